What follows belongs to an exercise in optimizing a design on an open flow for small area, a short achievable clock period and few clock cycles; a production flow would make more cautious choices.
In this exercise RTL edits were held to simulation tests only and were not proved equivalent to the original.
Runs are listed by start time; runs that overlapped did not see each other's results, and the first one shown may already differ from the original design.
The series may have gaps, and a smaller design here may also do less where the tests do not look.
No activity file was given, so power comes from the tool's default toggle rates.

--- design/flow/config.mk ---
export PLATFORM = sky130hd
export DESIGN_NAME = positional_list_store_top
export DESIGN_NICKNAME = positional_list_store_top
export VERILOG_FILES = /design/flow/design.v
export SDC_FILE = /design/flow/constraint.sdc
export NUM_CORES = 4
export LEC_CHECK = 0
export CAP_MARGIN = 20
export CORE_MARGIN = 2
export CORE_UTILIZATION = 40
export SLEW_MARGIN = 20
--- design/flow/constraint.sdc ---
create_clock -name core_clock -period 5.0 [get_ports {i_clk}]
set_input_delay 1.0000 -clock core_clock [delete_from_list [all_inputs] [get_ports {i_clk}]]
set_output_delay 1.0000 -clock core_clock [all_outputs]
set_load 0.01 [all_outputs]
--- design/flow/design.v ---
package pls_pkg;
    typedef enum logic [1:0] {
        CMD_INSERT = 2'd0,
        CMD_DELETE = 2'd1,
        CMD_LENGTH = 2'd2,
        CMD_STREAM = 2'd3
    } t_cmd;
    typedef enum logic [1:0] {
        ST_OK      = 2'd0,
        ST_BAD_POS = 2'd1,
        ST_EMPTY   = 2'd2,
        ST_FULL    = 2'd3
    } t_status;
    typedef struct packed {
        t_cmd               command;
        logic [5:0]         position;
        logic signed [31:0] value;
    } t_request;
    typedef struct packed {
        t_status            status;
        logic signed [31:0] entry;
        logic [6:0]         length;
        logic               last;
    } t_result;
    typedef enum logic [2:0] {
        S_IDLE,
        S_SHIFT_UP,
        S_INS_WRITE,
        S_SHIFT_DOWN,
        S_STREAM,
        S_DRAIN
    } t_state;
endpackage
module pls_step #(
    parameter int AW = 5
) (
    input  logic [AW-1:0] i_src,
    input  logic          i_up,
    input  logic [AW-1:0] i_bound,
    output logic [AW-1:0] o_next,
    output logic          o_hit
);
    assign o_next = i_up ? (i_src + AW'(1)) : (i_src - AW'(1));
    assign o_hit  = (i_src == i_bound);
endmodule
module pls_ram #(
    parameter int DEPTH = 32,
    parameter int AW    = 5
) (
    input  logic               i_clk,
    input  logic               i_we,
    input  logic [AW-1:0]      i_waddr,
    input  logic signed [31:0] i_wdata,
    input  logic [AW-1:0]      i_raddr,
    output logic signed [31:0] o_rdata
);
    logic signed [31:0] r_mem [DEPTH];
    logic signed [31:0] r_rdata;
    always_ff @(posedge i_clk) begin
        if (i_we) begin
            r_mem[i_waddr] <= i_wdata;
        end
    end
    always_ff @(posedge i_clk) begin
        r_rdata <= r_mem[i_raddr];
    end
    assign o_rdata = r_rdata;
endmodule
import pls_pkg::*;
module pls_ctrl
#(
    parameter int CAPACITY = 32
) (
    input  logic                                   i_clk,
    input  logic                                   i_rst_n,
    input  logic                                   i_start,
    input  pls_pkg::t_request                      i_req,
    output logic                                   o_busy,
    output logic                                   o_strobe,
    output pls_pkg::t_result                       o_result,
    output logic                                   o_we,
    output logic [$clog2(CAPACITY)-1:0]            o_waddr,
    output logic signed [31:0]                     o_wdata,
    output logic [$clog2(CAPACITY)-1:0]            o_raddr,
    input  logic signed [31:0]                     i_rdata
);
    localparam int AW = $clog2(CAPACITY);
    localparam int CW = $clog2(CAPACITY + 1);
    pls_pkg::t_state    r_state, n_state;
    logic [CW-1:0]      r_count, n_count;
    logic [AW-1:0]      r_src, n_src;
    logic [AW-1:0]      r_prev, n_prev;
    logic [AW-1:0]      r_bound, n_bound;
    logic signed [31:0] r_value, n_value;
    logic               r_we, n_we;
    logic [AW-1:0]      r_waddr, n_waddr;
    logic               r_wr_value, n_wr_value;
    logic               r_pend, n_pend;
    logic               r_pend_last, n_pend_last;
    logic               r_strobe, n_strobe;
    pls_pkg::t_result   r_result, n_result;
    logic [7:0]         w_pos_ext;
    logic [7:0]         w_cnt_ext;
    logic [5:0]         w_pos_m1;
    logic [CW-1:0]      w_cnt_m1;
    logic [CW-1:0]      w_cnt_p1;
    logic               w_up;
    logic [AW-1:0]      w_next;
    logic               w_hit;
    assign w_up = (r_state != S_SHIFT_UP);
    pls_step #(
        .AW (AW)
    ) u_step (
        .i_src   (r_src),
        .i_up    (w_up),
        .i_bound (r_bound),
        .o_next  (w_next),
        .o_hit   (w_hit)
    );
    assign w_pos_ext = {2'b00, i_req.position};
    assign w_cnt_ext = 8'(r_count);
    assign w_pos_m1  = i_req.position - 6'd1;
    assign w_cnt_m1  = r_count - CW'(1);
    assign w_cnt_p1  = r_count + CW'(1);
    assign o_raddr = r_src;
    assign o_we    = r_we;
    assign o_waddr = r_waddr;
    assign o_wdata = r_wr_value ? r_value : i_rdata;
    always_ff @(posedge i_clk) begin
        if (!i_rst_n) begin
            r_state  <= S_IDLE;
            r_count  <= '0;
            r_we     <= 1'b0;
            r_pend   <= 1'b0;
            r_strobe <= 1'b0;
        end else begin
            r_state  <= n_state;
            r_count  <= n_count;
            r_we     <= n_we;
            r_pend   <= n_pend;
            r_strobe <= n_strobe;
        end
    end
    always_ff @(posedge i_clk) begin
        r_src       <= n_src;
        r_prev      <= n_prev;
        r_bound     <= n_bound;
        r_value     <= n_value;
        r_waddr     <= n_waddr;
        r_wr_value  <= n_wr_value;
        r_pend_last <= n_pend_last;
        r_result    <= n_result;
    end
    always_comb begin
        n_state     = r_state;
        n_count     = r_count;
        n_src       = r_src;
        n_prev      = r_prev;
        n_bound     = r_bound;
        n_value     = r_value;
        n_we        = 1'b0;
        n_waddr     = r_waddr;
        n_wr_value  = r_wr_value;
        n_pend      = 1'b0;
        n_pend_last = r_pend_last;
        n_strobe    = 1'b0;
        n_result    = r_result;
        if (r_pend) begin
            n_strobe = 1'b1;
            n_result.status = ST_OK;
            n_result.entry  = i_rdata;
            n_result.length = 7'(r_count);
            n_result.last   = r_pend_last;
        end
        unique case (r_state)
            S_IDLE: begin
                if (i_start) begin
                    unique case (i_req.command)
                        CMD_INSERT: begin
                            n_strobe = 1'b1;
                            n_result.status = ST_OK;
                            n_result.entry  = '0;
                            n_result.length = 7'(r_count);
                            n_result.last   = 1'b1;
                            if (r_count >= CW'(CAPACITY)) begin
                                n_result.status = ST_FULL;
                            end else if (i_req.position == 6'd0 ||
                                         w_pos_ext > (w_cnt_ext + 8'd1)) begin
                                n_result.status = ST_BAD_POS;
                            end else if (w_pos_ext == (w_cnt_ext + 8'd1)) begin
                                n_we            = 1'b1;
                                n_waddr         = r_count[AW-1:0];
                                n_wr_value      = 1'b1;
                                n_value         = i_req.value;
                                n_count         = w_cnt_p1;
                                n_result.length = 7'(w_cnt_p1);
                            end else begin
                                n_strobe   = 1'b0;
                                n_value    = i_req.value;
                                n_bound    = w_pos_m1[AW-1:0];
                                n_src      = w_cnt_m1[AW-1:0];
                                n_prev     = r_count[AW-1:0];
                                n_state    = S_SHIFT_UP;
                            end
                        end
                        CMD_DELETE: begin
                            n_strobe = 1'b1;
                            n_result.status = ST_OK;
                            n_result.entry  = '0;
                            n_result.length = 7'(r_count);
                            n_result.last   = 1'b1;
                            if (r_count == '0) begin
                                n_result.status = ST_EMPTY;
                            end else if (i_req.position == 6'd0 ||
                                         w_pos_ext > w_cnt_ext) begin
                                n_result.status = ST_BAD_POS;
                            end else if (w_pos_ext == w_cnt_ext) begin
                                n_count         = w_cnt_m1;
                                n_result.length = 7'(w_cnt_m1);
                            end else begin
                                n_strobe = 1'b0;
                                n_src    = i_req.position[AW-1:0];
                                n_prev   = w_pos_m1[AW-1:0];
                                n_bound  = w_cnt_m1[AW-1:0];
                                n_state  = S_SHIFT_DOWN;
                            end
                        end
                        CMD_LENGTH: begin
                            n_strobe = 1'b1;
                            n_result.status = ST_OK;
                            n_result.entry  = '0;
                            n_result.length = 7'(r_count);
                            n_result.last   = 1'b1;
                        end
                        CMD_STREAM: begin
                            if (r_count == '0) begin
                                n_strobe = 1'b1;
                                n_result.status = ST_EMPTY;
                                n_result.entry  = '0;
                                n_result.length = 7'd0;
                                n_result.last   = 1'b1;
                            end else begin
                                n_src   = '0;
                                n_bound = w_cnt_m1[AW-1:0];
                                n_state = S_STREAM;
                            end
                        end
                        default: begin
                            n_state = S_IDLE;
                        end
                    endcase
                end
            end
            S_SHIFT_UP: begin
                n_we       = 1'b1;
                n_waddr    = r_prev;
                n_wr_value = 1'b0;
                n_prev     = r_src;
                n_src      = w_next;
                if (w_hit) begin
                    n_state = S_INS_WRITE;
                end
            end
            S_INS_WRITE: begin
                n_we       = 1'b1;
                n_waddr    = r_bound;
                n_wr_value = 1'b1;
                n_count    = w_cnt_p1;
                n_strobe   = 1'b1;
                n_result.status = ST_OK;
                n_result.entry  = '0;
                n_result.length = 7'(w_cnt_p1);
                n_result.last   = 1'b1;
                n_state    = S_IDLE;
            end
            S_SHIFT_DOWN: begin
                n_we       = 1'b1;
                n_waddr    = r_prev;
                n_wr_value = 1'b0;
                n_prev     = r_src;
                n_src      = w_next;
                if (w_hit) begin
                    n_count  = w_cnt_m1;
                    n_strobe = 1'b1;
                    n_result.status = ST_OK;
                    n_result.entry  = '0;
                    n_result.length = 7'(w_cnt_m1);
                    n_result.last   = 1'b1;
                    n_state  = S_IDLE;
                end
            end
            S_STREAM: begin
                n_pend      = 1'b1;
                n_pend_last = w_hit;
                n_src       = w_next;
                if (w_hit) begin
                    n_state = S_DRAIN;
                end
            end
            S_DRAIN: begin
                n_state = S_IDLE;
            end
            default: begin
                n_state = S_IDLE;
            end
        endcase
    end
    assign o_busy   = (r_state != S_IDLE);
    assign o_strobe = r_strobe;
    assign o_result = r_result;
endmodule
import pls_pkg::*;
module positional_list_store_top
#(
    parameter int CAPACITY = 32
) (
    input  logic        i_clk,
    input  logic        i_rst_n,
    input  logic        start,
    input  logic [39:0] i_item,
    output logic        busy,
    output logic        o_strobe,
    output logic [41:0] o_result
);
    localparam int AW = $clog2(CAPACITY);
    logic               w_we;
    logic [AW-1:0]      w_waddr;
    logic signed [31:0] w_wdata;
    logic [AW-1:0]      w_raddr;
    logic signed [31:0] w_rdata;
    pls_pkg::t_request  w_req;
    pls_pkg::t_result   w_result;
    assign w_req    = i_item;
    assign o_result = w_result;
    pls_ctrl #(
        .CAPACITY (CAPACITY)
    ) u_ctrl (
        .i_clk    (i_clk),
        .i_rst_n  (i_rst_n),
        .i_start  (start),
        .i_req    (w_req),
        .o_busy   (busy),
        .o_strobe (o_strobe),
        .o_result (w_result),
        .o_we     (w_we),
        .o_waddr  (w_waddr),
        .o_wdata  (w_wdata),
        .o_raddr  (w_raddr),
        .i_rdata  (w_rdata)
    );
    pls_ram #(
        .DEPTH (CAPACITY),
        .AW    (AW)
    ) u_ram (
        .i_clk   (i_clk),
        .i_we    (w_we),
        .i_waddr (w_waddr),
        .i_wdata (w_wdata),
        .i_raddr (w_raddr),
        .o_rdata (w_rdata)
    );
endmodule
--- design/flow/run.sh ---
#!/bin/bash
# synth_recipe.tcl (not shown) runs the flow's synth.tcl, then flattens the netlist and writes it again
# the make line also repeats each setting of config.mk as NAME=value (left out here)
make -C /OpenROAD-flow-scripts/flow DESIGN_CONFIG=/design/flow/config.mk WORK_HOME=/design/flow/orfs CLKGATE_MAP_FILE= SYNTH_SCRIPT=/design/flow/synth_recipe.tcl finish
==> results of run 1 <==
## through the flow
| step | cells | hold WS (ns) |
|---|---|---|
| 4_1_cts | 3938 | 0.483 |
| 3_5_place_dp | 3728 | 0.450 |
| 3_3_place_gp | 3728 | 0.459 |
| 6_report | 3939 | 0.475 |
| 2_1_floorplan | 2180 | 0.433 |
| 5_1_grt | 3939 | 0.495 |
## worst max-delay path by stage
stage                               endpoint              start  cells after the start  slack (ns)
after floorplan            u_ctrl.r_value[0]         i_item[37]                      7        1.43
after global placement       u_ctrl.r_src[4]         i_item[35]                      8        0.84
after detailed placement     u_ctrl.r_src[2]         i_item[35]                      8        0.80
after CTS                               busy  u_ctrl.r_state[2]                      4        1.07
after global routing      u_ctrl.r_value[19]  u_ctrl.r_count[0]                     10        0.96
final                                   busy  u_ctrl.r_state[2]                      4        1.10
## final cells by class
class / instances / area share
clock inverters: 75 / 0.0132
flip-flops and latches: 1164 / 0.648
inverters: 23 / 0.00164
well taps: 1512 / 0.0360
multi-input cells: 870 / 0.215
clock buffers: 135 / 0.0571
repair buffers: 160 / 0.0285
## sequential cells by signal (all words and copies together) (netlist names)
signal              cells
u_ctrl.r_state          3
u_ctrl.r_pend           1
u_ctrl.r_result        42
u_ctrl.r_pend_last      1
u_ram.r_mem          1024
u_ctrl.r_bound          5
u_ctrl.r_src            5
u_ctrl.r_we             1
u_ctrl.r_count          6
u_ctrl.r_waddr          5
u_ctrl.r_strobe         1
u_ctrl.r_prev           5
u_ctrl.r_wr_value       1
u_ctrl.r_value         32
u_ram.r_rdata          32
## routing by layer
layer	vias up	global-route usage	wire length, um
li1	9407	-	-
met1	12100	0.270	48000
met2	836	0.332	58400
met3	155	0.0335	7310
met4	2	0.0446	2020
met5	-	0	13
## placed cells by master (no fill, tap or decap), drive strengths merged, types with 8 or more instances in the layout
| cell | count |
|---|---|
| clkdlybuf4s50 | 86 |
| nor3 | 14 |
| xnor2 | 18 |
| nand3 | 20 |
| ha | 16 |
| mux2 | 66 |
| o211ai | 11 |
| clkbuf | 135 |
| nand2 | 49 |
| bufinv | 11 |
| a21oi | 34 |
| xor2 | 8 |
| dfxtp | 86 |
| mux2i | 52 |
| mux4 | 320 |
| buf | 74 |
| clkinvlp | 11 |
| nor2 | 89 |
| clkinv | 49 |
| o21ai | 48 |
| edfxtp | 1078 |
| inv | 27 |
| a22oi | 9 |
## logic make-up after synthesis
group,count (synthesis),share of synthesized area
DFF,1164,0.744
muxes,438,0.185
and+or+nand+nor,230,0.0239
AOI/OAI and AO/OA,159,0.0234
buffers and inverters,146,0.0140
xor gates and xnor gates,26,0.00497
adders and majority gates,17,0.00481
## worst reg2reg max path, cell delays in order (launching register included)
cell	delay (ns)
sky130_fd_sc_hd__dfxtp_1	0.50
sky130_fd_sc_hd__nand3_1	0.35
sky130_fd_sc_hd__nor2_1	0.22
sky130_fd_sc_hd__xnor2_1	0.20
sky130_fd_sc_hd__ha_1	0.33
sky130_fd_sc_hd__o21ai_0	0.16
sky130_fd_sc_hd__or3_1	0.59
sky130_fd_sc_hd__or2_2	0.36
sky130_fd_sc_hd__a21oi_1	0.25
sky130_fd_sc_hd__and2_2	0.23
sky130_fd_sc_hd__buf_12	0.29
## report_power, final
group | internal, mW | switching (mW) | leakage [nW]
clock | 4.85 | 3.62 | 1.80
combinational | 1.99 | 2.60 | 4.09
sequential | 11.5 | 0.241 | 10.4
==> results_dict.tcl, run 1 <==
set metrics [dict create \
    power.density_cell_area_mw_per_mm2 472 \
    crit_required_ns 4.00 \
    hold_violations 0 \
    cts_resized 0 \
    drt-total-wl_um 116000 \
    hold_path_depth 1 \
    crit_family "buffers and inverters" \
    setup.reg_to_reg.worst_slack_ns 1.15 \
    r2r_end "u_ctrl.r_value[18]" \
    worst_pin_slew_ns 1.12 \
    synth_enable_flop_cells 1078 \
    drt-wirelength-per-cell_um 29.4 \
    antennaDiodeCount 0 \
    grt_first_pass_wirelength_um 166000 \
    crit_path_cell_trace "buf_4, nor3_1, inv_1, clkdlybuf4s50_1" \
    vias_per_cell 5.71 \
    clock_latency_reported_for_the_late_side_of_the_worst_skew_pair_ns 0.68 \
    clock_skew_ns 0.0215 \
    finalWeightedCongestion 0.868 \
    num_io_pins 87 \
    multiInputGateArea_mm2 0.0113 \
    dpl-instance-area_mm2 0.0489 \
    drt_first_pass_iters 5 \
    tritoncts "built" \
    ys_seq_area_frac 0.744 \
    maxClockFrequency_mhz 257 \
    clockBufferDepth 3 \
    initial_antenna_violation_count 1 \
    grt.overflow.total 0 \
    dieHeight_um 342 \
    yosys_register_bits 1164 \
    clock-sinks 1164 \
    syn_area_per_cell_um2 21.0 \
    synth_area_leaders "sky130_fd_sc_hd__edfxtp_1 (71%), sky130_fd_sc_hd__mux4_2 (16%), sky130_fd_sc_hd__dfxtp_1 (3.8%), sky130_fd_sc_hd__mux2_2 (1.6%), sky130_fd_sc_hd__mux2i_1 (1.1%)" \
    fillCellCount 9437 \
    cts.root.buffer_cell "sky130_fd_sc_hd__clkbuf_16" \
    hp-class "register to register" \
    initial_core_util 0.402 \
    critical_path.n_buffers_inverters 3 \
    drc 0 \
    critPathLaunchType "register" \
    yosys.cell_count.top_type "sky130_fd_sc_hd__edfxtp_1" \
    drive_gt1_frac 0.283 \
    power.static_leakage_nw 16.3 \
    placementRows 124 \
    antenna_left 0 \
    synthesis.instances 2180 \
    fraction_of_synthesis_flops_using_an_asynchronous_set_or_reset_pin 0 \
    cts_setup_buffers 0 \
    cts.clk_slew.worst_paths_ns 0.06 \
    max-vdd-ir-drop_mv 0.266 \
    reg2reg_depth 10 \
    worst-setup-path-type "register to output pin" \
    netlist_top_cells_count "sky130_fd_sc_hd__edfxtp_1 (1078), sky130_fd_sc_hd__mux4_2 (320), sky130_fd_sc_hd__nor2_1 (89), sky130_fd_sc_hd__dfxtp_1 (86), sky130_fd_sc_hd__mux2_2 (66)" \
    layout_min_cycle_time_ns 3.90 \
    placeableCoreArea_mm2 0.114 \
    preCtsSetupSlack_ns 0.802 \
    setup_tns_ns 0 \
    maxSlewViolCount 0 \
    setup_repair_after_global_routing_missed_its_margin "false" \
    grt_start_max_net_pins 146 \
    finish.net_count 2391 \
    area_delta_synth_final_pct 14.8 \
    seq_area_mm2 0.0341 \
    cts-buffers-inserted 112 \
    htree_num_levels 3 \
    grt_pass1_vias 23300 \
    yosysWarnings 2 \
    iter_0_drt_violations 2124 \
    cts-hold-fix-buffers 0 \
    cp_slowest_cell "sky130_fd_sc_hd__dfxtp_1" \
    r2r_start "u_ctrl.r_count[0]" \
    chipWidth_um 342 \
    fp.dieArea_mm2 0.117 \
    flip_flop_cell_with_the_highest_count_after_synthesis "sky130_fd_sc_hd__edfxtp_1" \
    routed_via_count 22500 \
    timing.critical_path.to_type "output pin" \
    port_buffers 86 \
    period_share 0.779 \
    setup_viol 0 \
    synthesis.area_mm2 0.0458 \
    yosysTopAreaCell "sky130_fd_sc_hd__edfxtp_1" \
    utilization 0.461 \
    global_route.usage.total 0.198 \
    post_layout_worst_setup_margin_ns 1.10 \
    timing.critical_path.arrival_ns 2.90 \
    relative_slew_margins 0.251 \
    min_from "u_ctrl.r_pend_last" \
    max_cap_violations 0 \
    totalPowerFinal_mw 24.8 \
    hold-path-endpoint "u_ctrl.r_result[0]" \
    worstPathMaxFanout 17 \
    slowest_delay_ns 0.83 \
    status "timing/DRC/antenna clean" \
    yosysUniqueCellTypes 67 \
    netlist.area_leader.share 0.706 \
    final_design_area_no_fill_mm2 0.0526 \
    detailed_place_hpwl_um 62700 \
]
Testbench counts, summed over its fixed seeds: cycles 29,100.
==> inputs of run 2 (changes only) <==
==> design/flow/design.v (replaced) <==
package pls_pkg;
    typedef enum logic [1:0] {
        CMD_INSERT = 2'd0,
        CMD_DELETE = 2'd1,
        CMD_LENGTH = 2'd2,
        CMD_STREAM = 2'd3
    } t_cmd;
    typedef enum logic [1:0] {
        ST_OK      = 2'd0,
        ST_BAD_POS = 2'd1,
        ST_EMPTY   = 2'd2,
        ST_FULL    = 2'd3
    } t_status;
    typedef struct packed {
        t_cmd               command;
        logic [5:0]         position;
        logic signed [31:0] value;
    } t_request;
    typedef struct packed {
        t_status            status;
        logic signed [31:0] entry;
        logic [6:0]         length;
        logic               last;
    } t_result;
    typedef enum logic [1:0] {
        MV_HOLD  = 2'd0,    
        MV_LEFT  = 2'd1,    
        MV_RIGHT = 2'd2,    
        MV_NEW   = 2'd3     
    } t_move;
endpackage
import pls_pkg::*;
module pls_step #(
    parameter int SLOT = 0
) (
    input  logic       i_ins,       
    input  logic       i_del,       
    input  logic       i_rot,       
    input  logic [5:0] i_pos,       
    input  logic [5:0] i_count,     
    output pls_pkg::t_move o_move
);
    logic w_below;    
    logic w_at;       
    logic w_tail;     
    assign w_below = (6'(SLOT + 1) < i_pos);
    assign w_at    = (6'(SLOT + 1) == i_pos);
    assign w_tail  = (6'(SLOT + 1) >= i_count);
    always_comb begin
        o_move = MV_HOLD;
        if (i_rot) begin
            o_move = w_tail ? MV_NEW : MV_RIGHT;
        end else if (i_ins) begin
            o_move = w_below ? MV_HOLD : (w_at ? MV_NEW : MV_LEFT);
        end else if (i_del) begin
            o_move = w_below ? MV_HOLD : MV_RIGHT;
        end
    end
endmodule
import pls_pkg::*;
module pls_ram #(
    parameter int DEPTH = 32
) (
    input  logic                     i_clk,
    input  logic [2*DEPTH-1:0]       i_move,    
    input  logic signed [31:0]       i_new,
    output logic signed [31:0]       o_head     
);
    logic signed [31:0] r_mem [DEPTH];
    for (genvar j = 0; j < DEPTH; j++) begin : g_slot
        logic signed [31:0] w_left, w_right;
        assign w_left  = (j == 0)         ? r_mem[0]         : r_mem[(j == 0) ? 0 : j - 1];
        assign w_right = (j == DEPTH - 1) ? r_mem[DEPTH - 1] : r_mem[(j == DEPTH - 1) ? j : j + 1];
        always_ff @(posedge i_clk) begin
            unique case (i_move[2*j +: 2])
                MV_LEFT:  r_mem[j] <= w_left;
                MV_RIGHT: r_mem[j] <= w_right;
                MV_NEW:   r_mem[j] <= i_new;
                default:  r_mem[j] <= r_mem[j];
            endcase
        end
    end
    assign o_head = r_mem[0];
endmodule
import pls_pkg::*;
module pls_ctrl
#(
    parameter int CAPACITY = 32
) (
    input  logic                      i_clk,
    input  logic                      i_rst_n,
    input  logic                      i_start,
    input  pls_pkg::t_request         i_req,
    output logic                      o_busy,
    output logic                      o_strobe,
    output pls_pkg::t_result          o_result,
    output logic [2*CAPACITY-1:0]     o_move,
    output logic signed [31:0]        o_new,
    input  logic signed [31:0]        i_head
);
    logic               r_valid;      
    pls_pkg::t_request  r_req;
    logic [5:0]         r_count;      
    logic [4:0]         r_rem;        
    logic               r_strobe;
    pls_pkg::t_result   r_result;
    logic               w_take;
    logic               w_is_ins, w_is_del, w_is_len, w_is_str;
    logic               w_pos_zero;
    logic               w_full, w_empty;
    logic               w_ins_ok, w_del_ok;
    logic               w_str_first;  
    logic               w_rot;        
    assign w_take = i_start && !o_busy;
    assign w_is_ins   = r_valid && (r_req.command == CMD_INSERT);
    assign w_is_del   = r_valid && (r_req.command == CMD_DELETE);
    assign w_is_len   = r_valid && (r_req.command == CMD_LENGTH);
    assign w_is_str   = r_valid && (r_req.command == CMD_STREAM);
    assign w_pos_zero = (r_req.position == 6'd0);
    assign w_full     = (r_count == 6'(CAPACITY));
    assign w_empty    = (r_count == 6'd0);
    assign w_ins_ok    = w_is_ins && !w_full  && !w_pos_zero && (r_req.position <= r_count + 6'd1);
    assign w_del_ok    = w_is_del && !w_empty && !w_pos_zero && (r_req.position <= r_count);
    assign w_str_first = w_is_str && !w_empty;
    assign w_rot       = w_str_first || (r_rem != 5'd0);
    for (genvar j = 0; j < CAPACITY; j++) begin : g_move
        pls_pkg::t_move w_mv;
        pls_step #(
            .SLOT (j)
        ) u_step (
            .i_ins   (w_ins_ok),
            .i_del   (w_del_ok),
            .i_rot   (w_rot),
            .i_pos   (r_req.position),
            .i_count (r_count),
            .o_move  (w_mv)
        );
        assign o_move[2*j +: 2] = w_mv;
    end
    assign o_new = w_rot ? i_head : r_req.value;
    always_ff @(posedge i_clk) begin
        r_req <= i_req;
    end
    always_ff @(posedge i_clk) begin
        if (!i_rst_n) begin
            r_valid  <= 1'b0;
            r_count  <= '0;
            r_rem    <= '0;
            r_strobe <= 1'b0;
        end else begin
            r_valid  <= w_take;
            r_strobe <= r_valid || (r_rem != 5'd0);
            if (w_ins_ok) begin
                r_count <= r_count + 6'd1;
            end else if (w_del_ok) begin
                r_count <= r_count - 6'd1;
            end
            if (w_str_first) begin
                r_rem <= 5'(r_count - 6'd1);
            end else if (r_rem != 5'd0) begin
                r_rem <= r_rem - 5'd1;
            end
        end
    end
    always_ff @(posedge i_clk) begin
        r_result.entry  <= w_rot ? i_head : '0;
        r_result.length <= 7'(r_count);
        r_result.last   <= 1'b1;
        r_result.status <= ST_OK;
        if (w_rot) begin
            r_result.last <= w_str_first ? (r_count == 6'd1) : (r_rem == 5'd1);
        end else if (w_is_ins) begin
            if (w_full) begin
                r_result.status <= ST_FULL;
            end else if (!w_ins_ok) begin
                r_result.status <= ST_BAD_POS;
            end else begin
                r_result.length <= 7'(r_count + 6'd1);
            end
        end else if (w_is_del) begin
            if (w_empty) begin
                r_result.status <= ST_EMPTY;
            end else if (!w_del_ok) begin
                r_result.status <= ST_BAD_POS;
            end else begin
                r_result.length <= 7'(r_count - 6'd1);
            end
        end else if (w_is_str) begin
            r_result.status <= ST_EMPTY;
        end
    end
    assign o_busy   = (w_is_str && (r_count > 6'd1)) || (r_rem > 5'd1);
    assign o_strobe = r_strobe;
    assign o_result = r_result;
endmodule
import pls_pkg::*;
module positional_list_store_top
#(
    parameter int CAPACITY = 32
) (
    input  logic        i_clk,
    input  logic        i_rst_n,
    input  logic        start,
    input  logic [39:0] i_item,
    output logic        busy,
    output logic        o_strobe,
    output logic [41:0] o_result
);
    logic [2*CAPACITY-1:0] w_move;
    logic signed [31:0]    w_new;
    logic signed [31:0]    w_head;
    pls_pkg::t_request     w_req;
    pls_pkg::t_result      w_result;
    assign w_req    = i_item;
    assign o_result = w_result;
    pls_ctrl #(
        .CAPACITY (CAPACITY)
    ) u_ctrl (
        .i_clk    (i_clk),
        .i_rst_n  (i_rst_n),
        .i_start  (start),
        .i_req    (w_req),
        .o_busy   (busy),
        .o_strobe (o_strobe),
        .o_result (w_result),
        .o_move   (w_move),
        .o_new    (w_new),
        .i_head   (w_head)
    );
    pls_ram #(
        .DEPTH (CAPACITY)
    ) u_ram (
        .i_clk  (i_clk),
        .i_move (w_move),
        .i_new  (w_new),
        .o_head (w_head)
    );
endmodule
==> run 2 against run 1 <==
Still clean. Register-to-register slack worse by 0.61 ns. Global-route usage is 2.3 points higher. Count of clock-buffer cells in the layout is 28 higher. Synthesized cell count is 98% higher. Critical path type is now register to register.
==> results_dict.tcl, run 2 <==
set metrics [dict create \
    status "timing/DRC/antenna clean" \
    yosysWarnings 35 \
    synth-compound-area-share 0.0616 \
    yosys.cell_count.top_type "sky130_fd_sc_hd__mux2_2" \
    htree_num_levels 3 \
    vias_per_cell 5.70 \
    tritoncts "built" \
    setup_viol 0 \
    cts_resized 0 \
    layout_top_registers "u_ram.r_mem (1024), u_ctrl.r_result (42), u_ctrl.r_req (40)" \
    worst-setup-path-type "register to register" \
    clock_skew_ns 0.0639 \
    clock_latency_reported_for_the_late_side_of_the_worst_skew_pair_ns 0.77 \
    yosys_register_bits 1119 \
    utilization 0.462 \
    synthesis.instances 4325 \
    dieHeight_um 386 \
    crit_required_ns 5.49 \
    flip_flop_cell_with_the_highest_count_after_synthesis "sky130_fd_sc_hd__edfxtp_1" \
    cts-hold-fix-buffers 0 \
    drt-total-wl_um 166000 \
    cts.root.buffer_cell "sky130_fd_sc_hd__clkbuf_16" \
    post_synth_fa_ha_maj_area_fraction 0.00429 \
    relative_slew_margins 0.320 \
    clock-sinks 1119 \
    initial_core_util 0.402 \
    largest_family_of_logic_cells_by_synthesized_area "multiplexers" \
    fp.dieArea_mm2 0.149 \
    largest_register "u_ram.r_mem" \
    synth_enable_flop_cells 1024 \
    ys_seq_area_frac 0.559 \
    grt_first_pass_wirelength_um 249000 \
    drive_gt1_frac 0.391 \
    timing.critical_path.arrival_ns 4.95 \
    final_cell_mix "sky130_fd_sc_hd__mux2_2 (1275), sky130_fd_sc_hd__edfxtp_1 (1024), sky130_fd_sc_hd__mux2i_1 (320), sky130_fd_sc_hd__nand2_1 (316), sky130_fd_sc_hd__o21ai_0 (284)" \
    finalWeightedCongestion 0.854 \
    layout_min_cycle_time_ns 4.46 \
    clockBufferDepth 3 \
    cts-buffers-inserted 121 \
    synthesis.area_mm2 0.0584 \
    netlist.area_leader.share 0.527 \
    mostFrequentLayoutCell "sky130_fd_sc_hd__mux2_2" \
    muxShareOfSynthArea 0.302 \
    cts.clk_slew.worst_paths_ns 0.07 \
    worstPathMaxFanout 19 \
    initial_antenna_violation_count 1 \
    iter_0_drt_violations 2904 \
    critPathLaunchType "register" \
    setup_tns_ns 0 \
    grt.overflow.total 0 \
    grt_pass1_vias 37700 \
    hold_violations 0 \
    synthSimpleGateAreaFrac 0.0422 \
    global_route.usage.total 0.220 \
    maxSlewViolCount 0 \
    drt-wirelength-per-cell_um 26.0 \
    max_cap_violations 0 \
    worst_pin_slew_ns 1.02 \
    cts_setup_buffers 0 \
    port_buffers 86 \
    placementRows 140 \
    fraction_of_synthesis_flops_using_an_asynchronous_set_or_reset_pin 0 \
    timing.critical_path.to_type "register" \
    maxClockFrequency_mhz 224 \
    setup_repair_after_global_routing_missed_its_margin "false" \
    detailed_place_hpwl_um 112000 \
    grt_start_max_net_pins 66 \
    netlist_top_cells_count "sky130_fd_sc_hd__mux2_2 (1275), sky130_fd_sc_hd__edfxtp_1 (1024), sky130_fd_sc_hd__mux2i_1 (320), sky130_fd_sc_hd__nand2_1 (317), sky130_fd_sc_hd__o21ai_0 (291)" \
    post_layout_worst_setup_margin_ns 0.536 \
    preCtsSetupSlack_ns 0.598 \
    largest_reg_flops 1024 \
    chipWidth_um 386 \
    routed_via_count 36400 \
    drc 0 \
    synth_area_leaders "sky130_fd_sc_hd__edfxtp_1 (53%), sky130_fd_sc_hd__mux2_2 (25%), sky130_fd_sc_hd__mux2i_1 (5.5%), sky130_fd_sc_hd__dfxtp_1 (3.3%), sky130_fd_sc_hd__o21ai_0 (2.5%)" \
    syn_area_per_cell_um2 13.5 \
    yosysUniqueCellTypes 72 \
    placeableCoreArea_mm2 0.145 \
    period_share 0.893 \
    synth-xor-area-share 0.00150 \
    hp-class "register to register" \
    num_io_pins 87 \
    area_delta_synth_final_pct 15.1 \
    yosysTopAreaCell "sky130_fd_sc_hd__edfxtp_1" \
    antenna_left 0 \
    finish.net_count 4434 \
    drt_first_pass_iters 5 \
]
run 2: cell types whose count changed after synthesis, moves of 49 or more:
cell,delta
sky130_fd_sc_hd__clkbuf_1,+167
sky130_fd_sc_hd__o21ai_0,+245
sky130_fd_sc_hd__mux4_2,-320
sky130_fd_sc_hd__a21oi_1,+102
sky130_fd_sc_hd__mux2_2,+1209
sky130_fd_sc_hd__mux2i_1,+268
sky130_fd_sc_hd__nor2_1,+49
sky130_fd_sc_hd__edfxtp_1,-54
sky130_fd_sc_hd__nand2_1,+268
sky130_fd_sc_hd__buf_2,+60
run 2: stage by stage:
stage	hold slack, ns	cells	area (um2)
after global placement	0.523	6165	63300
after global routing	0.562	6378	67200
after CTS	0.547	6378	67200
after detailed placement	0.524	6165	63300
final	0.546	6379	67200
after floorplan	0.468	4325	58400
run 2: kinds of logic (layout without fill, tap and decap cells):
logic type      Yosys count  count (layout)
compound gates          604             604
xor+xnor                 10              10
fa+ha+maj                20              20
buf+inv                 402             538
flops                  1119            1119
mux                    1600            1600
other cells               0               1
simple gates            570             570
run 2: routing by layer:
layer	wire (um)	track usage	vias up
li1	-	-	16400
met1	75300	0.305	18700
met2	78200	0.362	1049
met3	8540	0.0338	213
met4	3830	0.0525	0
met5	0	0	-
run 2: final cells by class:
| cell class | count | area, um2 |
|---|---|---|
| Fill cell | 12800 | 78100 |
| Timing Repair Buffer | 303 | 3470 |
| Clock inverter | 50 | 584 |
| Antenna cell | 1 | 2.50 |
| Clock buffer | 163 | 3260 |
| Inverter | 22 | 82.6 |
| Tap cell | 1917 | 2400 |
| Multi-Input combinational cell | 2804 | 24700 |
| Sequential cell | 1119 | 32700 |
run 2: path summary, 6_finish.rpt:
kind / startpoint / endpoint / slack [ns] / depth (start not counted)
worst max register to register: u_ctrl.r_count[5] / u_ram.r_mem[23][20] / 0.54 / 10
worst max-delay path: u_ctrl.r_count[5] / u_ram.r_mem[23][20] / 0.54 / 10
worst min-delay path: u_ram.r_mem[29][8] / u_ram.r_mem[30][8] / 0.55 / 2
worst min register to register: u_ram.r_mem[29][8] / u_ram.r_mem[30][8] / 0.55 / 2
run 2: critical path, stage by stage (launching register included):
cell and delay (ns):
sky130_fd_sc_hd__dfxtp_1 0.71, sky130_fd_sc_hd__inv_1 0.31, sky130_fd_sc_hd__ha_1 0.37, sky130_fd_sc_hd__nand4_1 0.13, sky130_fd_sc_hd__a21oi_1 0.05, sky130_fd_sc_hd__o32a_1 0.44
sky130_fd_sc_hd__nor2_4 0.62, sky130_fd_sc_hd__nor2_2 0.33, sky130_fd_sc_hd__o21ai_4 0.43, sky130_fd_sc_hd__buf_4 0.39, sky130_fd_sc_hd__mux2_2 0.38
Testbench counts for the RTL of run 2, summed over its fixed seeds: cycles 5,065.
Power of run 2 is left out: the tool's default activity adds up to more than one toggle a clock period on the data nets, which glitch-free logic cannot reach.
==> inputs of run 3 (changes only) <==
==> design/flow/design.v (replaced) <==
package pls_pkg;
    typedef enum logic [1:0] {
        CMD_INSERT = 2'd0,
        CMD_DELETE = 2'd1,
        CMD_LENGTH = 2'd2,
        CMD_STREAM = 2'd3
    } t_cmd;
    typedef enum logic [1:0] {
        ST_OK      = 2'd0,
        ST_BAD_POS = 2'd1,
        ST_EMPTY   = 2'd2,
        ST_FULL    = 2'd3
    } t_status;
    typedef struct packed {
        t_cmd               command;
        logic [5:0]         position;
        logic signed [31:0] value;
    } t_request;
    typedef struct packed {
        t_status            status;
        logic signed [31:0] entry;
        logic [6:0]         length;
        logic               last;
    } t_result;
    typedef enum logic [1:0] {
        MV_HOLD  = 2'd0,    
        MV_LEFT  = 2'd1,    
        MV_RIGHT = 2'd2,    
        MV_NEW   = 2'd3     
    } t_move;
endpackage
module pls_step #(
    parameter int SLOT = 0
) (
    input  logic       i_ins,       
    input  logic       i_del,       
    input  logic       i_rot,       
    input  logic [5:0] i_pos,       
    input  logic [5:0] i_count,     
    output logic [3:0] o_sel        
);
    logic w_below;    
    logic w_at;       
    logic w_tail;     
    logic w_l, w_r, w_n;
    assign w_below = (6'(SLOT + 1) < i_pos);
    assign w_at    = (6'(SLOT + 1) == i_pos);
    assign w_tail  = (6'(SLOT + 1) >= i_count);
    assign w_n = (i_rot && w_tail) || (i_ins && w_at);
    assign w_r = (i_rot && !w_tail) || (i_del && !w_below);
    assign w_l = i_ins && !w_below && !w_at;
    assign o_sel = {w_n, w_r, w_l, !(w_n || w_r || w_l)};
endmodule
import pls_pkg::*;
module pls_ram #(
    parameter int DEPTH = 32
) (
    input  logic                     i_clk,
    input  logic [4*DEPTH-1:0]       i_sel,     
    input  logic signed [31:0]       i_new,
    output logic signed [31:0]       o_head     
);
    logic signed [31:0] r_mem [DEPTH];
    for (genvar j = 0; j < DEPTH; j++) begin : g_slot
        logic signed [31:0] w_left, w_right;
        logic               w_h, w_l, w_r, w_n;
        assign w_left  = (j == 0)         ? r_mem[0]         : r_mem[(j == 0) ? 0 : j - 1];
        assign w_right = (j == DEPTH - 1) ? r_mem[DEPTH - 1] : r_mem[(j == DEPTH - 1) ? j : j + 1];
        assign w_h = i_sel[4*j + 0];
        assign w_l = i_sel[4*j + 1];
        assign w_r = i_sel[4*j + 2];
        assign w_n = i_sel[4*j + 3];
        always_ff @(posedge i_clk) begin
            r_mem[j] <= ({32{w_h}} & r_mem[j]) | ({32{w_l}} & w_left)
                      | ({32{w_r}} & w_right)  | ({32{w_n}} & i_new);
        end
    end
    assign o_head = r_mem[0];
endmodule
import pls_pkg::*;
module pls_ctrl
#(
    parameter int CAPACITY = 32
) (
    input  logic                      i_clk,
    input  logic                      i_rst_n,
    input  logic                      i_start,
    input  pls_pkg::t_request         i_req,
    output logic                      o_busy,
    output logic                      o_strobe,
    output pls_pkg::t_result          o_result,
    output logic [4*CAPACITY-1:0]     o_sel,
    output logic signed [31:0]        o_new,
    input  logic signed [31:0]        i_head
);
    logic [5:0]         r_count;
    logic [5:0]         r_count_p1;   
    logic [5:0]         r_count_m1;   
    logic               r_full;       
    logic               r_empty;      
    logic               r_res;        
    pls_pkg::t_status   r_status;     
    logic signed [31:0] r_value;
    logic [5:0]         r_rem;        
    logic               r_busy;
    logic               r_strobe;
    pls_pkg::t_result   r_result;
    logic               w_take;
    logic               w_pos_zero, w_full, w_empty, w_ins_fit, w_del_fit;
    logic               w_ins_ok, w_del_ok, w_str_ok;
    pls_pkg::t_status   w_status;
    logic [5:0]         w_rem;
    logic               w_rot;
    assign w_take = i_start && !r_busy;
    assign w_pos_zero = (i_req.position == 6'd0);
    assign w_full     = r_full;
    assign w_empty    = r_empty;
    assign w_ins_fit  = (i_req.position <= r_count_p1);
    assign w_del_fit  = (i_req.position <= r_count);
    assign w_ins_ok   = (i_req.command == CMD_INSERT) && !w_full  && !w_pos_zero && w_ins_fit;
    assign w_del_ok   = (i_req.command == CMD_DELETE) && !w_empty && !w_pos_zero && w_del_fit;
    assign w_str_ok   = (i_req.command == CMD_STREAM) && !w_empty;
    always_comb begin
        w_status = ST_OK;
        unique case (i_req.command)
            CMD_INSERT: begin
                if (w_full)                        w_status = ST_FULL;
                else if (w_pos_zero || !w_ins_fit) w_status = ST_BAD_POS;
            end
            CMD_DELETE: begin
                if (w_empty)                       w_status = ST_EMPTY;
                else if (w_pos_zero || !w_del_fit) w_status = ST_BAD_POS;
            end
            CMD_STREAM: begin
                if (w_empty)                       w_status = ST_EMPTY;
            end
            default: ;
        endcase
    end
    always_ff @(posedge i_clk) begin
        if (!i_rst_n) begin
            r_count    <= 6'd0;
            r_count_p1 <= 6'd1;
            r_count_m1 <= 6'd63;
            r_full     <= 1'b0;
            r_empty    <= 1'b1;
        end else if (w_take && w_ins_ok) begin
            r_count    <= r_count_p1;
            r_count_p1 <= r_count_p1 + 6'd1;
            r_count_m1 <= r_count;
            r_full     <= (r_count_p1 == 6'(CAPACITY));
            r_empty    <= 1'b0;
        end else if (w_take && w_del_ok) begin
            r_count    <= r_count_m1;
            r_count_p1 <= r_count;
            r_count_m1 <= r_count_m1 - 6'd1;
            r_full     <= 1'b0;
            r_empty    <= (r_count_m1 == 6'd0);
        end
    end
    always_comb begin
        w_rem = 6'd0;
        if (r_rem > 6'd1) begin
            w_rem = r_rem - 6'd1;
        end else if (w_take && w_str_ok) begin
            w_rem = r_count;
        end
    end
    assign w_rot = r_rot;
    logic [4*CAPACITY-1:0] w_sel, r_sel;
    logic                  r_rot;
    for (genvar j = 0; j < CAPACITY; j++) begin : g_move
        pls_step #(
            .SLOT (j)
        ) u_step (
            .i_ins   (w_take && w_ins_ok),
            .i_del   (w_take && w_del_ok),
            .i_rot   (w_rem != 6'd0),
            .i_pos   (i_req.position),
            .i_count (r_count),
            .o_sel   (w_sel[4*j +: 4])
        );
    end
    for (genvar j = 0; j < CAPACITY; j++) begin : g_selr
        always_ff @(posedge i_clk) begin
            r_sel[4*j+1 +: 3] <= w_sel[4*j+1 +: 3];
        end
        assign r_sel[4*j] = !(r_sel[4*j+1] || r_sel[4*j+2] || r_sel[4*j+3]);
    end
    always_ff @(posedge i_clk) begin
        if (!i_rst_n) begin
            r_rot <= 1'b0;
        end else begin
            r_rot <= (w_rem != 6'd0);
        end
    end
    assign o_sel = r_sel;
    assign o_new = w_rot ? i_head : r_value;
    always_ff @(posedge i_clk) begin
        r_value  <= i_req.value;
        r_status <= w_status;
    end
    always_ff @(posedge i_clk) begin
        if (!i_rst_n) begin
            r_res    <= 1'b0;
            r_rem    <= '0;
            r_busy   <= 1'b0;
            r_strobe <= 1'b0;
        end else begin
            r_res    <= w_take && !w_str_ok;
            r_rem    <= w_rem;
            r_busy   <= (w_rem > 6'd1);
            r_strobe <= r_res || w_rot;
        end
    end
    always_ff @(posedge i_clk) begin
        r_result.status <= w_rot ? ST_OK : r_status;
        r_result.entry  <= w_rot ? i_head : '0;
        r_result.length <= 7'(r_count);
        r_result.last   <= !w_rot || (r_rem == 6'd1);
    end
    assign o_busy   = r_busy;
    assign o_strobe = r_strobe;
    assign o_result = r_result;
endmodule
import pls_pkg::*;
module positional_list_store_top
#(
    parameter int CAPACITY = 32
) (
    input  logic        i_clk,
    input  logic        i_rst_n,
    input  logic        start,
    input  logic [39:0] i_item,
    output logic        busy,
    output logic        o_strobe,
    output logic [41:0] o_result
);
    logic [4*CAPACITY-1:0] w_sel;
    logic signed [31:0]    w_new;
    logic signed [31:0]    w_head;
    pls_pkg::t_request     w_req;
    pls_pkg::t_result      w_result;
    assign w_req    = i_item;
    assign o_result = w_result;
    pls_ctrl #(
        .CAPACITY (CAPACITY)
    ) u_ctrl (
        .i_clk    (i_clk),
        .i_rst_n  (i_rst_n),
        .i_start  (start),
        .i_req    (w_req),
        .o_busy   (busy),
        .o_strobe (o_strobe),
        .o_result (w_result),
        .o_sel    (w_sel),
        .o_new    (w_new),
        .i_head   (w_head)
    );
    pls_ram #(
        .DEPTH (CAPACITY)
    ) u_ram (
        .i_clk  (i_clk),
        .i_sel  (w_sel),
        .i_new  (w_new),
        .o_head (w_head)
    );
endmodule
--- a/design/flow/config.mk
+++ b/design/flow/config.mk
@@ -8,4 +8,8 @@
 export CAP_MARGIN = 20
 export CORE_MARGIN = 2
 export CORE_UTILIZATION = 40
+export CTS_CLUSTER_DIAMETER = 150
+export CTS_CLUSTER_SIZE = 30
+export PLACE_DENSITY = 0.45
+export SETUP_SLACK_MARGIN = 3.0
 export SLEW_MARGIN = 20
==> run 3 against run 2 <==
Non-clock buffer count grew 20. Final cell count grew 6.4%. Wire length shrank 0.59%. Fmax grew 100%. Still clean. Design area shrank 21%. Worst setup slack gained 2.2 ns. Clock skew shrank 0.041 ns. Critical endpoint is now u_ctrl.r_sel[19].
==> results_dict.tcl, run 3 <==
set metrics [dict create \
    worst_pin_slew_ns 0.972 \
    drt-total-wl_um 165000 \
    max-vdd-ir-drop_mv 0.313 \
    synth_area_leaders "sky130_fd_sc_hd__dfxtp_1 (51%), sky130_fd_sc_hd__a222oi_1 (20%), sky130_fd_sc_hd__nand2_1 (15%), sky130_fd_sc_hd__clkbuf_1 (4.5%), sky130_fd_sc_hd__a221o_1 (1.1%)" \
    yosysTopAreaCell "sky130_fd_sc_hd__dfxtp_1" \
    cts.clk_slew.worst_paths_ns 0.11 \
    placementRows 126 \
    setup_viol 0 \
    status "timing/DRC/antenna clean" \
    power.static_leakage_nw 21.4 \
    timing.critical_path.arrival_ns 2.85 \
    setup_tns_ns 0 \
    hold_violations 0 \
    netlist_top_cells_count "sky130_fd_sc_hd__nand2_1 (1930), sky130_fd_sc_hd__dfxtp_1 (1225), sky130_fd_sc_hd__a222oi_1 (972), sky130_fd_sc_hd__clkbuf_1 (575), sky130_fd_sc_hd__nor2_1 (92)" \
    finalWeightedCongestion 0.819 \
    timing.critical_path.to_type "register" \
    antenna_left 0 \
    maxSlewViolCount 0 \
    relative_slew_margins 0.350 \
    netlist.area_leader.share 0.512 \
    htree_num_levels 2 \
    worst-setup-path-type "input pin to register" \
    layout_top_registers "u_ram.r_mem (1024), u_ctrl.r_sel (96), u_ctrl.r_result (41)" \
    dieHeight_um 350 \
    yosys_register_bits 1225 \
    yosys.cell_count.top_type "sky130_fd_sc_hd__nand2_1" \
    finish.net_count 5246 \
    setup.reg_to_reg.worst_slack_ns 2.80 \
    final_cell_mix "sky130_fd_sc_hd__nand2_1 (1919), sky130_fd_sc_hd__dfxtp_1 (1163), sky130_fd_sc_hd__a222oi_1 (972), sky130_fd_sc_hd__buf_4 (203), sky130_fd_sc_hd__nor2_1 (85)" \
    mostFrequentLayoutCell "sky130_fd_sc_hd__nand2_1" \
    fillCellCount 11400 \
    routed_via_count 42100 \
    num_io_pins 87 \
    maxClockFrequency_mhz 447 \
    fraction_of_synthesis_flops_using_an_asynchronous_set_or_reset_pin 0 \
    largest_register "u_ram.r_mem" \
    fp.dieArea_mm2 0.123 \
    initial_antenna_violation_count 0 \
    drt_first_pass_iters 13 \
    clock_skew_ns 0.0229 \
    antennaDiodeCount 0 \
    period_share 0.447 \
    vias_per_cell 6.20 \
    grt.overflow.total 0 \
    synth_enable_flop_cells 0 \
    largest_reg_flops 1024 \
    detailed_place_hpwl_um 111000 \
    setup_repair_after_global_routing_missed_its_margin "true" \
    grt_start_max_net_pins 52 \
    chipWidth_um 350 \
    synthesis.instances 5416 \
    preCtsSetupSlack_ns 1.05 \
    crit_required_ns 5.61 \
    placeableCoreArea_mm2 0.118 \
    area_delta_synth_final_pct 10.2 \
    flip_flop_cell_with_the_highest_count_after_synthesis "sky130_fd_sc_hd__dfxtp_1" \
    grt_first_pass_wirelength_um 258000 \
    clock-sinks 1225 \
    hp-class "register to register" \
    clock_latency_reported_for_the_late_side_of_the_worst_skew_pair_ns 0.70 \
    grt_pass1_vias 40600 \
    drive_gt1_frac 0.107 \
    clockBufferDepth 3 \
    drc 0 \
    cts.root.buffer_cell "sky130_fd_sc_hd__clkbuf_16" \
    post_layout_worst_setup_margin_ns 2.76 \
    critPathLaunchType "input pin" \
    ys_seq_area_frac 0.512 \
    yosysUniqueCellTypes 57 \
    synthesis.area_mm2 0.0479 \
    drt-wirelength-per-cell_um 24.3 \
    max_cap_violations 0 \
    syn_area_per_cell_um2 8.85 \
    initial_core_util 0.405 \
    cts-buffers-inserted 46 \
    global_route.usage.total 0.260 \
    worstPathMaxFanout 11 \
    yosysWarnings 35 \
    port_buffers 85 \
    iter_0_drt_violations 6937 \
    tritoncts "built" \
    power.density_cell_area_mw_per_mm2 697 \
    layout_min_cycle_time_ns 2.24 \
]
[run 3: cell types whose count changed in the layout (fill, tap and decap cells not counted), moves of 67 or more]
cell	previous run	this run
sky130_fd_sc_hd__clkbuf_16	121	51
sky130_fd_sc_hd__mux2_2	1275	0
sky130_fd_sc_hd__nand2_1	316	1919
sky130_fd_sc_hd__buf_12	78	11
sky130_fd_sc_hd__dfxtp_1	95	1163
sky130_fd_sc_hd__mux2i_1	320	0
sky130_fd_sc_hd__o21ai_0	284	46
sky130_fd_sc_hd__edfxtp_1	1024	0
sky130_fd_sc_hd__a222oi_1	0	972
[run 3: logic make-up after synthesis]
family / synth area share
simple gates: 0.176
xor+xnor: 0.000549
flops: 0.512
buf+inv: 0.0557
fa+ha+maj: 0.00444
other cells: 0.0000783
compound gates: 0.251
[run 3: worst paths after layout]
kind | start | to | cells after the start
worst max-delay path | i_item[38] | u_ctrl.r_sel[19] | 10
worst min-delay path | u_ctrl.r_status[1] | u_ctrl.r_result[41] | 1
worst max register to register | u_ctrl.r_rem[1] | u_ctrl.r_sel[19] | 8
worst min register to register | u_ctrl.r_status[1] | u_ctrl.r_result[41] | 1
[run 3: layer usage]
metal | part of all wire | GRT usage
met2 | 0.46 | 0.432
met1 | 0.46 | 0.362
met3 | 0.053 | 0.0274
met5 | 0 | 0
met4 | 0.021 | 0.0642
[run 3: power by group]
group / internal, mW / switching [mW]
combinational: 5.86 / 6.98
clock: 1.77 / 3.17
sequential: 14.6 / 4.36
total: 22.3 / 14.5
[run 3: critical path, cell delays in order]
cell and delay [ns]:
sky130_fd_sc_hd__dlygate4sd2_1 0.37, sky130_fd_sc_hd__nand3b_1 0.22, sky130_fd_sc_hd__nor4_4 0.29, sky130_fd_sc_hd__buf_4 0.19, sky130_fd_sc_hd__o31ai_4 0.13, sky130_fd_sc_hd__nand4_1 0.15
sky130_fd_sc_hd__buf_6 0.13, sky130_fd_sc_hd__buf_12 0.14, sky130_fd_sc_hd__nand2_4 0.08, sky130_fd_sc_hd__o22ai_2 0.15
[run 3: final cells by class]
type,count,area (um2),share of cell area
Timing Repair Buffer,323,2880,0.0546
Clock buffer,49,1230,0.0232
Multi-Input combinational cell,3500,21700,0.411
Tap cell,1600,2000,0.0379
Sequential cell,1225,24600,0.467
Timing Repair inverter,1,5.00,0.0000948
Clock inverter,1,7.51,0.000142
Inverter,89,353,0.00668
[run 3: per-stage QoR]
step,cell area [um2],utilization,total power [mW],std cells,hold WS (ns)
after global routing,52800,0.446,39.4,6788,0.454
after floorplan,48300,-,26.8,5417,0.329
after CTS,52400,0.442,36.8,6777,0.450
final,52800,0.446,36.8,6788,0.446
after global placement,50200,0.424,31.2,6664,0.417
after detailed placement,50200,0.424,31.4,6665,0.423
[run 3: what timing repair did]
action / 4_1_cts / 5_1_grt
pin swaps: 43 / 21
gates resized for setup: 367 / 62
setup buffers: 51 / 6
hold buffers: 0 / 0
setup endpoints to repair: 252 / 207
gates cloned: 11 / 5
Testbench counts for the RTL of run 3, summed over its fixed seeds: cycles 5,065.
==> inputs of run 4 (changes only) <==
--- a/design/flow/design.v
+++ b/design/flow/design.v
@@ -42,11 +42,13 @@
     logic w_below;    
     logic w_at;       
     logic w_tail;     
+    logic w_inlist;   
     logic w_l, w_r, w_n;
     assign w_below = (6'(SLOT + 1) < i_pos);
     assign w_at    = (6'(SLOT + 1) == i_pos);
     assign w_tail  = (6'(SLOT + 1) >= i_count);
-    assign w_n = (i_rot && w_tail) || (i_ins && w_at);
+    assign w_inlist = (6'(SLOT) <= i_count);
+    assign w_n = (i_rot && w_tail) || (i_ins && w_at && w_inlist);
     assign w_r = (i_rot && !w_tail) || (i_del && !w_below);
     assign w_l = i_ins && !w_below && !w_at;
     assign o_sel = {w_n, w_r, w_l, !(w_n || w_r || w_l)};
@@ -102,12 +104,17 @@
     pls_pkg::t_status   r_status;     
     logic signed [31:0] r_value;
     logic [5:0]         r_rem;        
-    logic               r_busy;
+    logic               r_busy;       
+    logic               r_rem_gt2;    
+    logic               r_cnt_gt1;    
+    logic               w_rot_nx;     
+    logic               w_busy_nx;
     logic               r_strobe;
     pls_pkg::t_result   r_result;
     logic               w_take;
     logic               w_pos_zero, w_full, w_empty, w_ins_fit, w_del_fit;
     logic               w_ins_ok, w_del_ok, w_str_ok;
+    logic               w_ins_go, w_del_go;
     pls_pkg::t_status   w_status;
     logic [5:0]         w_rem;
     logic               w_rot;
@@ -120,6 +127,8 @@
     assign w_ins_ok   = (i_req.command == CMD_INSERT) && !w_full  && !w_pos_zero && w_ins_fit;
     assign w_del_ok   = (i_req.command == CMD_DELETE) && !w_empty && !w_pos_zero && w_del_fit;
     assign w_str_ok   = (i_req.command == CMD_STREAM) && !w_empty;
+    assign w_ins_go   = (i_req.command == CMD_INSERT) && !w_full  && !w_pos_zero;
+    assign w_del_go   = (i_req.command == CMD_DELETE) && !w_empty && !w_pos_zero;
     always_comb begin
         w_status = ST_OK;
         unique case (i_req.command)
@@ -144,18 +153,21 @@
             r_count_m1 <= 6'd63;
             r_full     <= 1'b0;
             r_empty    <= 1'b1;
+            r_cnt_gt1  <= 1'b0;
         end else if (w_take && w_ins_ok) begin
             r_count    <= r_count_p1;
             r_count_p1 <= r_count_p1 + 6'd1;
             r_count_m1 <= r_count;
             r_full     <= (r_count_p1 == 6'(CAPACITY));
             r_empty    <= 1'b0;
+            r_cnt_gt1  <= !r_empty;
         end else if (w_take && w_del_ok) begin
             r_count    <= r_count_m1;
             r_count_p1 <= r_count;
             r_count_m1 <= r_count_m1 - 6'd1;
             r_full     <= 1'b0;
             r_empty    <= (r_count_m1 == 6'd0);
+            r_cnt_gt1  <= (r_count_m1 > 6'd1);
         end
     end
     always_comb begin
@@ -167,15 +179,17 @@
         end
     end
     assign w_rot = r_rot;
+    assign w_rot_nx  = r_busy || (i_start && w_str_ok);
+    assign w_busy_nx = r_rem_gt2 || (!r_busy && i_start && w_str_ok && r_cnt_gt1);
     logic [4*CAPACITY-1:0] w_sel, r_sel;
     logic                  r_rot;
     for (genvar j = 0; j < CAPACITY; j++) begin : g_move
         pls_step #(
             .SLOT (j)
         ) u_step (
-            .i_ins   (w_take && w_ins_ok),
-            .i_del   (w_take && w_del_ok),
-            .i_rot   (w_rem != 6'd0),
+            .i_ins   (w_take && w_ins_go),
+            .i_del   (w_take && w_del_go),
+            .i_rot   (w_rot_nx),
             .i_pos   (i_req.position),
             .i_count (r_count),
             .o_sel   (w_sel[4*j +: 4])
@@ -191,7 +205,7 @@
         if (!i_rst_n) begin
             r_rot <= 1'b0;
         end else begin
-            r_rot <= (w_rem != 6'd0);
+            r_rot <= w_rot_nx;
         end
     end
     assign o_sel = r_sel;
@@ -205,11 +219,13 @@
             r_res    <= 1'b0;
             r_rem    <= '0;
             r_busy   <= 1'b0;
+            r_rem_gt2 <= 1'b0;
             r_strobe <= 1'b0;
         end else begin
             r_res    <= w_take && !w_str_ok;
             r_rem    <= w_rem;
-            r_busy   <= (w_rem > 6'd1);
+            r_busy   <= w_busy_nx;
+            r_rem_gt2 <= (w_rem > 6'd2);
             r_strobe <= r_res || w_rot;
         end
     end
--- a/design/flow/config.mk
+++ b/design/flow/config.mk
@@ -8,8 +8,8 @@
 export CAP_MARGIN = 20
 export CORE_MARGIN = 2
 export CORE_UTILIZATION = 40
-export CTS_CLUSTER_DIAMETER = 150
-export CTS_CLUSTER_SIZE = 30
+export CTS_CLUSTER_DIAMETER = 120
+export CTS_CLUSTER_SIZE = 24
 export PLACE_DENSITY = 0.45
 export SETUP_SLACK_MARGIN = 3.0
 export SLEW_MARGIN = 20
==> run 4 against run 3 <==
Wire length rose by 11%. Largest cell class unchanged. Global-route usage rose by 2.5 points. Critical path type is now register to output pin. Combinational power fell by 33%. First-iteration DRC count rose by 7.5%. Non-clock buffer count fell by 18. Total power fell by 11%. Design area rose by 0.84%. Fmax rose by 0.94%. Largest power group unchanged.
==> results_dict.tcl, run 4 <==
set metrics [dict create \
    seq_area_mm2 0.0247 \
    worstPathMaxFanout 2 \
    worst-setup-path-type "register to output pin" \
    cp_slowest_cell "sky130_fd_sc_hd__dfxtp_4" \
    status "timing/DRC/antenna clean" \
    clock_skew_ns 0.0357 \
    layout_min_cycle_time_ns 2.22 \
    power.switching_fraction 0.399 \
    chipWidth_um 351 \
    largest_reg_flops 1024 \
    initial_antenna_violation_count 0 \
    cell_internal_pwr_mw 19.6 \
    grt_pass1_vias 40600 \
    detailed_place_hpwl_um 123000 \
    netlist.area_leader.share 0.510 \
    antenna_left 0 \
    vias_per_cell 6.32 \
    fp.dieArea_mm2 0.123 \
    grt.overflow.total 0 \
    power.density_cell_area_mw_per_mm2 612 \
    max-vdd-ir-drop_mv 0.362 \
    finish.net_count 5275 \
    hp-class "register to register" \
    grt_start_max_net_pins 51 \
    initial_core_util 0.403 \
    synth_area_leaders "sky130_fd_sc_hd__dfxtp_1 (51%), sky130_fd_sc_hd__a222oi_1 (20%), sky130_fd_sc_hd__nand2_1 (15%), sky130_fd_sc_hd__clkbuf_1 (4.6%), sky130_fd_sc_hd__a221o_1 (1.0%)" \
    clockPowerShare 0.166 \
    synth_enable_flop_cells 0 \
    timing.critical_path.to_type "output pin" \
    dieHeight_um 351 \
    yosys.cell_count.top_type "sky130_fd_sc_hd__nand2_1" \
    yosysUniqueCellTypes 68 \
    finalWeightedCongestion 0.856 \
    mostFrequentLayoutCell "sky130_fd_sc_hd__nand2_1" \
    timing.critical_path.arrival_ns 1.22 \
    port_buffers 85 \
    iter_0_drt_violations 7456 \
    fraction_of_synthesis_flops_using_an_asynchronous_set_or_reset_pin 0 \
    max_cap_violations 0 \
    layout_top_registers "u_ram.r_mem (1024), u_ctrl.r_sel (96), u_ctrl.r_result (41)" \
    drt-total-wl_um 184000 \
    yosys_register_bits 1227 \
    multiInputGateArea_mm2 0.0220 \
    period_share 0.443 \
    setup_viol 0 \
    setup_tns_ns 0 \
    power.net_switching_mw 13.0 \
    post_layout_nonfiller_instances 6829 \
    synthesis.area_mm2 0.0482 \
    preCtsSetupSlack_ns 0.961 \
    flip_flop_cell_with_the_highest_count_after_synthesis "sky130_fd_sc_hd__dfxtp_1" \
    crit_path_cell_trace "buf_6" \
    cts-hold-fix-buffers 0 \
    largest_register "u_ram.r_mem" \
    synthesis.instances 5458 \
    drc 0 \
    clock_latency_reported_for_the_late_side_of_the_worst_skew_pair_ns 0.72 \
    yosysTopAreaCell "sky130_fd_sc_hd__dfxtp_1" \
    crit_required_ns 4.00 \
    cts-buffers-inserted 57 \
    p_comb_frac 0.263 \
    power.static_leakage_nw 23.1 \
    drive_gt1_frac 0.103 \
    tritoncts "built" \
    htree_num_levels 2 \
    netlist_top_cells_count "sky130_fd_sc_hd__nand2_1 (1937), sky130_fd_sc_hd__dfxtp_1 (1227), sky130_fd_sc_hd__a222oi_1 (977), sky130_fd_sc_hd__clkbuf_1 (589), sky130_fd_sc_hd__nor2_1 (106)" \
    fillCellCount 11600 \
    cts.clk_slew.worst_paths_ns 0.10 \
    drt-wirelength-per-cell_um 26.9 \
    ys_seq_area_frac 0.510 \
    maxClockFrequency_mhz 451 \
    antennaDiodeCount 0 \
    critPathLaunchType "register" \
    drt_first_pass_iters 12 \
    final_cell_mix "sky130_fd_sc_hd__nand2_1 (1933), sky130_fd_sc_hd__dfxtp_1 (1175), sky130_fd_sc_hd__a222oi_1 (977), sky130_fd_sc_hd__buf_4 (189), sky130_fd_sc_hd__nor2_1 (99)" \
    post_layout_worst_setup_margin_ns 2.78 \
    routed_via_count 43100 \
    hold_violations 0 \
    critical_path.n_buffers_inverters 1 \
    yosysWarnings 35 \
    slowest_delay_ns 0.37 \
    setup_repair_after_global_routing_missed_its_margin "true" \
    num_io_pins 87 \
    worst_pin_slew_ns 1.03 \
    area_delta_synth_final_pct 10.5 \
    place.detailed.instances 6693 \
    relative_slew_margins 0.308 \
    maxSlewViolCount 0 \
    grt_first_pass_wirelength_um 273000 \
    syn_area_per_cell_um2 8.83 \
    seqPwrFrac 0.570 \
    clockBufferDepth 3 \
    placeableCoreArea_mm2 0.120 \
    clock-sinks 1227 \
    crit_family "flip-flops" \
    global_route.usage.total 0.286 \
    placementRows 127 \
    cts.root.buffer_cell "sky130_fd_sc_hd__clkbuf_16" \
]
run 4: path summary, 6_finish.rpt:
check | from | cells past startpoint | to | slack (ns)
hold / removal | u_ctrl.r_status[1] | 1 | u_ctrl.r_result[41] | 0.45
hold reg to reg | u_ctrl.r_status[1] | 1 | u_ctrl.r_result[41] | 0.45
setup reg to reg | u_ctrl.r_count[4] | 9 | u_ctrl.r_count_p1[3] | 2.85
setup / recovery | u_ctrl.r_busy | 1 | busy | 2.78
run 4: power groups by stage:
stage                     clock [mW]  sequential [mW]  combinational [mW]
after detailed placement           0             18.7                8.38
after global placement             0             18.7                8.18
after floorplan                    0             16.4                6.47
after global routing            5.86             18.9                9.76
final                           5.41             18.6                8.58
after CTS                       5.59             18.4                8.52
run 4: per-stage QoR:
step                      total power, mW  utilization  hold WS [ns]  area (um2)
final                                32.6        0.445         0.446       53200
after floorplan                      22.8            -         0.326       48500
after global routing                 34.5        0.445         0.460       53200
after CTS                            32.6        0.440         0.457       52600
after global placement               26.8        0.420         0.419       50300
after detailed placement             27.1        0.420         0.438       50300
run 4: repair_timing:
item	CTS	global route
setup buffers	38	26
hold endpoints to repair	0	0
gates cloned	7	3
pin swaps	26	43
setup endpoints to repair	840	225
resized for setup	369	78
run 4: cell families (layout without fill, tap and decap cells):
logic type,count (synthesis),in the layout,share of synthesized area
AOI/OAI and AO/OA,1307,1311,0.251
xor gates and xnor gates,4,4,0.000727
adders and majority gates,18,18,0.00468
buffers and inverters,709,458,0.0562
DFF,1227,1227,0.510
muxes,3,3,0.000675
other,1,2,0.0000778
and+or+nand+nor,2189,2194,0.177
run 4: layout make-up:
| class | instances | share of cell area |
|---|---|---|
| Sequential cell | 1227 | 0.463 |
| Timing Repair Buffer | 305 | 0.0503 |
| Inverter | 91 | 0.00710 |
| Clock buffer | 59 | 0.0277 |
| Multi-Input combinational cell | 3532 | 0.413 |
| Tap cell | 1612 | 0.0379 |
| Clock inverter | 3 | 0.000611 |
run 4: routing by layer:
metal / vias up / part of all wire / GRT usage
met1: 21200 / 0.41 / 0.361
li1: 20000 / - / -
met3: 297 / 0.063 / 0.0353
met5: - / 0 / 0
met4: 0 / 0.042 / 0.122
met2: 1562 / 0.48 / 0.490
Testbench counts for the RTL of run 4, summed over its fixed seeds: cycles 5,065.
==> inputs of run 5 (changes only) <==
--- a/design/flow/config.mk
+++ b/design/flow/config.mk
@@ -7,9 +7,9 @@
 export LEC_CHECK = 0
 export CAP_MARGIN = 20
 export CORE_MARGIN = 2
-export CORE_UTILIZATION = 40
+export CORE_UTILIZATION = 55
 export CTS_CLUSTER_DIAMETER = 120
 export CTS_CLUSTER_SIZE = 24
-export PLACE_DENSITY = 0.45
+export PLACE_DENSITY = 0.6
 export SETUP_SLACK_MARGIN = 3.0
 export SLEW_MARGIN = 20
==> run 5 against run 4 <==
Fmax down 2.6%. Sequential cell count did not move. Largest cell class unchanged. Worst setup slack got worse by 0.059 ns. Hold slack improved by 0.0030 ns. Sequential share of layout area up 0.84 points. Clock skew fell by 0.011 ns. Critical endpoint is now u_ctrl.r_count_p1[3]. Count of clock-buffer cells in the layout down 1. Critical path type is now input pin to register. Area after synthesis stayed put. Sequential power shrank 4%. Register-to-register slack worse by 0.12 ns. Wire length is 17% lower.
==> results_dict.tcl, run 5 <==
set metrics [dict create \
    status "timing/DRC/antenna clean" \
    drt-total-wl_um 153000 \
    cts.clk_slew.worst_paths_ns 0.11 \
    preCtsSetupSlack_ns 1.13 \
    period_share 0.455 \
    global_route.usage.total 0.327 \
    power.density_cell_area_mw_per_mm2 600 \
    highest-signal-layer "met4" \
    layout_min_cycle_time_ns 2.27 \
    chipWidth_um 300 \
    synthesis.instances 5458 \
    synth_area_leaders "sky130_fd_sc_hd__dfxtp_1 (51%), sky130_fd_sc_hd__a222oi_1 (20%), sky130_fd_sc_hd__nand2_1 (15%), sky130_fd_sc_hd__clkbuf_1 (4.6%), sky130_fd_sc_hd__a221o_1 (1.0%)" \
    drc 0 \
    hold_violations 0 \
    max_cap_violations 0 \
    initial_core_util 0.555 \
    netlist.area_leader.share 0.510 \
    grt_start_max_net_pins 40 \
    yosysWarnings 35 \
    wire_length_on_met2_um 70600 \
    maxSlewViolCount 0 \
    area_delta_synth_final_pct 8.61 \
    ys_seq_area_frac 0.510 \
    worstPathMaxFanout 5 \
    slowest_delay_ns 0.34 \
    fillCellCount 7526 \
    timing.critical_path.to_type "register" \
    setup_tns_ns 0 \
    antenna_left 0 \
    syn_area_per_cell_um2 8.83 \
    maxClockFrequency_mhz 440 \
    yosysTopAreaCell "sky130_fd_sc_hd__dfxtp_1" \
    whs_ns 0.449 \
    timing.critical_path.arrival_ns 2.84 \
    route.met3.wl_um 11600 \
    worst-setup-path-type "input pin to register" \
    netlist_top_cells_count "sky130_fd_sc_hd__nand2_1 (1937), sky130_fd_sc_hd__dfxtp_1 (1227), sky130_fd_sc_hd__a222oi_1 (977), sky130_fd_sc_hd__clkbuf_1 (589), sky130_fd_sc_hd__nor2_1 (106)" \
    placeableCoreArea_mm2 0.0868 \
    initial_antenna_violation_count 0 \
    layout_top_registers "u_ram.r_mem (1024), u_ctrl.r_sel (96), u_ctrl.r_result (41)" \
    cts-hold-fix-buffers 0 \
    drt-wirelength-per-cell_um 24.0 \
    drive_gt1_frac 0.0992 \
    worst_pin_slew_ns 1.09 \
    power.static_leakage_nw 23.1 \
    placementRows 108 \
    largest_reg_flops 1024 \
    max-vdd-ir-drop_mv 0.398 \
    htree_num_levels 2 \
    vias_per_cell 6.78 \
    crit_required_ns 5.57 \
    drt_first_pass_iters 17 \
    fp.dieArea_mm2 0.0900 \
    crit_family "compound AO/OA/AOI/OAI gates" \
    synth_enable_flop_cells 0 \
    finish.net_count 5273 \
    relative_slew_margins 0.273 \
    clock_skew_ns 0.0248 \
    yosys.cell_count.top_type "sky130_fd_sc_hd__nand2_1" \
    iter_0_drt_violations 8231 \
    crit_path_cell_trace "buf_4, buf_6, ha_1, a21o_1, a31oi_1, o211ai_1, buf_4, a21oi_4, buf_6, a311oi_1, a2111oi_2" \
    clock_latency_reported_for_the_late_side_of_the_worst_skew_pair_ns 0.67 \
    grt_pass1_vias 41300 \
    setup_repair_after_global_routing_missed_its_margin "true" \
    detailed_place_hpwl_um 101000 \
    setup_viol 0 \
    post_layout_worst_setup_margin_ns 2.73 \
    grt_first_pass_wirelength_um 243000 \
    num_io_pins 87 \
    synthesis.area_mm2 0.0482 \
    finalWeightedCongestion 0.887 \
    yosys_register_bits 1227 \
    tritoncts "built" \
    cts.root.buffer_cell "sky130_fd_sc_hd__clkbuf_16" \
    cp_slowest_cell "sky130_fd_sc_hd__a2111oi_2" \
    fraction_of_synthesis_flops_using_an_asynchronous_set_or_reset_pin 0 \
    cts-buffers-inserted 57 \
    dieHeight_um 300 \
    routed_via_count 43200 \
    clockBufferDepth 3 \
    hp-class "register to register" \
    wl_met1_um 65800 \
    largest_register "u_ram.r_mem" \
    mostFrequentLayoutCell "sky130_fd_sc_hd__nand2_1" \
    yosysUniqueCellTypes 68 \
    final_cell_mix "sky130_fd_sc_hd__nand2_1 (1933), sky130_fd_sc_hd__dfxtp_1 (1163), sky130_fd_sc_hd__a222oi_1 (977), sky130_fd_sc_hd__buf_4 (194), sky130_fd_sc_hd__nor2_1 (99)" \
    antennaDiodeCount 0 \
    critPathLaunchType "input pin" \
    grt.overflow.total 0 \
    critical_path.n_buffers_inverters 4 \
    clock-sinks 1227 \
    flip_flop_cell_with_the_highest_count_after_synthesis "sky130_fd_sc_hd__dfxtp_1" \
    port_buffers 85 \
]
run 5: logic make-up (layout without fill, tap and decap cells):
group,after synthesis,after routing,share of synthesized area
compound gates,1307,1309,0.251
xor+xnor,4,4,0.000727
fa+ha+maj,18,18,0.00468
buf+inv,709,455,0.0562
flops,1227,1227,0.510
mux,3,3,0.000675
other cells,1,2,0.0000778
simple gates,2189,2195,0.177
run 5: per-stage QoR:
stage	total power, mW	util	area (um2)	instances
after floorplan	22.8	-	48500	5459
final	31.4	0.603	52300	6368
after detailed placement	26.1	0.574	49800	6245
after global routing	33.4	0.603	52300	6368
after global placement	25.8	0.574	49800	6245
after CTS	31.2	0.599	51900	6352
run 5: path summary, 6_finish.rpt:
check                         endpoint  depth (start not counted)               from  slack, ns
setup reg to reg  u_ctrl.r_count_p1[2]                         11  u_ctrl.r_count[5]       2.73
hold / removal         u_ctrl.r_strobe                          2       u_ctrl.r_res       0.45
hold reg to reg        u_ctrl.r_strobe                          2       u_ctrl.r_res       0.45
setup / recovery  u_ctrl.r_count_p1[3]                         11         i_item[34]       2.73
run 5: power breakdown:
part / switching (mW) / total (mW) / leakage [nW] / internal, mW
logic: 4.87 / 8.29 / 12.1 / 3.42
registers: 3.89 / 17.9 / 10.3 / 14.0
clock network: 3.12 / 5.18 / 0.722 / 2.06
run 5: worst reg2reg max path: cells and delay by family, from the launching register on:
family | cells | cell delay (ns)
flip-flops | 1 | 0.37
AO/OA/AOI/OAI | 3 | 0.61
multiplexers | 1 | 0.25
adder cells (fa/ha/maj) | 1 | 0.27
AND/OR/NAND/NOR | 2 | 0.25
buffers and inverters | 4 | 0.46
run 5: cell type report:
class                      count  area, um2  share of cell area
clock buffer                  58       1440              0.0275
clock inverter                 2       22.5            0.000430
inverter                      91        370             0.00708
multi-input combinational   3531      21700               0.416
sequential                  1227      24700               0.471
tap                         1155       1450              0.0276
timing repair buffer         304       2630              0.0503
run 5: timing repair:
action / CTS / global route
resized for setup: 328 / 50
setup buffers: 36 / 16
setup endpoints to repair: 1184 / 286
cloned: 11 / 0
pin swaps: 29 / 24
run 5: routing by layer:
| layer | vias up | track usage |
|---|---|---|
| met1 | 20900 | 0.442 |
| met2 | 2026 | 0.542 |
| met3 | 279 | 0.0425 |
| met4 | 0 | 0.105 |
| li1 | 20000 | - |
| met5 | - | 0 |
==> inputs of run 6 (changes only) <==
==> design/flow/config.mk (replaced) <==
export PLATFORM = sky130hd
export DESIGN_NAME = positional_list_store_top
export DESIGN_NICKNAME = positional_list_store_top
export VERILOG_FILES = /design/flow/design.v
export SDC_FILE = /design/flow/constraint.sdc
export NUM_CORES = 4
export LEC_CHECK = 0
export CAP_MARGIN = 10
export CORE_MARGIN = 2
export CORE_UTILIZATION = 40
export CTS_CLUSTER_DIAMETER = 120
export CTS_CLUSTER_SIZE = 24
export PLACE_DENSITY = 0.45
export SETUP_SLACK_MARGIN = 2.9
export SLEW_MARGIN = 10
==> run 6 against run 5 <==
Total power is 3.8% higher. Core utilization decreased by 16 points. Clock power increased by 5.0%. Still clean. Sequential share of layout area fell by 0.43 points. Design area is 0.89% higher. Wire length increased by 20%. Hold slack got worse by 0.0044 ns. Sequential power up 5%. Count of clock-buffer cells in the layout is 1 higher. Clock skew rose by 0.012 ns.
==> results_dict.tcl, run 6 <==
set metrics [dict create \
    status "timing/DRC/antenna clean" \
    placementRows 127 \
    clockPowerShare 0.167 \
    power.static_leakage_nw 23.0 \
    layout_top_registers "u_ram.r_mem (1024), u_ctrl.r_sel (96), u_ctrl.r_result (41)" \
    clockBufferDepth 3 \
    setup_repair_after_global_routing_missed_its_margin "true" \
    drt-total-wl_um 184000 \
    synthesis.area_mm2 0.0482 \
    num_io_pins 87 \
    synth_enable_flop_cells 0 \
    yosys.cell_count.top_type "sky130_fd_sc_hd__nand2_1" \
    grt.overflow.total 0 \
    cp_slowest_cell "sky130_fd_sc_hd__dfxtp_4" \
    chipWidth_um 351 \
    placeableCoreArea_mm2 0.120 \
    fp.dieArea_mm2 0.123 \
    post_layout_worst_setup_margin_ns 2.79 \
    place.detailed.instances 6702 \
    finalWeightedCongestion 0.864 \
    antenna_left 0 \
    critPathLaunchType "register" \
    grt_start_max_net_pins 51 \
    slowest_delay_ns 0.37 \
    yosysWarnings 35 \
    tritoncts "built" \
    max_cap_violations 0 \
    maxSlewViolCount 0 \
    clock_latency_reported_for_the_late_side_of_the_worst_skew_pair_ns 0.74 \
    cts-buffers-inserted 57 \
    whs_ns 0.445 \
    fraction_of_synthesis_flops_using_an_asynchronous_set_or_reset_pin 0 \
    seqPwrFrac 0.576 \
    cts.root.buffer_cell "sky130_fd_sc_hd__clkbuf_16" \
    largest_register "u_ram.r_mem" \
    critical_path.n_buffers_inverters 1 \
    timing.critical_path.arrival_ns 1.21 \
    p_comb_frac 0.257 \
    global_route.usage.total 0.288 \
    post_layout_nonfiller_instances 6824 \
    preCtsSetupSlack_ns 1.05 \
    final_design_area_no_fill_mm2 0.0528 \
    period_share 0.441 \
    worst_pin_slew_ns 1.00 \
    drive_gt1_frac 0.0967 \
    finish.net_count 5269 \
    power.net_switching_mw 13.0 \
    htree_num_levels 2 \
    detailed_place_hpwl_um 123000 \
    synthesis.instances 5458 \
    initial_antenna_violation_count 3 \
    synth_area_leaders "sky130_fd_sc_hd__dfxtp_1 (51%), sky130_fd_sc_hd__a222oi_1 (20%), sky130_fd_sc_hd__nand2_1 (15%), sky130_fd_sc_hd__clkbuf_1 (4.6%), sky130_fd_sc_hd__a221o_1 (1.0%)" \
    iter_0_drt_violations 7638 \
    area_delta_synth_final_pct 9.58 \
    yosysUniqueCellTypes 68 \
    clock_skew_ns 0.0369 \
    largest_reg_flops 1024 \
    crit_required_ns 4.00 \
    drt-wirelength-per-cell_um 26.9 \
    worstPathMaxFanout 2 \
    grt_first_pass_wirelength_um 275000 \
    power.density_cell_area_mw_per_mm2 617 \
    mostFrequentLayoutCell "sky130_fd_sc_hd__nand2_1" \
    timing.critical_path.to_type "output pin" \
    setup_viol 0 \
    crit_path_cell_trace "buf_6" \
    initial_core_util 0.403 \
    ys_seq_area_frac 0.510 \
    drt_first_pass_iters 12 \
    hold_violations 0 \
    grt_pass1_vias 40900 \
    cell_internal_pwr_mw 19.5 \
    crit_family "flip-flops" \
    syn_area_per_cell_um2 8.83 \
    routed_via_count 43100 \
    power.switching_fraction 0.400 \
    netlist_top_cells_count "sky130_fd_sc_hd__nand2_1 (1937), sky130_fd_sc_hd__dfxtp_1 (1227), sky130_fd_sc_hd__a222oi_1 (977), sky130_fd_sc_hd__clkbuf_1 (589), sky130_fd_sc_hd__nor2_1 (106)" \
    drc 0 \
    flip_flop_cell_with_the_highest_count_after_synthesis "sky130_fd_sc_hd__dfxtp_1" \
    yosys_register_bits 1227 \
    hp-class "register to register" \
    dpl-instance-area_mm2 0.0503 \
    relative_slew_margins 0.329 \
    max-vdd-ir-drop_mv 0.370 \
    vias_per_cell 6.31 \
    worst-setup-path-type "register to output pin" \
    cts.clk_slew.worst_paths_ns 0.10 \
    final_cell_mix "sky130_fd_sc_hd__nand2_1 (1934), sky130_fd_sc_hd__dfxtp_1 (1165), sky130_fd_sc_hd__a222oi_1 (977), sky130_fd_sc_hd__buf_4 (194), sky130_fd_sc_hd__nor2_1 (97)" \
    setup_tns_ns 0 \
    clock-sinks 1227 \
    layout_min_cycle_time_ns 2.21 \
    yosysTopAreaCell "sky130_fd_sc_hd__dfxtp_1" \
    cts-hold-fix-buffers 0 \
    port_buffers 85 \
    netlist.area_leader.share 0.510 \
    dieHeight_um 351 \
    maxClockFrequency_mhz 453 \
]
## run 6: changes by cell type in the layout (fill, tap and decap cells not counted), sizes merged, moves of 2 or more
cell	delta
dlymetal6s2s	+2
diode	+2
buf	-4
clkinvlp	-2
clkbuf	+3
## run 6: kinds of logic after synthesis
| kind of cell | Yosys count | synth area share |
|---|---|---|
| xor gates and xnor gates | 4 | 0.000727 |
| DFF | 1227 | 0.510 |
| other | 1 | 0.0000778 |
| muxes | 3 | 0.000675 |
| buffers and inverters | 709 | 0.0562 |
| AOI/OAI and AO/OA | 1307 | 0.251 |
| and+or+nand+nor | 2189 | 0.177 |
| adders and majority gates | 18 | 0.00468 |
## run 6: area by class of cell
type,count,area (um2)
flip-flops and latches,1227,24700
multi-input cells,3530,21600
fillers,11700,66900
repair buffers,301,2610
diodes,2,5.00
inverters,91,362
clock buffers,59,1480
clock inverters,2,38.8
well taps,1612,2020
## run 6: timing repair
item	4_1_cts	5_1_grt
pin swaps	27	24
cloned	7	1
setup buffers	36	15
endpoints found under the setup margin	1161	124
resized for setup	336	65
## run 6: worst paths after layout
path | startpoint | endpoint | slack [ns] | cells past startpoint
hold reg to reg | u_ctrl.r_status[1] | u_ctrl.r_result[41] | 0.44 | 1
setup / recovery | u_ctrl.r_busy | busy | 2.79 | 1
hold / removal | u_ctrl.r_status[1] | u_ctrl.r_result[41] | 0.44 | 1
setup reg to reg | u_ctrl.r_count[5] | u_ctrl.r_count_p1[2] | 2.79 | 11
## run 6: through the flow
| step | util | total power [mW] |
|---|---|---|
| 2_1_floorplan | - | 22.8 |
| 3_3_place_gp | 0.420 | 26.9 |
| 3_5_place_dp | 0.420 | 27.1 |
| 4_1_cts | 0.438 | 32.6 |
| 5_1_grt | 0.441 | 34.6 |
| 6_report | 0.441 | 32.6 |
## run 6: power by group through the flow
stage | sequential, mW | clock [mW] | combinational (mW)
after floorplan | 16.4 | 0 | 6.44
after global placement | 18.9 | 0 | 8.07
after detailed placement | 18.9 | 0 | 8.27
after CTS | 18.6 | 5.61 | 8.35
after global routing | 19.1 | 5.93 | 9.55
final | 18.8 | 5.44 | 8.37
## run 6: layer usage
layer | GRT usage | routed length [um] | vias to the layer above
met5 | 0 | 0 | -
met1 | 0.369 | 76300 | 21000
met4 | 0.142 | 9110 | 0
met2 | 0.484 | 87800 | 1658
met3 | 0.0279 | 10600 | 347
li1 | - | - | 20000
==> inputs of run 7 (changes only) <==
--- a/design/flow/config.mk
+++ b/design/flow/config.mk
@@ -11,5 +11,5 @@
 export CTS_CLUSTER_DIAMETER = 120
 export CTS_CLUSTER_SIZE = 24
 export PLACE_DENSITY = 0.45
-export SETUP_SLACK_MARGIN = 2.9
+export SETUP_SLACK_MARGIN = 3.0
 export SLEW_MARGIN = 10
==> run 7 against run 6 <==
Sequential cell count did not move. Final cell count rose by 0.10%. First-iteration DRC count rose by 0.76%. Worst setup slack got worse by 0.00085 ns. Non-clock buffer count rose by 5. Fmax barely moved. Still clean on timing, DRC and antenna. Synthesized cell count did not move.
==> results_dict.tcl, run 7 <==
set metrics [dict create \
    flip_flop_cell_with_the_highest_count_after_synthesis "sky130_fd_sc_hd__dfxtp_1" \
    post_layout_worst_setup_margin_ns 2.79 \
    mostFrequentLayoutCell "sky130_fd_sc_hd__nand2_1" \
    routed_via_count 43200 \
    netlist_top_cells_count "sky130_fd_sc_hd__nand2_1 (1937), sky130_fd_sc_hd__dfxtp_1 (1227), sky130_fd_sc_hd__a222oi_1 (977), sky130_fd_sc_hd__clkbuf_1 (589), sky130_fd_sc_hd__nor2_1 (106)" \
    crit_family "flip-flops" \
    status "timing/DRC/antenna clean" \
    chipWidth_um 351 \
    critPathLaunchType "register" \
    num_io_pins 87 \
    crit_path_cell_trace "buf_6" \
    worst_pin_slew_ns 0.990 \
    final_cell_mix "sky130_fd_sc_hd__nand2_1 (1935), sky130_fd_sc_hd__dfxtp_1 (1172), sky130_fd_sc_hd__a222oi_1 (977), sky130_fd_sc_hd__buf_4 (179), sky130_fd_sc_hd__nor2_1 (97)" \
    area_delta_synth_final_pct 10.7 \
    fillCellCount 11600 \
    placeableCoreArea_mm2 0.120 \
    setup_repair_after_global_routing_missed_its_margin "true" \
    yosysUniqueCellTypes 68 \
    clockBufferDepth 3 \
    largest_register "u_ram.r_mem" \
    worstPathMaxFanout 2 \
    hp-class "register to register" \
    yosysTopAreaCell "sky130_fd_sc_hd__dfxtp_1" \
    ys_seq_area_frac 0.510 \
    critical_path.n_buffers_inverters 1 \
    grt.overflow.total 0 \
    fraction_of_synthesis_flops_using_an_asynchronous_set_or_reset_pin 0 \
    hold_path_depth 2 \
    grt_first_pass_wirelength_um 274000 \
    vias_per_cell 6.32 \
    critical_path.startpoint "u_ctrl.r_busy" \
    slowest_delay_ns 0.37 \
    maxSlewViolCount 0 \
    r2r_start "u_ctrl.r_count[4]" \
    relative_slew_margins 0.338 \
    hold_violations 0 \
    antenna_left 0 \
    cts.clk_slew.worst_paths_ns 0.10 \
    netlist.area_leader.share 0.510 \
    min_from "u_ctrl.r_res" \
    totalPowerFinal_mw 32.6 \
    clock_skew_ns 0.0272 \
    worst-setup-path-type "register to output pin" \
    timing.critical_path.to_type "output pin" \
    drc 0 \
    yosysWarnings 35 \
    max-vdd-ir-drop_mv 0.322 \
    syn_area_per_cell_um2 8.83 \
    grt_pass1_vias 40200 \
    clock-sinks 1227 \
    power.static_leakage_nw 23.1 \
    preCtsSetupSlack_ns 1.00 \
    cts-buffers-inserted 57 \
    global_route.usage.total 0.286 \
    finish.net_count 5277 \
    drt_first_pass_iters 14 \
    final_design_area_no_fill_mm2 0.0533 \
    htree_num_levels 2 \
    layout_top_registers "u_ram.r_mem (1024), u_ctrl.r_sel (96), u_ctrl.r_result (41)" \
    yosys_register_bits 1227 \
    clock_latency_reported_for_the_late_side_of_the_worst_skew_pair_ns 0.71 \
    crit_required_ns 4.00 \
    worst-path-stages 1 \
    drt-total-wl_um 185000 \
    grt_start_max_net_pins 51 \
    iter_0_drt_violations 7696 \
    power.density_cell_area_mw_per_mm2 612 \
    fp.dieArea_mm2 0.123 \
    synthesis.area_mm2 0.0482 \
    max_cap_violations 0 \
    yosys.cell_count.top_type "sky130_fd_sc_hd__nand2_1" \
    whs_ns 0.445 \
    placementRows 127 \
    reg2reg_depth 10 \
    dieHeight_um 351 \
    antennaDiodeCount 0 \
    setup_tns_ns 0 \
    drt-wirelength-per-cell_um 27.1 \
    port_buffers 85 \
    cts.root.buffer_cell "sky130_fd_sc_hd__clkbuf_16" \
    maxClockFrequency_mhz 453 \
    detailed_place_hpwl_um 123000 \
    setup_viol 0 \
    drive_gt1_frac 0.104 \
    timing.critical_path.arrival_ns 1.21 \
    cp_slowest_cell "sky130_fd_sc_hd__dfxtp_4" \
    tritoncts "built" \
    period_share 0.441 \
    initial_core_util 0.403 \
    initial_antenna_violation_count 1 \
    layout_min_cycle_time_ns 2.21 \
    synth_enable_flop_cells 0 \
    dpl-instance-area_mm2 0.0503 \
    cts-hold-fix-buffers 0 \
    synth_area_leaders "sky130_fd_sc_hd__dfxtp_1 (51%), sky130_fd_sc_hd__a222oi_1 (20%), sky130_fd_sc_hd__nand2_1 (15%), sky130_fd_sc_hd__clkbuf_1 (4.6%), sky130_fd_sc_hd__a221o_1 (1.0%)" \
    synthesis.instances 5458 \
    finalWeightedCongestion 0.856 \
    largest_reg_flops 1024 \
]
run 7: cell counts after synthesis:
Identical to the previous run, type by type.
run 7: report_power, final:
group	internal, mW	switching [mW]
combinational	3.48	5.15
sequential	14.0	4.56
clock	2.12	3.31
run 7: worst min-delay path, stage by stage (launching register included):
cell and delay (ns):
sky130_fd_sc_hd__dfxtp_1 0.32, sky130_fd_sc_hd__nor2_1 0.03, sky130_fd_sc_hd__nor2_1 0.06
run 7: stage by stage:
step,util,cells
after detailed placement,0.420,6694
final,0.446,6831
after global placement,0.420,6693
after floorplan,-,5459
after CTS,0.441,6809
after global routing,0.446,6831
run 7: what timing repair did:
action / in CTS / in global routing
gates resized for setup: 385 / 86
setup buffers: 45 / 19
endpoints found under the setup margin: 837 / 299
hold endpoints to repair: 0 / 0
cloned: 8 / 3
pin swaps: 26 / 35
run 7: logic make-up (layout without fill, tap and decap cells):
logic type	Yosys count	count (layout)	share of synthesized area
AO/OA/AOI/OAI	1307	1313	0.251
XOR/XNOR	4	4	0.000727
adder cells (fa/ha/maj)	18	18	0.00468
buffers and inverters	709	459	0.0562
flip-flops	1227	1227	0.510
multiplexers	3	3	0.000675
other	1	2	0.0000778
AND/OR/NAND/NOR	2189	2193	0.177
run 7: path summary, 6_finish.rpt:
kind | endpoint | slack, ns
hold / removal | u_ctrl.r_strobe | 0.44
hold reg to reg | u_ctrl.r_strobe | 0.44
setup reg to reg | u_ctrl.r_count_p1[2] | 2.85
setup / recovery | busy | 2.79
run 7: routing by layer:
metal / vias to the layer above / GRT usage / routed length (um)
li1: 20000 / - / -
met1: 21300 / 0.366 / 77200
met2: 1573 / 0.484 / 88800
met3: 306 / 0.0338 / 10800
met4: 2 / 0.127 / 8340
met5: - / 0 / 13
run 7: final cells by class:
| type | instances | area [um2] | area share |
|---|---|---|---|
| well taps | 1612 | 2020 | 0.0378 |
| multi-input cells | 3533 | 22000 | 0.412 |
| clock buffers | 59 | 1480 | 0.0277 |
| inverters | 91 | 374 | 0.00701 |
| repair buffers | 306 | 2790 | 0.0523 |
| clock inverters | 3 | 33.8 | 0.000633 |
| flip-flops and latches | 1227 | 24700 | 0.462 |
==> inputs of run 8 (changes only) <==
--- a/design/flow/config.mk
+++ b/design/flow/config.mk
@@ -8,8 +8,8 @@
 export CAP_MARGIN = 10
 export CORE_MARGIN = 2
 export CORE_UTILIZATION = 40
-export CTS_CLUSTER_DIAMETER = 120
-export CTS_CLUSTER_SIZE = 24
+export CTS_CLUSTER_DIAMETER = 100
+export CTS_CLUSTER_SIZE = 20
 export PLACE_DENSITY = 0.45
 export SETUP_SLACK_MARGIN = 3.0
 export SLEW_MARGIN = 10
==> run 8 against run 7 <==
Global-route usage is 0.13 points higher. Via count hardly changed. Clock power is 13% higher. Combinational power is 0.5% lower. Count of clock-buffer cells in the layout is 17 higher. Total power is 2.0% higher. Fmax is 0.70% higher. Critical path depth is 10 higher. Critical path type is now input pin to register. Wire length is 0.90% lower. Sequential power hardly changed. Design area is 0.72% higher. Area after synthesis stayed put.
==> results_dict.tcl, run 8 <==
set metrics [dict create \
    port_buffers 85 \
    initial_core_util 0.403 \
    maxSlewViolCount 0 \
    area_delta_synth_final_pct 11.5 \
    layout_top_registers "u_ram.r_mem (1024), u_ctrl.r_sel (96), u_ctrl.r_result (41)" \
    hold_violations 0 \
    timing.critical_path.to_type "register" \
    iter_0_drt_violations 7493 \
    drt-total-wl_um 184000 \
    cts-buffers-inserted 71 \
    routed_via_count 43200 \
    clock-sinks 1227 \
    seqPwrFrac 0.558 \
    power.switching_fraction 0.393 \
    fillCellCount 11600 \
    yosys.cell_count.top_type "sky130_fd_sc_hd__nand2_1" \
    fp.dieArea_mm2 0.123 \
    netlist_top_cells_count "sky130_fd_sc_hd__nand2_1 (1937), sky130_fd_sc_hd__dfxtp_1 (1227), sky130_fd_sc_hd__a222oi_1 (977), sky130_fd_sc_hd__clkbuf_1 (589), sky130_fd_sc_hd__nor2_1 (106)" \
    setup_tns_ns 0 \
    num_io_pins 87 \
    largest_family_of_logic_cells_by_synthesized_area "compound AO/OA/AOI/OAI gates" \
    grt_pass1_vias 40400 \
    timing.critical_path.arrival_ns 2.80 \
    drive_gt1_frac 0.107 \
    dieHeight_um 351 \
    clock_latency_reported_for_the_late_side_of_the_worst_skew_pair_ns 0.68 \
    placeableCoreArea_mm2 0.120 \
    clock_skew_ns 0.0228 \
    vias_per_cell 6.30 \
    clockBufferDepth 3 \
    tritoncts "built" \
    power.density_cell_area_mw_per_mm2 620 \
    power.net_switching_mw 13.1 \
    critPathLaunchType "input pin" \
    mostFrequentLayoutCell "sky130_fd_sc_hd__nand2_1" \
    synth_area_leaders "sky130_fd_sc_hd__dfxtp_1 (51%), sky130_fd_sc_hd__a222oi_1 (20%), sky130_fd_sc_hd__nand2_1 (15%), sky130_fd_sc_hd__clkbuf_1 (4.6%), sky130_fd_sc_hd__a221o_1 (1.0%)" \
    syn_area_per_cell_um2 8.83 \
    synth-xor-area-share 0.000727 \
    yosysWarnings 35 \
    yosysTopAreaCell "sky130_fd_sc_hd__dfxtp_1" \
    netlist.area_leader.share 0.510 \
    p_comb_frac 0.258 \
    setup_viol 0 \
    fraction_of_synthesis_flops_using_an_asynchronous_set_or_reset_pin 0 \
    cts-hold-fix-buffers 0 \
    drt-wirelength-per-cell_um 26.8 \
    cts.root.buffer_cell "sky130_fd_sc_hd__clkbuf_16" \
    grt_start_max_net_pins 51 \
    finish.net_count 5296 \
    largest_register "u_ram.r_mem" \
    htree_num_levels 3 \
    yosys_register_bits 1227 \
    setup.reg_to_reg.worst_slack_ns 2.85 \
    flip_flop_cell_with_the_highest_count_after_synthesis "sky130_fd_sc_hd__dfxtp_1" \
    utilization 0.449 \
    muxShareOfSynthArea 0.000675 \
    synthesis.area_mm2 0.0482 \
    antenna_left 0 \
    cell_internal_pwr_mw 20.2 \
    synthSimpleGateAreaFrac 0.177 \
    grt.overflow.total 0 \
    yosysUniqueCellTypes 68 \
    drc 0 \
    period_share 0.438 \
    maxClockFrequency_mhz 456 \
    setup_repair_after_global_routing_missed_its_margin "true" \
    clockPowerShare 0.184 \
    relative_slew_margins 0.309 \
    synthesis.instances 5458 \
    synth-compound-area-share 0.251 \
    power.static_leakage_nw 23.4 \
    worst-setup-path-type "input pin to register" \
    worst_pin_slew_ns 1.03 \
    chipWidth_um 351 \
    grt_first_pass_wirelength_um 275000 \
    initial_antenna_violation_count 0 \
    max_cap_violations 0 \
    drt_first_pass_iters 11 \
    largest_reg_flops 1024 \
    crit_required_ns 5.61 \
    global_route.usage.total 0.287 \
    finalWeightedCongestion 0.856 \
    status "timing/DRC/antenna clean" \
    synth_enable_flop_cells 0 \
    layout_min_cycle_time_ns 2.19 \
    cts.clk_slew.worst_paths_ns 0.09 \
    detailed_place_hpwl_um 123000 \
    worstPathMaxFanout 5 \
    max-vdd-ir-drop_mv 0.327 \
    hp-class "register to register" \
    ys_seq_area_frac 0.510 \
    final_cell_mix "sky130_fd_sc_hd__nand2_1 (1934), sky130_fd_sc_hd__dfxtp_1 (1173), sky130_fd_sc_hd__a222oi_1 (977), sky130_fd_sc_hd__buf_4 (191), sky130_fd_sc_hd__nor2_1 (97)" \
    placementRows 127 \
    post_synth_fa_ha_maj_area_fraction 0.00468 \
]
==> run 8: worst paths after layout <==
check | end | cells past startpoint | start
setup reg to reg | u_ctrl.r_count_p1[2] | 10 | u_ctrl.r_count[4]
setup / recovery | u_ctrl.r_count_p1[2] | 11 | i_item[34]
hold reg to reg | u_ctrl.r_strobe | 2 | u_ctrl.r_res
hold / removal | u_ctrl.r_strobe | 2 | u_ctrl.r_res
==> run 8: cells by family (layout without fill, tap and decap cells) <==
| family | count (synthesis) | count (layout) |
|---|---|---|
| AO/OA/AOI/OAI | 1307 | 1311 |
| XOR/XNOR | 4 | 4 |
| adder cells (fa/ha/maj) | 18 | 18 |
| buffers and inverters | 709 | 484 |
| flip-flops | 1227 | 1227 |
| multiplexers | 3 | 3 |
| other | 1 | 4 |
| AND/OR/NAND/NOR | 2189 | 2194 |
==> run 8: final cells by class <==
cell class / count / area, um2 / share of cell area
flip-flops and latches: 1227 / 24700 / 0.459
well taps: 1612 / 2020 / 0.0375
clock buffers: 76 / 1890 / 0.0352
diodes: 2 / 5.00 / 0.0000932
repair buffers: 312 / 2800 / 0.0522
inverters: 91 / 374 / 0.00696
multi-input cells: 3532 / 21900 / 0.408
clock inverters: 5 / 40.0 / 0.000745
==> run 8: stage by stage <==
| stage | instance area [um2] | worst slack, ns | total power [mW] | hold slack, ns | cells |
|---|---|---|---|---|---|
| final | 53700 | 2.81 | 33.3 | 0.441 | 6857 |
| after global routing | 53700 | 2.78 | 35.3 | 0.468 | 6855 |
| after CTS | 53300 | 2.80 | 33.3 | 0.444 | 6836 |
| after detailed placement | 50300 | 1.00 | 27.1 | 0.426 | 6694 |
| after global placement | 50300 | 0.978 | 26.8 | 0.419 | 6693 |
| after floorplan | 48500 | 2.47 | 22.8 | 0.326 | 5459 |
==> run 8: layer usage <==
layer	vias to the layer above	share of wire	track usage
met2	1537	0.48	0.484
li1	20100	-	-
met3	313	0.055	0.0373
met5	-	0	0
met4	0	0.046	0.131
met1	21300	0.42	0.366
==> run 8: power groups by stage <==
| stage | clock, mW | combinational [mW] | sequential (mW) |
|---|---|---|---|
| 2_1_floorplan | 0 | 6.47 | 16.4 |
| 3_3_place_gp | 0 | 8.18 | 18.7 |
| 3_5_place_dp | 0 | 8.38 | 18.7 |
| 4_1_cts | 6.32 | 8.54 | 18.5 |
| 5_1_grt | 6.61 | 9.78 | 18.9 |
| 6_report | 6.12 | 8.59 | 18.6 |
==> run 8: repair_timing <==
item,4_1_cts,5_1_grt
gates cloned,9,1
resized for setup,394,62
pin swaps,34,24
setup endpoints to repair,834,289
setup buffers,52,18
==> run 8: critical path, stage by stage <==
cell and delay [ns]:
sky130_fd_sc_hd__buf_6 0.09, sky130_fd_sc_hd__buf_8 0.12, sky130_fd_sc_hd__ha_4 0.24, sky130_fd_sc_hd__nand4_1 0.17, sky130_fd_sc_hd__a21oi_4 0.18, sky130_fd_sc_hd__o32a_1 0.28, sky130_fd_sc_hd__nor2_4 0.09, sky130_fd_sc_hd__buf_6 0.13
sky130_fd_sc_hd__buf_6 0.11, sky130_fd_sc_hd__mux2_4 0.26, sky130_fd_sc_hd__o22ai_2 0.10
==> inputs of run 9 (changes only) <==
--- a/design/flow/config.mk
+++ b/design/flow/config.mk
@@ -8,8 +8,8 @@
 export CAP_MARGIN = 10
 export CORE_MARGIN = 2
 export CORE_UTILIZATION = 40
-export CTS_CLUSTER_DIAMETER = 100
-export CTS_CLUSTER_SIZE = 20
-export PLACE_DENSITY = 0.45
+export CTS_CLUSTER_DIAMETER = 120
+export CTS_CLUSTER_SIZE = 24
+export PLACE_DENSITY = 0.5
 export SETUP_SLACK_MARGIN = 3.0
 export SLEW_MARGIN = 10
==> run 9 against run 8 <==
Hold slack improved by 0.0099 ns. Fmax barely moved. Sequential cell count unchanged. Sequential share of layout area up 0.76 points. Clock power decreased by 14%. Critical endpoint is now u_ctrl.r_count_m1[5]. Largest cell class unchanged.
==> results_dict.tcl, run 9 <==
set metrics [dict create \
    status "timing/DRC/antenna clean" \
    synth_enable_flop_cells 0 \
    dpl-instance-area_mm2 0.0504 \
    drt-total-wl_um 164000 \
    seq_area_mm2 0.0247 \
    finalWeightedCongestion 0.868 \
    cts-buffers-inserted 57 \
    antennaDiodeCount 0 \
    synth_area_leaders "sky130_fd_sc_hd__dfxtp_1 (51%), sky130_fd_sc_hd__a222oi_1 (20%), sky130_fd_sc_hd__nand2_1 (15%), sky130_fd_sc_hd__clkbuf_1 (4.6%), sky130_fd_sc_hd__a221o_1 (1.0%)" \
    cts.root.buffer_cell "sky130_fd_sc_hd__clkbuf_16" \
    yosysTopAreaCell "sky130_fd_sc_hd__dfxtp_1" \
    synthSimpleGateAreaFrac 0.177 \
    hold_violations 0 \
    clock_latency_reported_for_the_late_side_of_the_worst_skew_pair_ns 0.71 \
    hp-class "register to register" \
    grt_pass1_vias 41300 \
    largest_register "u_ram.r_mem" \
    crit_required_ns 5.59 \
    post_layout_nonfiller_instances 6830 \
    totalPowerFinal_mw 31.6 \
    fraction_of_synthesis_flops_using_an_asynchronous_set_or_reset_pin 0 \
    routed_via_count 42600 \
    grt_start_max_net_pins 51 \
    fp.dieArea_mm2 0.123 \
    drc 0 \
    synthesis.area_mm2 0.0482 \
    period_share 0.439 \
    netlist_top_cells_count "sky130_fd_sc_hd__nand2_1 (1937), sky130_fd_sc_hd__dfxtp_1 (1227), sky130_fd_sc_hd__a222oi_1 (977), sky130_fd_sc_hd__clkbuf_1 (589), sky130_fd_sc_hd__nor2_1 (106)" \
    grt_first_pass_wirelength_um 258000 \
    layout_top_registers "u_ram.r_mem (1024), u_ctrl.r_sel (96), u_ctrl.r_result (41)" \
    maxSlewViolCount 0 \
    detailed_place_hpwl_um 109000 \
    synth-xor-area-share 0.000727 \
    whs_ns 0.451 \
    max_cap_violations 0 \
    power.density_cell_area_mw_per_mm2 598 \
    htree_num_levels 2 \
    num_io_pins 87 \
    placementRows 127 \
    relative_slew_margins 0.373 \
    setup_repair_after_global_routing_missed_its_margin "true" \
    clock-sinks 1227 \
    critPathLaunchType "input pin" \
    final_design_area_no_fill_mm2 0.0528 \
    place.detailed.instances 6714 \
    ys_seq_area_frac 0.510 \
    yosys_register_bits 1227 \
    grt.overflow.total 0 \
    worstPathMaxFanout 22 \
    worst_pin_slew_ns 0.935 \
    drive_gt1_frac 0.0998 \
    setup_tns_ns 0 \
    antenna_left 0 \
    port_buffers 85 \
    largest_reg_flops 1024 \
    tritoncts "built" \
    syn_area_per_cell_um2 8.83 \
    global_route.usage.total 0.257 \
    netlist.area_leader.share 0.510 \
    max-vdd-ir-drop_mv 0.341 \
    mostFrequentLayoutCell "sky130_fd_sc_hd__nand2_1" \
    yosys.cell_count.top_type "sky130_fd_sc_hd__nand2_1" \
    multiInputGateArea_mm2 0.0217 \
    hold_path_depth 2 \
    reg2reg_depth 10 \
    clockBufferDepth 3 \
    drt-wirelength-per-cell_um 24.0 \
    vias_per_cell 6.24 \
    setup_viol 0 \
    cts.clk_slew.worst_paths_ns 0.11 \
    maxClockFrequency_mhz 456 \
    power.static_leakage_nw 23.1 \
    flip_flop_cell_with_the_highest_count_after_synthesis "sky130_fd_sc_hd__dfxtp_1" \
    timing.critical_path.to_type "register" \
    timing.critical_path.arrival_ns 2.78 \
    yosysWarnings 35 \
    area_delta_synth_final_pct 9.70 \
    synthesis.instances 5458 \
    initial_antenna_violation_count 0 \
    dieHeight_um 351 \
    final_cell_mix "sky130_fd_sc_hd__nand2_1 (1933), sky130_fd_sc_hd__dfxtp_1 (1172), sky130_fd_sc_hd__a222oi_1 (977), sky130_fd_sc_hd__buf_4 (199), sky130_fd_sc_hd__nor2_1 (97)" \
    initial_core_util 0.403 \
    layout_min_cycle_time_ns 2.19 \
    largest_family_of_logic_cells_by_synthesized_area "compound AO/OA/AOI/OAI gates" \
    fillCellCount 11600 \
    drt_first_pass_iters 10 \
    synth-compound-area-share 0.251 \
    placeableCoreArea_mm2 0.120 \
    iter_0_drt_violations 7577 \
    finish.net_count 5278 \
    post_synth_fa_ha_maj_area_fraction 0.00468 \
    yosysUniqueCellTypes 68 \
    clock_skew_ns 0.0266 \
    muxShareOfSynthArea 0.000675 \
    worst-setup-path-type "input pin to register" \
    chipWidth_um 351 \
]
==> run 9: path summary, 6_finish.rpt <==
path / start / endpoint / slack, ns
min reg2reg: u_ctrl.r_res / u_ctrl.r_strobe / 0.45
max: i_item[34] / u_ctrl.r_count_m1[5] / 2.81
min: u_ctrl.r_res / u_ctrl.r_strobe / 0.45
max reg2reg: u_ctrl.r_count[3] / u_ctrl.r_count_p1[4] / 2.85
==> run 9: layout make-up <==
class | instances | area share
Inverter | 91 | 0.00706
Clock buffer | 57 | 0.0270
Timing Repair Buffer | 310 | 0.0497
Sequential cell | 1227 | 0.467
Tap cell | 1612 | 0.0382
Clock inverter | 3 | 0.000545
Multi-Input combinational cell | 3530 | 0.411
==> run 9: cells by family after synthesis <==
logic type	Yosys count
other	1
xor gates and xnor gates	4
and+or+nand+nor	2189
adders and majority gates	18
DFF	1227
muxes	3
AOI/OAI and AO/OA	1307
buffers and inverters	709
==> run 9: worst max-delay path, cell delays in order <==
cell and delay (ns):
sky130_fd_sc_hd__buf_2 0.12, sky130_fd_sc_hd__buf_6 0.12, sky130_fd_sc_hd__buf_4 0.15, sky130_fd_sc_hd__nor2_4 0.16, sky130_fd_sc_hd__nand3_4 0.20, sky130_fd_sc_hd__nand3_1 0.18
sky130_fd_sc_hd__buf_12 0.18, sky130_fd_sc_hd__nor2_2 0.07, sky130_fd_sc_hd__buf_4 0.14, sky130_fd_sc_hd__buf_6 0.13, sky130_fd_sc_hd__a32oi_1 0.21, sky130_fd_sc_hd__o211ai_1 0.12
==> run 9: power by group <==
| group | total, mW | leakage (nW) | switching (mW) | internal [mW] |
|---|---|---|---|---|
| clock network | 5.27 | 0.713 | 3.22 | 2.05 |
| registers | 17.9 | 10.3 | 3.86 | 14.0 |
| logic | 8.44 | 12.1 | 5.00 | 3.44 |
| total | 31.6 | 23.1 | 12.1 | 19.5 |
==> run 9: layer usage <==
metal | track usage | share of wire
met5 | 0 | 0
met4 | 0.0727 | 0.024
met3 | 0.0256 | 0.059
met2 | 0.428 | 0.46
met1 | 0.354 | 0.46
==> run 9: through the flow <==
stage / utilization / worst slack, ns
floorplan: - / 2.47
global placement: 0.422 / 1.01
detailed placement: 0.422 / 0.978
CTS: 0.439 / 2.79
global route: 0.442 / 2.74
finish: 0.442 / 2.81
==> run 9: timing repair <==
| action | CTS | global route |
|---|---|---|
| gates cloned | 8 | 1 |
| pin swaps | 34 | 33 |
| setup endpoints to repair | 305 | 734 |
| hold endpoints to repair | 0 | 0 |
| setup buffers | 42 | 5 |
| gates resized for setup | 324 | 63 |
| hold buffers | 0 | 0 |

port drivers added, routing unchanged:
In the flow no input, the clock included, has a driving cell. The finished layouts below were timed again as built, in two steps. Step 1 (the two cells are an assumption about what drives the block):
set clk [get_ports {i_clk}]
set_driving_cell -lib_cell sky130_fd_sc_hd__clkbuf_16 $clk
set_driving_cell -lib_cell sky130_fd_sc_hd__buf_2 [delete_from_list [all_inputs] $clk]
Step 2, shift: input delay + t, output delay - t, t = (earliest + latest rising clock arrival at the registers) / 2. This alone moves slack from input paths to output paths. Three values: ideal, step 1, step 2; two values: the first two.
| run | shift t [ns] | slack for setup (ns) | worst slew at a driven data input, ns |
|---|---|---|---|
| run 1 | 0.746 | 1.104 / 1.028 / 0.803 | 0.13 |
| run 2 | 0.802 | 0.536 / 0.536 / 0.536 | 0.08 |
| run 3 | 0.756 | 2.764 / 2.747 / 2.059 | 0.06 |
| run 4 | 0.783 | 2.785 / 2.712 / 2.086 | 0.10 |
| run 5 | 0.729 | 2.725 / 2.726 / 2.043 | 0.09 |
| run 6 | 0.786 | 2.794 / 2.725 / 2.065 | 0.11 |
| run 7 | 0.781 | 2.793 / 2.719 / 2.095 | 0.08 |
| run 8 | 0.746 | 2.809 / 2.769 / 2.106 | 0.10 |
| run 9 | 0.772 | 2.807 / 2.760 / 2.096 | 0.11 |
After both steps every run listed still meets setup and hold. For run 6, which loses most, drivers alone change the setup slack by -0.069 ns; drivers and shift together by -0.729 ns.
